Context: an optimization exercise on an open-source flow, tuned for small area, a short achievable clock period and few clock cycles per item. The choices shown serve that exercise and are no tape-out recipe.
Where RTL was checked, it was by simulation tests only, not by an equivalence proof against the original.
Runs are listed by start time; runs that overlapped did not see each other's results, and the first one shown may already differ from the original design.
Some runs may be left out. An edit can pass the tests and still lose a function that they never use.
For runs 1 and 3, only the layout was checked, not whether the RTL still works.
Power is estimated from default activity; no workload was simulated.

--- design/flow/config.mk ---
export PLATFORM = sky130hd
export DESIGN_NAME = systolic_mm_top
export DESIGN_NICKNAME = systolic_mm_top
export VERILOG_FILES = /design/flow/design.v
export SDC_FILE = /design/flow/constraint.sdc
export NUM_CORES = 4
export LEC_CHECK = 0
export CAP_MARGIN = 20
export CORE_MARGIN = 2
export CORE_UTILIZATION = 40
export SLEW_MARGIN = 20
--- design/flow/constraint.sdc ---
create_clock -name core_clock -period 14.0 [get_ports {clk}]
set_input_delay 2.8000 -clock core_clock [delete_from_list [all_inputs] [get_ports {clk}]]
set_output_delay 2.8000 -clock core_clock [all_outputs]
set_load 0.01 [all_outputs]
--- design/flow/design.v ---
package sa_pkg;
    localparam int DATA_W   = 16;    
    localparam int EXP_W    = 8;     
    localparam int MAN_W    = 7;     
    localparam int EXP_BIAS = 127;   
    localparam int EXP_MAX  = 254;   
    typedef union packed {
        logic [DATA_W-1:0] raw;      
        struct packed {
            logic             sign;  
            logic [EXP_W-1:0] exp;   
            logic [MAN_W-1:0] man;   
        } fields;
    } fp_word_u;
endpackage
module fp_mul (
    input  sa_pkg::fp_word_u a_i,
    input  sa_pkg::fp_word_u b_i,
    output sa_pkg::fp_word_u p_o
);
    logic [7:0]  x, y;              
    logic [7:0][15:0] pp;           
    logic [5:0][15:0] s1;           
    logic [3:0][15:0] s2;
    logic [2:0][15:0] s3;
    logic [1:0][15:0] s4;
    logic [15:0] prod;
    logic        top;
    logic [9:0]  e0, e1;            
    logic        bad0, bad1;        
    logic        sign, zero;
    function automatic logic [31:0] csa(input logic [15:0] p, input logic [15:0] q, input logic [15:0] r);
        logic [15:0] s, c;
        s = p ^ q ^ r;
        c = ((p & q) | (p & r) | (q & r)) << 1;
        csa = {c, s};
    endfunction
    always_comb begin
        x = {1'b1, a_i.fields.man};
        y = {1'b1, b_i.fields.man};
        for (int i = 0; i < 8; i++) pp[i] = y[i] ? (16'(x) << i) : 16'd0;
        s1[1:0] = csa(pp[0], pp[1], pp[2]);
        s1[3:2] = csa(pp[3], pp[4], pp[5]);
        s1[4] = pp[6];
        s1[5] = pp[7];
        s2[1:0] = csa(s1[0], s1[1], s1[2]);
        s2[3:2] = csa(s1[3], s1[4], s1[5]);
        s3[1:0] = csa(s2[0], s2[1], s2[2]);
        s3[2] = s2[3];
        s4[1:0] = csa(s3[0], s3[1], s3[2]);
        prod = s4[0] + s4[1];
        top  = prod[15];
        e0 = {2'b00, a_i.fields.exp} + {2'b00, b_i.fields.exp} - 10'd127;
        e1 = {2'b00, a_i.fields.exp} + {2'b00, b_i.fields.exp} - 10'd126;
        bad0 = e0[9] || (e0 == 10'd0) || (e0 > 10'd254);
        bad1 = e1[9] || (e1 == 10'd0) || (e1 > 10'd254);
        sign = a_i.fields.sign ^ b_i.fields.sign;
        zero = (a_i.fields.exp == 8'd0) || (b_i.fields.exp == 8'd0);
        if (zero) begin
            p_o.raw = '0;
        end else if (top ? bad1 : bad0) begin
            p_o.raw = {sign, 8'hFF, 7'h00};
        end else begin
            p_o.raw = {sign, (top ? e1[7:0] : e0[7:0]), (top ? prod[14:8] : prod[13:7])};
        end
    end
endmodule
module fp_add (
    input  sa_pkg::fp_word_u a_i,   
    input  sa_pkg::fp_word_u b_i,   
    output sa_pkg::fp_word_u s_o
);
    logic [7:0] xe, ye;
    logic [6:0] xm, ym;
    logic [8:0] dxy, dyx;           
    logic       x_big;              
    logic [7:0] y_al, x_al;         
    logic [8:0] sx, sy;             
    logic [8:0] s;
    logic [7:0] he, he1;
    logic       special;
    always_comb begin
        xe = a_i.fields.exp;  xm = a_i.fields.man;
        ye = b_i.fields.exp;  ym = b_i.fields.man;
        dxy = {1'b0, xe} - {1'b0, ye};
        dyx = {1'b0, ye} - {1'b0, xe};
        x_big = a_i.raw[14:0] >= b_i.raw[14:0];
        y_al = (dxy[7:3] != 5'd0) ? 8'd0 : ({1'b1, ym} >> dxy[2:0]);
        x_al = (dyx[7:3] != 5'd0) ? 8'd0 : ({1'b1, xm} >> dyx[2:0]);
        sx = {1'b0, 1'b1, xm} + {1'b0, y_al};
        sy = {1'b0, 1'b1, ym} + {1'b0, x_al};
        s   = x_big ? sx : sy;
        he  = x_big ? xe : ye;
        he1 = x_big ? (xe + 8'd1) : (ye + 8'd1);
        s_o.fields.sign = a_i.fields.sign;
        s_o.fields.exp  = s[8] ? he1 : he;
        s_o.fields.man  = s[8] ? s[7:1] : s[6:0];
        special = 1'b0;
        if ((&xe) || (&ye)) begin
            s_o.raw = '0;
        end else if (a_i.raw == '0) begin
            s_o = b_i;
        end else if (b_i.raw == '0) begin
            s_o = a_i;
        end else if (a_i.fields.sign != b_i.fields.sign) begin
            s_o.raw = '0;
        end
    end
endmodule
module systolic_mm_top #(
    parameter int N = 4                      
) (
    input  logic                          clk,
    input  logic                          reset,    
    input  logic                          load_i,   
    input  logic                          start_i,  
    input  logic [N*N*sa_pkg::DATA_W-1:0] a_i,      
    input  logic [N*N*sa_pkg::DATA_W-1:0] b_i,      
    output logic [N*N*sa_pkg::DATA_W-1:0] c_o,      
    output logic                          done_o    
);
    localparam int W = sa_pkg::DATA_W;
    logic [N-1:0][N-1:0][W-1:0] a_q;         
    logic [N-1:0][N-1:0][W-1:0] b_q;         
    logic [N*N*W-1:0]           p_q;         
    logic [2:0]                 cnt;         
    logic                       step;
    assign step = start_i && !load_i && !done_o;
    always_ff @(posedge clk) begin
        if (load_i) begin
            for (int m = 0; m < N; m++)
                for (int s = 0; s < N; s++) begin
                    a_q[m][s] <= a_i[(m*N+s)*W +: W];
                    b_q[m][s] <= b_i[(s*N+m)*W +: W];
                end
        end else if (step) begin
            for (int m = 0; m < N; m++)
                for (int s = 0; s < N-1; s++) begin
                    a_q[m][s] <= a_q[m][s+1];
                    b_q[m][s] <= b_q[m][s+1];
                end
        end
    end
    always_ff @(posedge clk or negedge reset) begin
        if (!reset) begin
            cnt    <= '0;
            done_o <= 1'b0;
        end else if (load_i) begin
            cnt    <= '0;
            done_o <= 1'b0;
        end else if (step) begin
            cnt    <= cnt + 1'b1;
            done_o <= (cnt == 3'(N));
        end
    end
    for (genvar m = 0; m < N; m++) begin : g_row
        for (genvar k = 0; k < N; k++) begin : g_col
            sa_pkg::fp_word_u prod;
            sa_pkg::fp_word_u sum;
            fp_mul u_mul (.a_i(a_q[m][0]), .b_i(b_q[k][0]), .p_o(prod));
            fp_add u_add (.a_i(c_o[(m*N+k)*W +: W]), .b_i(p_q[(m*N+k)*W +: W]), .s_o(sum));
            always_ff @(posedge clk) begin
                if (load_i) begin
                    p_q[(m*N+k)*W +: W] <= '0;
                    c_o[(m*N+k)*W +: W] <= '0;
                end else if (step) begin
                    p_q[(m*N+k)*W +: W] <= prod.raw;
                    c_o[(m*N+k)*W +: W] <= sum.raw;
                end
            end
        end
    end
endmodule
--- design/flow/run.sh ---
#!/bin/bash
# synth_recipe.tcl (not shown) runs the flow's synth.tcl, then flattens the netlist and writes it again
# the make line also repeats each setting of config.mk as NAME=value (left out here)
make -C /OpenROAD-flow-scripts/flow DESIGN_CONFIG=/design/flow/config.mk WORK_HOME=/design/flow/orfs CLKGATE_MAP_FILE= SYNTH_SCRIPT=/design/flow/synth_recipe.tcl finish
==> impl_metrics.toml, run 1 <==
[drt]
drt-total-wl_mm = 426
via_count = 108514
vias_per_cell = 5.84
drt_iter0_drc = 9246
wl_per_cell_um = 22.9
ant_nets = 0
first_pass_iters = 7
drc = 0

[cts]
cts_resized = 0
clk_path_buf_depth = 4
clk_pin_slew_ns = 0.06
postCtsHoldBufs = 0
htree_levels = 4
cts_root_buf = "clkbuf_16"
post_cts_buffers = 0
cts_tree = "built"
cts_buffers = 137
cts.sinks = 1028
clock_latency_ns = 0.83

[synthesis]
ys_ff_latch = 1028
synth_top_area_cell = "edfxtp_1"
synth_edf_count = 512
yosys_most_used_dff = "edfxtp_1"
syn_area_per_cell_um2 = 8.60
syn-num-nets = 16323
ys_warn_count = 3
synth_area_mm2 = 0.120
synth_cell_types = 111
synth.area.top_cells = "edfxtp_1 13%, ha_1 11%, fa_1 11%, dfxtp_1 8.5%, inv_1 4.3%"
yosysSeqAreaShare = 0.214
synthesis.instances = 14013
synth_top_area_share = 0.128
async_flop_share = 0.00389

[setup_path]
cp_max_fo = 32
critical_path_arrival_ns = 7.31
end_kind = "flop"
crit_required_ns = 14.67
critPathKind = "flop to flop"
critPathLaunchType = "flop"

[timing]
final.setup.worst_slack_ns = 7.36
hold_viol = 0
fmax_ghz = 0.151
setup_viol = 0
finalMaxSlewViolations = 0
finClkSkew_ns = 0.0745
min_period_ns = 6.64
fin_crit_sh = 0.474
relSlewSlack = 0.141
worst_slew_pin_slew_ns = 1.29
rsz0062_at_grt = "no"
tns_ns = 0

[grt]
grt_pass1_vias = 103502
grt_antenna_before_repair = 46
grt_max_degree = 139
track_usage = 0.269
grt_overflow_total = 0
grt_first_pass_wirelength_mm = 644

[floorplan]
io_pins = 773
start_util = 0.402
num_rows = 201
die_h_um = 553
die_w_um = 553
core_area_mm2 = 0.300
die-area_mm2 = 0.306

[layout]
syn_to_final_growth_pct = 13.6
layout.nets = 16815
layout_commonest_cell = "inv_1"
post_route_cells_drive_above_1_share = 0.0731
layout_common_cells = "1,372 x inv_1, 1,206 x nand2_1, 1,106 x ha_1"

[placement]
pre_cts_ws_ns = 6.89
hpwl_mm = 334
numPortBuffers = 772
globalplace.congestion = 0.944

[job]
cap_violations = 0

[status]
status = "complete, no violations"

[min_path]
hold_class = "flop to flop"
[worst max-delay path, stage by stage, from the launching register on]
cell      delay, ns
edfxtp_1       0.32
buf_4          0.41
nand2_1        0.15
fa_1           0.51
fa_1           0.51
fa_1           0.50
inv_1          0.05
fa_1           0.44
ha_1           0.41
and2_1         0.17
or4b_1         0.47
a21oi_1        0.48
a311o_1        0.34
xnor2_2        0.12
buf_4          0.29
o221ai_1       0.19
nor4b_1        0.45
or2_1          0.30
nor2_1         0.13
a221o_1        0.27
[worst paths after layout]
path / start / to / slack [ns] / cells past startpoint
min in group asynchronous: reset / cnt[1] / 2.27 / 1
worst min-delay path: p_q[207] / c_o[207] / 0.52 / 2
worst max register to register: a_q[196] / p_q[236] / 7.36 / 19
max in group asynchronous: reset / cnt[0] / 11.47 / 1
worst max-delay path: a_q[196] / p_q[236] / 7.36 / 19
worst min register to register: p_q[207] / c_o[207] / 0.52 / 2
[synth_stat cells (all sizes together) (36+ instances only)]
master / count
o21a: 162
fa: 688
xor2: 194
edfxtp: 512
nor4: 233
dfxtp: 512
buf: 66
mux4: 71
o221ai: 83
a211oi: 173
a22oi: 113
o21ai: 734
inv: 1374
nand4: 126
or3: 91
a22o: 60
o22ai: 123
nand3: 274
clkbuf: 518
mux2i: 225
ha: 1106
a211o: 82
nand2: 1208
nor2b: 224
or2: 82
and3: 114
o211ai: 143
xnor2: 395
nand2b: 148
a21oi: 737
a21boi: 56
nor3b: 63
a221oi: 42
o21bai: 55
nor2: 928
a21o: 216
a221o: 89
o32ai: 36
and2: 411
mux2: 451
o31ai: 69
or4: 42
o31a: 42
nor3: 340
a31oi: 110
[cell type report]
cell class | count | area [um2]
Multi-Input combinational cell | 11027 | 87500
Fill cell | 29589 | 163000
Sequential cell | 1028 | 25700
Antenna cell | 16 | 40.0
Inverter | 1374 | 5160
Timing Repair Buffer | 937 | 9020
Tap cell | 3958 | 4950
Clock inverter | 62 | 676
Clock buffer | 180 | 3830
[sequential cells by signal, indices dropped and copies added (netlist names)]
signal	cells
a_q	256
b_q	256
c_o	256
p_q	256
cnt	3
done_o	1
[cell families (layout without fill, tap and decap cells)]
| group | after synthesis | after routing | share of synthesized area |
|---|---|---|---|
| DFF | 1028 | 1028 | 0.214 |
| xor gates and xnor gates | 594 | 594 | 0.0438 |
| buffers and inverters | 1958 | 2553 | 0.0614 |
| muxes | 747 | 747 | 0.0743 |
| other | 0 | 16 | 0 |
| AOI/OAI and AO/OA | 3471 | 3471 | 0.195 |
| adders and majority gates | 1794 | 1794 | 0.229 |
| and+or+nand+nor | 4421 | 4421 | 0.183 |
[per-stage QoR]
step / cells / hold WS (ns) / cell area, um2 / utilization
2_1_floorplan: 14013 / 0.471 / 120000 / -
3_3_place_gp: 18322 / 0.507 / 132000 / 0.441
3_5_place_dp: 18322 / 0.521 / 132000 / 0.441
4_1_cts: 18564 / 0.531 / 137000 / 0.456
5_1_grt: 18575 / 0.549 / 137000 / 0.456
6_report: 18582 / 0.522 / 137000 / 0.457
[layer usage]
layer	track usage	share of wire
met5	0	0.00053
met2	0.440	0.46
met3	0.0510	0.077
met4	0.0971	0.041
met1	0.353	0.43
Power of run 1 is not shown: the default activity estimate is doubtful for this run.
==> run 2, diff against run 1 <==
--- a/design/flow/design.v
+++ b/design/flow/design.v
@@ -72,30 +72,39 @@
 );
     logic [7:0] xe, ye;
     logic [6:0] xm, ym;
-    logic [8:0] dxy, dyx;           
+    logic [2:0] dxy, dyx;           
+    logic [8:0] d;                  
     logic       x_big;              
+    logic       near;               
     logic [7:0] y_al, x_al;         
     logic [8:0] sx, sy;             
     logic [8:0] s;
-    logic [7:0] he, he1;
-    logic       special;
+    logic [7:0] he;
     always_comb begin
         xe = a_i.fields.exp;  xm = a_i.fields.man;
         ye = b_i.fields.exp;  ym = b_i.fields.man;
-        dxy = {1'b0, xe} - {1'b0, ye};
-        dyx = {1'b0, ye} - {1'b0, xe};
-        x_big = a_i.raw[14:0] >= b_i.raw[14:0];
-        y_al = (dxy[7:3] != 5'd0) ? 8'd0 : ({1'b1, ym} >> dxy[2:0]);
-        x_al = (dyx[7:3] != 5'd0) ? 8'd0 : ({1'b1, xm} >> dyx[2:0]);
+        dxy = xe[2:0] - ye[2:0];
+        dyx = ye[2:0] - xe[2:0];
+        d   = {1'b0, xe} - {1'b0, ye};
+        x_big = !d[8];
+        near  = (d[8:3] == 6'b000000) || ((d[8:3] == 6'b111111) && (d[2:0] != 3'd0));
+        y_al = {1'b1, ym} >> dxy;
+        x_al = {1'b1, xm} >> dyx;
         sx = {1'b0, 1'b1, xm} + {1'b0, y_al};
         sy = {1'b0, 1'b1, ym} + {1'b0, x_al};
-        s   = x_big ? sx : sy;
-        he  = x_big ? xe : ye;
-        he1 = x_big ? (xe + 8'd1) : (ye + 8'd1);
+        s  = x_big ? sx : sy;
+        he = x_big ? xe : ye;
         s_o.fields.sign = a_i.fields.sign;
-        s_o.fields.exp  = s[8] ? he1 : he;
-        s_o.fields.man  = s[8] ? s[7:1] : s[6:0];
-        special = 1'b0;
+        if (!near) begin
+            s_o.fields.exp = he;
+            s_o.fields.man = x_big ? xm : ym;
+        end else if (s[8]) begin
+            s_o.fields.exp = he + 8'd1;
+            s_o.fields.man = s[7:1];
+        end else begin
+            s_o.fields.exp = he;
+            s_o.fields.man = s[6:0];
+        end
         if ((&xe) || (&ye)) begin
             s_o.raw = '0;
         end else if (a_i.raw == '0) begin
==> design/flow/flow/run.sh (new file) <==
#!/bin/bash
set -euo pipefail
SETUP_MARGIN=${SETUP_MARGIN:-9.5}
bash standard.sh SETUP_SLACK_MARGIN=$SETUP_MARGIN finish > make_finish.log 2>&1
==> design/flow/standard.sh (new file) <==
#!/bin/bash
# synth_recipe.tcl (not shown) runs the flow's synth.tcl, then flattens the netlist and writes it again
# the make line also repeats each setting of config.mk as NAME=value (left out here)
make -C /OpenROAD-flow-scripts/flow DESIGN_CONFIG=/design/flow/config.mk WORK_HOME=/design/flow/orfs CLKGATE_MAP_FILE= SYNTH_SCRIPT=/design/flow/synth_recipe.tcl "${@:-finish}"
removed: design/flow/run.sh
==> run 2 against run 1 <==
Die area fell by 5.8%. Cell count fell by 2.0%. Final area is 5.2% higher. Utilization up 5.4 points. Worst hold slack got worse by 0.050 ns. Routed wire length rose by 2.0%. Non-clock buffer count up 741. Sequential share of layout area down 0.51 points. Critical path type unchanged. Critical endpoint is now p_q[89].
==> impl_metrics.toml, run 2 <==
[placement]
hpwl_mm = 302
pre_cts_ws_ns = 6.98
numPortBuffers = 772
dpl_cell_area_mm2 = 0.126
globalplace.congestion = 0.919

[drt]
ant_nets = 0
drt-total-wl_mm = 435
wl_per_cell_um = 23.9
vias_per_cell = 5.88
drc = 0
via_count = 107121
drt_iter0_drc = 9289
first_pass_iters = 7

[setup_path]
critPathKind = "flop to flop"
critPathLaunchType = "flop"
cp_max_fo = 8
end_kind = "flop"
reg2reg_from = "b_q[66]"
worst_r2r_path_depth = 20
critical_path_arrival_ns = 6.35
crit_required_ns = 14.69
worst_r2r_endpoint = "p_q[89]"
reg2reg_slack_ns = 8.34

[synthesis]
synth_most_common_cell = "nand2_1"
synth_top_area_share = 0.136
synth.area.top_cells = "edfxtp_1 14%, fa_1 12%, ha_1 10%, dfxtp_1 9.0%, nand2_1 4.4%"
ys_warn_count = 3
syn-num-nets = 15165
synthesis.instances = 13047
synth_top_area_cell = "edfxtp_1"
synth_cell_types = 116
yosys_most_used_dff = "edfxtp_1"
ys_ff_latch = 1028
synth_edf_count = 512
async_flop_share = 0.00389
synth_area_mm2 = 0.113
synth_common_cells = "1,319 x nand2_1, 1,047 x inv_1, 914 x ha_1"
syn_area_per_cell_um2 = 8.69
yosysSeqAreaShare = 0.227

[cts]
cts_tree = "built"
clk_path_buf_depth = 4
cts.sinks = 1028
cts_buffers = 136
htree_levels = 4
clock_latency_ns = 0.88
postCtsHoldBufs = 0
clk_pin_slew_ns = 0.06
cts_root_buf = "clkbuf_16"

[timing]
final.setup.worst_slack_ns = 8.34
holdWs_ns = 0.472
finalMaxSlewViolations = 0
fin_crit_sh = 0.404
worst_slew_pin_slew_ns = 1.20
fmax_ghz = 0.177
rsz0062_at_grt = "yes"
tns_ns = 0
relSlewSlack = 0.198
min_period_ns = 5.66
finClkSkew_ns = 0.0838
hold_viol = 0
setup_viol = 0

[grt]
grt_antenna_before_repair = 51
grt_pass1_vias = 101392
grt_first_pass_wirelength_mm = 635
track_usage = 0.286
grt_max_degree = 83
grt_overflow_total = 0

[layout]
stdcell_area_mm2 = 0.144
layout.nets = 16465
layout_common_cells = "1,267 x nand2_1, 1,002 x inv_1, 840 x nor2_1"
layout_commonest_cell = "nand2_1"
syn_to_final_growth_pct = 27.0
post_route_cells_drive_above_1_share = 0.202
n_fill_cell = 26073

[floorplan]
start_util = 0.402
io_pins = 773
die-area_mm2 = 0.288
die_w_um = 537
core_area_mm2 = 0.282
die_h_um = 537
num_rows = 195

[min_path]
hold_start = "b_q[251]"
hold_class = "flop to flop"
hold_path_depth = 1
hold_path_end = "b_q[235]"

[job]
cap_violations = 0

[status]
status = "complete, no violations"
## run 2: cell count changes after synthesis, moves of 49 or more
cell and delta:
clkbuf_1 -49, nor2b_1 -58, a21oi_1 -182, ha_1 -192
nand2_1 +112, o21ai_0 +135, o221ai_1 -56, inv_1 -326
## run 2: what timing repair did
item,in CTS,in global routing
endpoints found under the setup margin,1317,664
setup buffers,433,276
hold endpoints to repair,0,0
gates resized for setup,1632,688
pin swaps,303,355
cloned,44,14
## run 2: per-layer routing
metal / track usage / share of wire / vias up
met5: 0.00197 / 0.00092 / -
met4: 0.138 / 0.058 / 50
met3: 0.0632 / 0.088 / 994
met2: 0.457 / 0.45 / 4345
met1: 0.366 / 0.40 / 51868
li1: - / - / 49864
## run 2: worst max-delay path by stage
| stage | from | to | slack (ns) | cells past startpoint |
|---|---|---|---|---|
| 5_1_grt | b_q[194] | p_q[253] | 8.20 | 25 |
| 2_1_floorplan | a_q[3] | p_q[11] | 8.37 | 21 |
| 3_3_place_gp | load_i | p_q[182] | 6.93 | 8 |
| 4_1_cts | b_q[66] | p_q[90] | 8.32 | 20 |
| 6_report | b_q[66] | p_q[89] | 8.34 | 20 |
| 3_5_place_dp | start_i | p_q[252] | 6.98 | 8 |
## run 2: final cells by class
class / instances / area [um2] / area share
repair inverters: 3 / 26.3 / 0.000182
repair buffers: 1678 / 16900 / 0.117
clock buffers: 167 / 3650 / 0.0253
well taps: 3743 / 4680 / 0.0325
clock inverters: 70 / 589 / 0.00409
diodes: 17 / 42.5 / 0.000295
flip-flops and latches: 1028 / 26300 / 0.183
multi-input cells: 10451 / 87800 / 0.610
inverters: 1049 / 3960 / 0.0275
## run 2: through the flow
step | utilization | std cells
after floorplan | - | 13047
after global placement | 0.446 | 17183
after detailed placement | 0.446 | 17185
after CTS | 0.492 | 17899
after global routing | 0.510 | 18196
final | 0.510 | 18206
## run 2: critical path: stages, from the launching register on
cell and delay [ns]:
edfxtp_1 0.50, buf_12 0.20, and2_4 0.15, fa_1 0.47
inv_1 0.05, fa_2 0.54, fa_1 0.41, fa_1 0.53
inv_2 0.04, ha_4 0.20, and2_4 0.13, a221o_1 0.28
a211o_1 0.27, a311oi_2 0.28, xnor2_2 0.17, buf_6 0.13
a21bo_4 0.22, nor4bb_4 0.27, or2_4 0.20, nor3_4 0.06
a221o_1 0.31
## run 2: cells by family after synthesis
logic type,after synthesis,share of synthesized area
adder cells (fa/ha/maj),1602,0.222
XOR/XNOR,609,0.0475
AO/OA/AOI/OAI,3196,0.189
buffers and inverters,1577,0.0526
multiplexers,750,0.0761
flip-flops,1028,0.227
AND/OR/NAND/NOR,4285,0.186
Testbench counts for the RTL of run 2, summed over its fixed seeds: cycles 2,304, items 384.
Power of run 2 is not shown: the default activity estimate is doubtful for this run.
==> run 3, diff against run 2 <==
--- a/design/flow/design.v
+++ b/design/flow/design.v
@@ -16,19 +16,20 @@
 module fp_mul (
     input  sa_pkg::fp_word_u a_i,
     input  sa_pkg::fp_word_u b_i,
-    output sa_pkg::fp_word_u p_o
+    output sa_pkg::fp_word_u p_o,
+    output logic             zero_o,
+    output logic             ovf_o
 );
-    logic [7:0]  x, y;              
+    logic [7:0]       x, y;         
     logic [7:0][15:0] pp;           
     logic [5:0][15:0] s1;           
     logic [3:0][15:0] s2;
     logic [2:0][15:0] s3;
     logic [1:0][15:0] s4;
-    logic [15:0] prod;
-    logic        top;
-    logic [9:0]  e0, e1;            
-    logic        bad0, bad1;        
-    logic        sign, zero;
+    logic [15:0]      prod;
+    logic             top;
+    logic [9:0]       e0, e1;       
+    logic             bad0, bad1;   
     function automatic logic [31:0] csa(input logic [15:0] p, input logic [15:0] q, input logic [15:0] r);
         logic [15:0] s, c;
         s = p ^ q ^ r;
@@ -54,20 +55,18 @@
         e1 = {2'b00, a_i.fields.exp} + {2'b00, b_i.fields.exp} - 10'd126;
         bad0 = e0[9] || (e0 == 10'd0) || (e0 > 10'd254);
         bad1 = e1[9] || (e1 == 10'd0) || (e1 > 10'd254);
-        sign = a_i.fields.sign ^ b_i.fields.sign;
-        zero = (a_i.fields.exp == 8'd0) || (b_i.fields.exp == 8'd0);
-        if (zero) begin
-            p_o.raw = '0;
-        end else if (top ? bad1 : bad0) begin
-            p_o.raw = {sign, 8'hFF, 7'h00};
-        end else begin
-            p_o.raw = {sign, (top ? e1[7:0] : e0[7:0]), (top ? prod[14:8] : prod[13:7])};
-        end
+        zero_o = (a_i.fields.exp == 8'd0) || (b_i.fields.exp == 8'd0);
+        ovf_o  = top ? bad1 : bad0;
+        p_o.fields.sign = a_i.fields.sign ^ b_i.fields.sign;
+        p_o.fields.exp  = top ? e1[7:0] : e0[7:0];
+        p_o.fields.man  = top ? prod[14:8] : prod[13:7];
     end
 endmodule
 module fp_add (
-    input  sa_pkg::fp_word_u a_i,   
-    input  sa_pkg::fp_word_u b_i,   
+    input  sa_pkg::fp_word_u a_i,       
+    input  sa_pkg::fp_word_u b_i,       
+    input  logic             b_zero_i,  
+    input  logic             b_ovf_i,   
     output sa_pkg::fp_word_u s_o
 );
     logic [7:0] xe, ye;
@@ -105,11 +104,11 @@
             s_o.fields.exp = he;
             s_o.fields.man = s[6:0];
         end
-        if ((&xe) || (&ye)) begin
+        if ((&xe) || (b_ovf_i && !b_zero_i)) begin
             s_o.raw = '0;
         end else if (a_i.raw == '0) begin
-            s_o = b_i;
-        end else if (b_i.raw == '0) begin
+            s_o.raw = b_zero_i ? 16'h0000 : b_i.raw;
+        end else if (b_zero_i) begin
             s_o = a_i;
         end else if (a_i.fields.sign != b_i.fields.sign) begin
             s_o.raw = '0;
@@ -132,6 +131,8 @@
     logic [N-1:0][N-1:0][W-1:0] a_q;         
     logic [N-1:0][N-1:0][W-1:0] b_q;         
     logic [N*N*W-1:0]           p_q;         
+    logic [N*N-1:0]             pz_q;        
+    logic [N*N-1:0]             po_q;
     logic [2:0]                 cnt;         
     logic                       step;
     assign step = start_i && !load_i && !done_o;
@@ -165,15 +166,23 @@
     for (genvar m = 0; m < N; m++) begin : g_row
         for (genvar k = 0; k < N; k++) begin : g_col
             sa_pkg::fp_word_u prod;
+            logic             prod_zero;
+            logic             prod_ovf;
             sa_pkg::fp_word_u sum;
-            fp_mul u_mul (.a_i(a_q[m][0]), .b_i(b_q[k][0]), .p_o(prod));
-            fp_add u_add (.a_i(c_o[(m*N+k)*W +: W]), .b_i(p_q[(m*N+k)*W +: W]), .s_o(sum));
+            fp_mul u_mul (.a_i(a_q[m][0]), .b_i(b_q[k][0]), .p_o(prod),
+                          .zero_o(prod_zero), .ovf_o(prod_ovf));
+            fp_add u_add (.a_i(c_o[(m*N+k)*W +: W]), .b_i(p_q[(m*N+k)*W +: W]),
+                          .b_zero_i(pz_q[m*N+k]), .b_ovf_i(po_q[m*N+k]), .s_o(sum));
             always_ff @(posedge clk) begin
                 if (load_i) begin
                     p_q[(m*N+k)*W +: W] <= '0;
+                    pz_q[m*N+k]         <= 1'b0;
+                    po_q[m*N+k]         <= 1'b0;
                     c_o[(m*N+k)*W +: W] <= '0;
                 end else if (step) begin
                     p_q[(m*N+k)*W +: W] <= prod.raw;
+                    pz_q[m*N+k]         <= prod_zero;
+                    po_q[m*N+k]         <= prod_ovf;
                     c_o[(m*N+k)*W +: W] <= sum.raw;
                 end
             end
==> run 3 against run 2 <==
Via count shrank 4.8%. Global-route usage fell by 0.91 points. Maximum frequency increased by 1.9%. First-iteration DRC count decreased by 8.7%. Register-to-register slack improved by 0.10 ns. Setup slack gained 0.10 ns. Synthesized cell count fell by 2.3%. Worst hold slack improved by 0.0050 ns. Critical endpoint is now po_q[8]. Largest cell class unchanged.
==> impl_metrics.toml, run 3 <==
[drt]
drc = 0
vias_per_cell = 5.72
top_layer = "met5"
drt-total-wl_mm = 417
met2WireLength_mm = 187
ant_nets = 0
wl_met3_mm = 36.3
first_pass_iters = 7
via_count = 102032
wl_per_cell_um = 23.4
drt_iter0_drc = 8481
wirelength_met1_mm = 177

[placement]
numPortBuffers = 772
globalplace.congestion = 0.924
hpwl_mm = 291

[setup_path]
critical_path.cell_chain = "buf_12 -> and2_1 -> fa_1 -> inv_2 -> fa_2 -> fa_1 -> fa_1 -> inv_2 -> ha_4 -> nand2_2 -> or4_4 -> o2111a_1 -> o31a_1 -> nor2_2 -> or4_4 -> nand3_4 -> buf_12 -> or4_4 -> a32o_1"
critical_path_arrival_ns = 6.28
worst_path_largest_cell_delay_ns = 0.53
critPathKind = "flop to flop"
end_kind = "flop"
crit_required_ns = 14.73
critPathLaunchType = "flop"
critPathSlowestCell = "fa_1"
cp_max_fo = 16

[grt]
grt_pass1_vias = 97068
grt_antenna_before_repair = 46
track_usage = 0.277
grt_first_pass_wirelength_mm = 609
grt_overflow_total = 0
grt_max_degree = 87

[synthesis]
synth.area.top_cells = "edfxtp_1 14%, fa_1 12%, ha_1 10%, dfxtp_1 9.7%, nand2_1 4.5%"
yosys_most_used_dff = "dfxtp_1"
synth_edf_count = 512
synthesis.instances = 12750
yosysSeqAreaShare = 0.236
synth_common_cells = "1,344 x nand2_1, 1,094 x inv_1, 914 x ha_1"
synth_area_mm2 = 0.112
ys_ff_latch = 1060
async_flop_share = 0.00377
synth_most_common_cell = "nand2_1"
synth_cell_types = 127
synth_top_area_share = 0.138
ys_warn_count = 3
synth_top_area_cell = "edfxtp_1"
syn_area_per_cell_um2 = 8.76
syn-num-nets = 14868

[layout]
layout.nets = 16124
layout_common_cells = "1,268 x nand2_1, 1,039 x inv_1, 802 x ha_1"
n_fill_cell = 25804
post_route_cells_drive_above_1_share = 0.208
layout_commonest_cell = "nand2_1"
syn_to_final_growth_pct = 28.4

[cts]
cts_buffers = 144
cts_root_buf = "clkbuf_16"
htree_levels = 4
clk_pin_slew_ns = 0.06
cts_tree = "built"
clock_latency_ns = 0.87
cts.sinks = 1060
clk_path_buf_depth = 4

[floorplan]
io_pins = 773
die_w_um = 532
die-area_mm2 = 0.284
core_area_mm2 = 0.279
die_h_um = 532
start_util = 0.401
num_rows = 194

[timing]
hold_viol = 0
finalMaxSlewViolations = 0
rsz0062_at_grt = "yes"
fin_crit_sh = 0.397
setup_viol = 0
fmax_ghz = 0.180
worst_slew_pin_slew_ns = 1.26
finClkSkew_ns = 0.0744
min_period_ns = 5.56
tns_ns = 0
relSlewSlack = 0.157

[job]
cap_violations = 0

[min_path]
hold_class = "flop to flop"

[status]
status = "complete, no violations"
-- run 3: final timing paths --
check | from | endpoint | slack, ns | cells after the start
worst max-delay path | b_q[1] | po_q[8] | 8.44 | 19
worst min-delay path | p_q[121] | c_o[121] | 0.48 | 2
worst max register to register | b_q[1] | po_q[8] | 8.44 | 19
worst min register to register | p_q[121] | c_o[121] | 0.48 | 2
max in group asynchronous | reset | cnt[1] | 11.62 | 1
min in group asynchronous | reset | cnt[2] | 2.21 | 1
-- run 3: logic make-up (layout without fill, tap and decap cells) --
logic type / Yosys count / in the layout / share of synthesized area
buf+inv: 1629 / 2979 / 0.0556
compound gates: 2889 / 2890 / 0.167
flops: 1060 / 1060 / 0.236
mux: 801 / 803 / 0.0819
simple gates: 4037 / 4039 / 0.176
fa+ha+maj: 1603 / 1603 / 0.226
other cells: 0 / 12 / 0
xor+xnor: 731 / 737 / 0.0579
-- run 3: area by class of cell --
cell class | count | area, um2 | share of cell area
antenna | 12 | 30.0 | 0.000209
tap | 3724 | 4660 | 0.0325
multi-input combinational | 10072 | 85800 | 0.598
timing repair inverter | 1 | 8.76 | 0.0000611
clock inverter | 72 | 701 | 0.00488
timing repair buffer | 1628 | 17200 | 0.120
clock buffer | 179 | 3870 | 0.0270
inverter | 1099 | 4170 | 0.0290
sequential | 1060 | 26900 | 0.188
-- run 3: worst max-delay path, delay by kind of cell, from the launching register on --
family / cells / cell delay (ns)
compound gates: 3 / 0.78
fa+ha+maj: 5 / 2.27
buf+inv: 4 / 0.44
flops: 1 / 0.44
simple gates: 7 / 1.47
-- run 3: what timing repair did --
item | 4_1_cts | 5_1_grt
endpoints found under the setup margin | 1359 | 656
cloned | 63 | 16
pin swaps | 243 | 368
setup buffers | 397 | 254
hold buffers | 0 | 0
gates resized for setup | 1695 | 793
hold endpoints to repair | 0 | 0
-- run 3: per-stage QoR --
| step | instances | worst slack (ns) | cell area, um2 | hold slack [ns] | util |
|---|---|---|---|---|---|
| 2_1_floorplan | 12750 | 8.62 | 113000 | 0.426 | - |
| 3_3_place_gp | 16854 | 6.63 | 124000 | 0.449 | 0.444 |
| 3_5_place_dp | 16854 | 6.69 | 124000 | 0.456 | 0.444 |
| 4_1_cts | 17565 | 8.55 | 138000 | 0.481 | 0.494 |
| 5_1_grt | 17838 | 8.33 | 143000 | 0.502 | 0.515 |
| 6_report | 17847 | 8.44 | 143000 | 0.477 | 0.515 |
-- run 3: per-layer routing --
layer	global-route usage	up-vias
met5	0	-
met4	0.0984	36
met3	0.0582	686
met2	0.440	3742
met1	0.372	49524
li1	-	48044
Power of run 3 is not shown: the default activity estimate is doubtful for this run.
==> run 4, diff against run 3 <==
==> design/flow/design.v: back to that of run 2 <==
==> design/flow/run.sh (new file) <==
#!/bin/bash
# synth_recipe.tcl (not shown) runs the flow's synth.tcl, then flattens the netlist and writes it again
# the make line also repeats each setting of config.mk as NAME=value (left out here)
make -C /OpenROAD-flow-scripts/flow DESIGN_CONFIG=/design/flow/config.mk WORK_HOME=/design/flow/orfs CLKGATE_MAP_FILE= SYNTH_SCRIPT=/design/flow/synth_recipe.tcl finish
removed: design/flow/flow/run.sh
removed: design/flow/standard.sh
==> run 4 against run 3 <==
Critical endpoint is now p_q[9]. Critical path type unchanged. Final area shrank 9.4%. Worst hold slack gained 0.055 ns. Cell count fell by 2.2%. Global-route usage is 1.1 points lower.
==> impl_metrics.toml, run 4 <==
[synthesis]
async_flop_share = 0.00389
synth_top_area_cell = "edfxtp_1"
synth_comb_area_leader = "adder cells"
synth.area.top_cells = "edfxtp_1 14%, fa_1 12%, ha_1 10%, dfxtp_1 9.0%, nand2_1 4.4%"
synth_most_common_cell = "nand2_1"
syn-num-nets = 15165
synth_area_mm2 = 0.113
synth_edf_count = 512
synth_top_area_share = 0.136
synth-compound-area-share = 0.189
synthSimpleGateAreaFrac = 0.186
synth_cell_types = 116
yosysSeqAreaShare = 0.227
syn_area_per_cell_um2 = 8.69
ys_ff_latch = 1028
synthAdderAreaFrac = 0.222
yosys.area_share.xor_xnor = 0.0475
synthesis.instances = 13047
synth_common_cells = "1,319 x nand2_1, 1,047 x inv_1, 914 x ha_1"
ys_warn_count = 3
post_synth_mux_area_share = 0.0761
yosys_most_used_dff = "edfxtp_1"

[setup_path]
crit_required_ns = 14.70
startpoint = "a_q[4]"
reg2reg_slack_ns = 7.47
critPathKind = "flop to flop"
end_kind = "flop"
reg2reg_from = "a_q[4]"
cp_max_fo = 32
crit_end = "p_q[9]"
worst_r2r_endpoint = "p_q[9]"
worst_r2r_path_depth = 18
critPathLaunchType = "flop"
critical_path_arrival_ns = 7.22

[timing]
setup_viol = 0
rsz0062_at_grt = "no"
relSlewSlack = 0.193
finClkSkew_ns = 0.0718
tns_ns = 0
hold_viol = 0
finalMaxSlewViolations = 0
fmax_ghz = 0.153
min_period_ns = 6.53
fin_crit_sh = 0.466
worst_slew_pin_slew_ns = 1.21

[cts]
clk_path_buf_depth = 4
cts_root_buf = "clkbuf_16"
cts_resized = 0
postCtsHoldBufs = 0
clock_latency_ns = 0.86
cts_tree = "built"
htree_levels = 4
cts_buffers = 141
post_cts_buffers = 0
cts.sinks = 1028
clk_pin_slew_ns = 0.07

[floorplan]
io_pins = 773
die_w_um = 537
num_rows = 195
die-area_mm2 = 0.288
die_h_um = 537
core_area_mm2 = 0.282
start_util = 0.402

[layout]
layout_commonest_cell = "nand2_1"
layout.nets = 15705
post_route_cells_drive_above_1_share = 0.0737
syn_to_final_growth_pct = 14.6
layout_common_cells = "1,318 x nand2_1, 1,045 x inv_1, 914 x ha_1"

[drt]
first_pass_iters = 6
wl_per_cell_um = 22.5
drt_iter0_drc = 8081
vias_per_cell = 5.79
via_count = 101108
drc = 0
drt-total-wl_mm = 392
ant_nets = 0

[placement]
hpwl_mm = 301
globalplace.congestion = 0.952
numPortBuffers = 772

[grt]
grt_max_degree = 152
grt_antenna_before_repair = 42
grt_overflow_total = 0
track_usage = 0.266
grt_pass1_vias = 96616
grt_first_pass_wirelength_mm = 597

[min_path]
hold_class = "flop to flop"
hold_path_depth = 2

[job]
cap_violations = 0

[status]
status = "complete, no violations"
run 4: changes by cell type after synthesis, sizes merged, moves of 53 or more:
cell / before / now
a221o: 39 / 112
mux2i: 325 / 265
xor2: 314 / 226
nor4: 153 / 222
a21o: 101 / 183
a211oi: 98 / 151
nor2: 794 / 888
o22ai: 182 / 106
nor3: 253 / 309
run 4: area by class of cell:
class,instances,area (um2)
fill,27507,152000
sequential,1028,25700
tap,3743,4680
timing repair buffer,925,8910
antenna,14,35.0
inverter,1049,3950
multi-input combinational,10442,81900
clock inverter,70,832
clock buffer,183,3930
run 4: metrics by stage:
stage	util	instance area (um2)	std cells	setup WS, ns	hold WS (ns)
2_1_floorplan	-	113000	13047	5.00	0.469
3_3_place_gp	0.443	125000	17186	7.20	0.511
3_5_place_dp	0.443	125000	17186	7.18	0.509
4_1_cts	0.460	130000	17439	7.50	0.526
5_1_grt	0.460	130000	17443	7.01	0.543
6_report	0.460	130000	17454	7.47	0.533
run 4: worst min-delay path by stage:
stage / startpoint / endpoint / slack [ns]
2_1_floorplan: p_q[143] / c_o[143] / 0.47
3_3_place_gp: p_q[47] / c_o[47] / 0.51
3_5_place_dp: p_q[190] / c_o[190] / 0.51
4_1_cts: p_q[31] / c_o[31] / 0.53
5_1_grt: a_q[88] / a_q[72] / 0.54
6_report: p_q[159] / p_q[159] / 0.53
run 4: per-layer routing:
layer | share of wire | track usage
met5 | 0.00053 | 0
met4 | 0.042 | 0.0969
met3 | 0.073 | 0.0508
met2 | 0.45 | 0.426
met1 | 0.43 | 0.356
run 4: kinds of logic after synthesis:
logic type	Yosys count
AO/OA/AOI/OAI	3196
XOR/XNOR	609
adder cells (fa/ha/maj)	1602
buffers and inverters	1577
flip-flops	1028
multiplexers	750
AND/OR/NAND/NOR	4285
run 4: critical path: stages, from the launching register on:
cell	delay (ns)
edfxtp_1	0.32
buf_4	0.40
nand2_1	0.16
fa_1	0.58
fa_1	0.44
fa_1	0.53
fa_1	0.56
inv_1	0.04
ha_1	0.33
nand2_1	0.06
or4_4	0.44
nand3_1	0.10
or3b_1	0.34
a221o_1	0.67
a31o_1	0.34
nor4_2	0.35
a21oi_1	0.10
and2_1	0.28
a221o_1	0.28
Testbench counts for the RTL of run 4, summed over its fixed seeds: cycles 2,304, items 384.
Power of run 4 is not shown: the default activity estimate is doubtful for this run.
==> run 5, diff against run 4 <==
--- a/design/flow/design.v
+++ b/design/flow/design.v
@@ -16,19 +16,22 @@
 module fp_mul (
     input  sa_pkg::fp_word_u a_i,
     input  sa_pkg::fp_word_u b_i,
-    output sa_pkg::fp_word_u p_o
+    output logic             sign_o,
+    output logic             top_o,
+    output logic [7:0]       man_o,
+    output logic [7:0]       exp0_o,
+    output logic             bad0_o,
+    output logic             bad1_o,
+    output logic             zero_o
 );
-    logic [7:0]  x, y;              
+    logic [7:0]       x, y;         
     logic [7:0][15:0] pp;           
     logic [5:0][15:0] s1;           
     logic [3:0][15:0] s2;
     logic [2:0][15:0] s3;
     logic [1:0][15:0] s4;
-    logic [15:0] prod;
-    logic        top;
-    logic [9:0]  e0, e1;            
-    logic        bad0, bad1;        
-    logic        sign, zero;
+    logic [15:0]      prod;
+    logic [9:0]       e0, e1;       
     function automatic logic [31:0] csa(input logic [15:0] p, input logic [15:0] q, input logic [15:0] r);
         logic [15:0] s, c;
         s = p ^ q ^ r;
@@ -48,70 +51,72 @@
         s3[1:0] = csa(s2[0], s2[1], s2[2]);
         s3[2] = s2[3];
         s4[1:0] = csa(s3[0], s3[1], s3[2]);
-        prod = s4[0] + s4[1];
-        top  = prod[15];
+        prod  = s4[0] + s4[1];
+        top_o = prod[15];
+        man_o = prod[14:7];
         e0 = {2'b00, a_i.fields.exp} + {2'b00, b_i.fields.exp} - 10'd127;
         e1 = {2'b00, a_i.fields.exp} + {2'b00, b_i.fields.exp} - 10'd126;
-        bad0 = e0[9] || (e0 == 10'd0) || (e0 > 10'd254);
-        bad1 = e1[9] || (e1 == 10'd0) || (e1 > 10'd254);
-        sign = a_i.fields.sign ^ b_i.fields.sign;
-        zero = (a_i.fields.exp == 8'd0) || (b_i.fields.exp == 8'd0);
-        if (zero) begin
-            p_o.raw = '0;
-        end else if (top ? bad1 : bad0) begin
-            p_o.raw = {sign, 8'hFF, 7'h00};
-        end else begin
-            p_o.raw = {sign, (top ? e1[7:0] : e0[7:0]), (top ? prod[14:8] : prod[13:7])};
-        end
+        exp0_o = e0[7:0];
+        bad0_o = e0[9] || (e0 == 10'd0) || (e0 > 10'd254);
+        bad1_o = e1[9] || (e1 == 10'd0) || (e1 > 10'd254);
+        zero_o = (a_i.fields.exp == 8'd0) || (b_i.fields.exp == 8'd0);
+        sign_o = a_i.fields.sign ^ b_i.fields.sign;
     end
 endmodule
 module fp_add (
-    input  sa_pkg::fp_word_u a_i,   
-    input  sa_pkg::fp_word_u b_i,   
+    input  sa_pkg::fp_word_u a_i,       
+    input  logic             b_sign_i,  
+    input  logic             b_top_i,
+    input  logic [7:0]       b_man_i,
+    input  logic [7:0]       b_exp0_i,
+    input  logic             b_bad0_i,
+    input  logic             b_bad1_i,
+    input  logic             b_zero_i,
     output sa_pkg::fp_word_u s_o
 );
-    logic [7:0] xe, ye;
+    logic [7:0] xe, ye, ye1;
     logic [6:0] xm, ym;
+    logic       b_ovf;              
     logic [2:0] dxy, dyx;           
     logic [8:0] d;                  
     logic       x_big;              
     logic       near;               
     logic [7:0] y_al, x_al;         
     logic [8:0] sx, sy;             
-    logic [8:0] s;
-    logic [7:0] he;
+    logic [15:0] y_word;            
     always_comb begin
         xe = a_i.fields.exp;  xm = a_i.fields.man;
-        ye = b_i.fields.exp;  ym = b_i.fields.man;
-        dxy = xe[2:0] - ye[2:0];
-        dyx = ye[2:0] - xe[2:0];
-        d   = {1'b0, xe} - {1'b0, ye};
+        ym  = b_top_i ? b_man_i[7:1] : b_man_i[6:0];
+        ye  = b_exp0_i + {7'd0, b_top_i};
+        ye1 = b_exp0_i + {7'd0, b_top_i} + 8'd1;
+        b_ovf = b_top_i ? b_bad1_i : b_bad0_i;
+        y_word = {b_sign_i, ye, ym};
+        dxy = xe[2:0] - b_exp0_i[2:0] - {2'd0, b_top_i};
+        dyx = b_exp0_i[2:0] + {2'd0, b_top_i} - xe[2:0];
+        d   = {1'b0, xe} - {1'b0, b_exp0_i} - {8'd0, b_top_i};
         x_big = !d[8];
         near  = (d[8:3] == 6'b000000) || ((d[8:3] == 6'b111111) && (d[2:0] != 3'd0));
         y_al = {1'b1, ym} >> dxy;
         x_al = {1'b1, xm} >> dyx;
         sx = {1'b0, 1'b1, xm} + {1'b0, y_al};
         sy = {1'b0, 1'b1, ym} + {1'b0, x_al};
-        s  = x_big ? sx : sy;
-        he = x_big ? xe : ye;
         s_o.fields.sign = a_i.fields.sign;
-        if (!near) begin
-            s_o.fields.exp = he;
-            s_o.fields.man = x_big ? xm : ym;
-        end else if (s[8]) begin
-            s_o.fields.exp = he + 8'd1;
-            s_o.fields.man = s[7:1];
+        if (x_big) begin
+            if (!near)       begin s_o.fields.exp = xe;         s_o.fields.man = xm;       end
+            else if (sx[8])  begin s_o.fields.exp = xe + 8'd1;  s_o.fields.man = sx[7:1];  end
+            else             begin s_o.fields.exp = xe;         s_o.fields.man = sx[6:0];  end
         end else begin
-            s_o.fields.exp = he;
-            s_o.fields.man = s[6:0];
+            if (!near)       begin s_o.fields.exp = ye;         s_o.fields.man = ym;       end
+            else if (sy[8])  begin s_o.fields.exp = ye1;        s_o.fields.man = sy[7:1];  end
+            else             begin s_o.fields.exp = ye;         s_o.fields.man = sy[6:0];  end
         end
-        if ((&xe) || (&ye)) begin
+        if ((&xe) || (b_ovf && !b_zero_i)) begin
             s_o.raw = '0;
         end else if (a_i.raw == '0) begin
-            s_o = b_i;
-        end else if (b_i.raw == '0) begin
+            s_o.raw = b_zero_i ? 16'h0000 : y_word;
+        end else if (b_zero_i) begin
             s_o = a_i;
-        end else if (a_i.fields.sign != b_i.fields.sign) begin
+        end else if (a_i.fields.sign != b_sign_i) begin
             s_o.raw = '0;
         end
     end
@@ -131,7 +136,8 @@
     localparam int W = sa_pkg::DATA_W;
     logic [N-1:0][N-1:0][W-1:0] a_q;         
     logic [N-1:0][N-1:0][W-1:0] b_q;         
-    logic [N*N*W-1:0]           p_q;         
+    localparam int PW = 21;                  
+    logic [N*N*PW-1:0]          p_q;
     logic [2:0]                 cnt;         
     logic                       step;
     assign step = start_i && !load_i && !done_o;
@@ -164,17 +170,24 @@
     end
     for (genvar m = 0; m < N; m++) begin : g_row
         for (genvar k = 0; k < N; k++) begin : g_col
-            sa_pkg::fp_word_u prod;
+            logic [PW-1:0]    prod;          
+            logic [PW-1:0]    pq;
             sa_pkg::fp_word_u sum;
-            fp_mul u_mul (.a_i(a_q[m][0]), .b_i(b_q[k][0]), .p_o(prod));
-            fp_add u_add (.a_i(c_o[(m*N+k)*W +: W]), .b_i(p_q[(m*N+k)*W +: W]), .s_o(sum));
+            fp_mul u_mul (.a_i(a_q[m][0]), .b_i(b_q[k][0]),
+                          .sign_o(prod[20]), .top_o(prod[19]), .man_o(prod[18:11]),
+                          .exp0_o(prod[10:3]), .bad0_o(prod[2]), .bad1_o(prod[1]), .zero_o(prod[0]));
+            assign pq = p_q[(m*N+k)*PW +: PW];
+            fp_add u_add (.a_i(c_o[(m*N+k)*W +: W]),
+                          .b_sign_i(pq[20]), .b_top_i(pq[19]), .b_man_i(pq[18:11]),
+                          .b_exp0_i(pq[10:3]), .b_bad0_i(pq[2]), .b_bad1_i(pq[1]), .b_zero_i(pq[0]),
+                          .s_o(sum));
             always_ff @(posedge clk) begin
                 if (load_i) begin
-                    p_q[(m*N+k)*W +: W] <= '0;
-                    c_o[(m*N+k)*W +: W] <= '0;
+                    p_q[(m*N+k)*PW +: PW] <= '0;
+                    c_o[(m*N+k)*W +: W]   <= '0;
                 end else if (step) begin
-                    p_q[(m*N+k)*W +: W] <= prod.raw;
-                    c_o[(m*N+k)*W +: W] <= sum.raw;
+                    p_q[(m*N+k)*PW +: PW] <= prod;
+                    c_o[(m*N+k)*W +: W]   <= sum.raw;
                 end
             end
         end
==> design/flow/flow/run.sh (new file) <==
#!/bin/bash
set -euo pipefail
SETUP_MARGIN=${SETUP_MARGIN:-9.5}
TNS_END=${TNS_END:-5}
bash standard.sh SETUP_SLACK_MARGIN=$SETUP_MARGIN TNS_END_PERCENT=$TNS_END finish > make_finish.log 2>&1
==> design/flow/standard.sh (new file) <==
#!/bin/bash
# synth_recipe.tcl (not shown) runs the flow's synth.tcl, then flattens the netlist and writes it again
# the make line also repeats each setting of config.mk as NAME=value (left out here)
make -C /OpenROAD-flow-scripts/flow DESIGN_CONFIG=/design/flow/config.mk WORK_HOME=/design/flow/orfs CLKGATE_MAP_FILE= SYNTH_SCRIPT=/design/flow/synth_recipe.tcl "${@:-finish}"
removed: design/flow/run.sh
==> run 5 against run 4 <==
Still clean. Cell count up 9.0%. Count of clock-buffer cells in the layout up 11. Maximum frequency up 35%. Worst hold slack worse by 0.079 ns. Routed wire length up 12%. Die area up 6.1%.
==> impl_metrics.toml, run 5 <==
[status]
status = "complete, no violations"

[drt]
via_count = 109301
drt-total-wl_mm = 440
drt_iter0_drc = 9665
wl_per_cell_um = 23.1
drc = 0
vias_per_cell = 5.75
first_pass_iters = 6
ant_nets = 0

[synthesis]
syn-num-nets = 16211
yosysSeqAreaShare = 0.227
synth_cell_types = 111
synth_common_cells = "1,359 x nand2_1, 1,343 x inv_1, 1,090 x ha_1"
async_flop_share = 0.00361
synth_top_area_cell = "edfxtp_1"
ys_warn_count = 3
synth_edf_count = 512
synth_most_common_cell = "nand2_1"
synth_top_area_share = 0.128
synthesis.instances = 13901
syn_area_per_cell_um2 = 8.66
yosys_most_used_dff = "dfxtp_1"
synth.area.top_cells = "edfxtp_1 13%, fa_1 12%, ha_1 11%, dfxtp_1 9.8%, mux2_2 4.3%"
synth_area_mm2 = 0.120
ys_ff_latch = 1108

[setup_path]
cp_max_fo = 5
end_kind = "flop"
worst_r2r_endpoint = "p_q[103]"
crit_required_ns = 14.73
reg2reg_from = "b_q[5]"
reg2reg_slack_ns = 9.17
critical_path_arrival_ns = 5.56
startpoint = "b_q[5]"
critPathKind = "flop to flop"
crit_end = "p_q[103]"
critPathLaunchType = "flop"
worst_r2r_path_depth = 19

[cts]
cts_root_buf = "clkbuf_16"
cts_buffers = 147
clock_latency_ns = 0.89
htree_levels = 4
postCtsHoldBufs = 0
cts_tree = "built"
cts.sinks = 1108
clk_pin_slew_ns = 0.06
clk_path_buf_depth = 4

[layout]
layout_common_cells = "1,334 x nand2_1, 1,292 x inv_1, 1,017 x ha_1"
multiInputGateArea_mm2 = 0.0904
layout.nets = 17242
syn_to_final_growth_pct = 22.3
post_route_cells_drive_above_1_share = 0.162
regArea_mm2 = 0.0277
largest_reg_flops = 336
n_fill_cell = 28312
layout_commonest_cell = "nand2_1"
top_register = "p_q"
stdcell_area_mm2 = 0.147

[floorplan]
io_pins = 773
start_util = 0.402
die_h_um = 553
die_w_um = 553
die-area_mm2 = 0.305
num_rows = 201
core_area_mm2 = 0.300

[timing]
rsz0062_at_grt = "yes"
tns_ns = 0
hold_viol = 0
fin_crit_sh = 0.345
worst_slew_pin_slew_ns = 1.14
finClkSkew_ns = 0.116
relSlewSlack = 0.216
setup_viol = 0
fmax_ghz = 0.207
min_period_ns = 4.83
finalMaxSlewViolations = 0

[min_path]
hold_class = "flop to flop"

[grt]
track_usage = 0.272
grt_max_degree = 149
grt_overflow_total = 0
grt_antenna_before_repair = 47
grt_pass1_vias = 103466
grt_first_pass_wirelength_mm = 645

[job]
cap_violations = 0

[placement]
globalplace.congestion = 0.940
numPortBuffers = 772
hpwl_mm = 319
dpl_cell_area_mm2 = 0.132
-- run 5: routing by layer --
layer / global-route usage / vias to the layer above / share of wire
met3: 0.0584 / 790 / 0.087
met4: 0.107 / 58 / 0.046
met5: 0 / - / 0.00087
met1: 0.360 / 52829 / 0.42
met2: 0.431 / 4206 / 0.44
li1: - / 51418 / -
-- run 5: cell families (layout without fill, tap and decap cells) --
group / after synthesis / after routing / synth area share
simple gates: 4227 / 4229 / 0.170
compound gates: 3164 / 3167 / 0.171
buf+inv: 1929 / 3062 / 0.0604
fa+ha+maj: 1794 / 1794 / 0.230
flops: 1108 / 1108 / 0.227
xor+xnor: 853 / 857 / 0.0630
mux: 826 / 826 / 0.0783
other cells: 0 / 16 / 0
-- run 5: worst min-delay path by stage --
stage / start / endpoint / slack, ns / cells after the start
floorplan: p_q[232] / p_q[232] / 0.42 / 2
global placement: p_q[232] / p_q[232] / 0.44 / 2
detailed placement: p_q[232] / p_q[232] / 0.44 / 2
CTS: p_q[249] / p_q[249] / 0.46 / 2
global route: p_q[228] / p_q[228] / 0.47 / 2
finish: p_q[249] / p_q[249] / 0.45 / 2
-- run 5: repair_timing --
item	CTS	global route
gates resized for setup	861	541
endpoints found under the setup margin	1137	1054
endpoints found under the hold margin	0	0
gates cloned	18	16
setup buffers	313	204
pin swaps	236	367
-- run 5: final cells by class --
class	count	area share
Clock inverter	66	0.00419
Clock buffer	194	0.0278
Tap cell	3958	0.0336
Sequential cell	1108	0.188
Multi-Input combinational cell	10873	0.614
Timing Repair Buffer	1456	0.0974
Inverter	1345	0.0348
Antenna cell	16	0.000272
Timing Repair inverter	1	0.000110
-- run 5: through the flow --
stage                      util  cells  worst slack, ns  hold WS [ns]
after CTS                 0.478  18781             9.20         0.456
after global routing      0.492  19005             9.02         0.469
after detailed placement  0.442  18190             7.49         0.444
after global placement    0.442  18190             7.55         0.438
after floorplan               -  13901             9.32         0.425
final                     0.492  19017             9.17         0.453
-- run 5: critical path, stage by stage (launching register included) --
cell	delay, ns
edfxtp_1	0.43
buf_6	0.15
buf_12	0.14
and2_4	0.16
fa_1	0.56
inv_2	0.05
fa_2	0.53
inv_2	0.04
fa_2	0.37
ha_4	0.30
ha_4	0.20
and3_4	0.17
a41oi_4	0.19
o21ba_4	0.21
nor2b_4	0.04
o41a_1	0.35
a211o_1	0.36
a21oi_2	0.19
xnor2_2	0.14
o22ai_1	0.10
Testbench counts for the RTL of run 5, summed over its fixed seeds: cycles 2,304, items 384.
Power of run 5 is not shown: the default activity estimate is doubtful for this run.
==> run 6, diff against run 5 <==
--- a/design/flow/design.v
+++ b/design/flow/design.v
@@ -31,7 +31,7 @@
     logic [2:0][15:0] s3;
     logic [1:0][15:0] s4;
     logic [15:0]      prod;
-    logic [9:0]       e0, e1;       
+    logic [9:0]       e0;           
     function automatic logic [31:0] csa(input logic [15:0] p, input logic [15:0] q, input logic [15:0] r);
         logic [15:0] s, c;
         s = p ^ q ^ r;
@@ -55,10 +55,9 @@
         top_o = prod[15];
         man_o = prod[14:7];
         e0 = {2'b00, a_i.fields.exp} + {2'b00, b_i.fields.exp} - 10'd127;
-        e1 = {2'b00, a_i.fields.exp} + {2'b00, b_i.fields.exp} - 10'd126;
         exp0_o = e0[7:0];
-        bad0_o = e0[9] || (e0 == 10'd0) || (e0 > 10'd254);
-        bad1_o = e1[9] || (e1 == 10'd0) || (e1 > 10'd254);
+        bad0_o = e0[9] || (e0 == 10'd0) || (e0 >= 10'd255);
+        bad1_o = e0[9] || (e0 >= 10'd254);
         zero_o = (a_i.fields.exp == 8'd0) || (b_i.fields.exp == 8'd0);
         sign_o = a_i.fields.sign ^ b_i.fields.sign;
     end
--- a/design/flow/config.mk
+++ b/design/flow/config.mk
@@ -7,5 +7,5 @@
 export LEC_CHECK = 0
 export CAP_MARGIN = 20
 export CORE_MARGIN = 2
-export CORE_UTILIZATION = 40
+export CORE_UTILIZATION = 55
 export SLEW_MARGIN = 20
==> run 6 against run 5 <==
Setup slack got worse by 0.11 ns. Worst hold slack improved by 0.0092 ns. Largest cell class unchanged. Flip-flop and latch count unchanged. Clock skew fell by 0.061 ns. Still clean on timing, DRC and antenna. Critical path depth did not move. Highest routed layer unchanged. Sequential share of layout area up 0.65 points. Critical path type unchanged. Maximum frequency is 2.1% lower.
==> impl_metrics.toml, run 6 <==
[status]
status = "complete, no violations"

[timing]
finClkSkew_ns = 0.0548
worst_slew_pin_slew_ns = 1.22
fmax_ghz = 0.202
hold_viol = 0
fin_crit_sh = 0.353
finalMaxSlewViolations = 0
setup_viol = 0
relSlewSlack = 0.188
tns_ns = 0
rsz0062_at_grt = "yes"
min_period_ns = 4.94

[floorplan]
io_pins = 773
core_area_mm2 = 0.210
die-area_mm2 = 0.215
die_w_um = 464
num_rows = 168
die_h_um = 464
start_util = 0.554

[setup_path]
startpoint = "b_q[133]"
critical_path_arrival_ns = 5.64
reg2reg_slack_ns = 9.06
reg2reg_from = "b_q[133]"
critPathBufInv = 4
cp_max_fo = 7
worst_path_largest_cell_delay_ns = 0.56
path_depth = 19
crit_end = "p_q[145]"
critPathSlowestCell = "fa_2"
cp_common_cell = "fa_2"
crit_required_ns = 14.70
critical_path.cell_chain = "buf_6 -> clkbuf_16 -> and2_4 -> fa_1 -> inv_2 -> fa_2 -> inv_1 -> fa_2 -> ha_4 -> ha_1 -> and2_0 -> a41o_1 -> a21oi_4 -> o21ai_2 -> a311o_1 -> a31o_4 -> a21oi_2 -> xnor2_2 -> o22ai_1"
worst_r2r_path_depth = 19
worst_r2r_endpoint = "p_q[145]"
end_kind = "flop"
critPathLaunchType = "flop"
critPathKind = "flop to flop"
cp_top_family = "adder cells"

[drt]
wl_per_cell_um = 25.4
drt-total-wl_mm = 437
ant_nets = 0
wl_met3_mm = 44.4
vias_per_cell = 6.29
met2WireLength_mm = 196
via_count = 108457
first_pass_iters = 9
wirelength_met1_mm = 168
drt_iter0_drc = 11090
top_layer = "met5"
drc = 0

[placement]
dp.cells = 16380
hpwl_mm = 315
numPortBuffers = 772
globalplace.congestion = 0.991

[layout]
post_route_cells_drive_above_1_share = 0.162
syn_to_final_growth_pct = 22.2
top_register = "p_q"
layout.nets = 16633
fin_cells = 17238
layout_commonest_cell = "nand2_1"
layout_common_cells = "1,382 x nand2_1, 1,309 x inv_1, 1,038 x ha_1"
largest_reg_flops = 336

[cts]
cts.sinks = 1108
cts_tree = "built"
htree_levels = 4
clock_latency_ns = 0.88
cts_buffers = 136
clk_path_buf_depth = 3
clk_pin_slew_ns = 0.07
cts_root_buf = "clkbuf_16"

[synthesis]
yosys_most_used_dff = "dfxtp_1"
synth_top_area_share = 0.132
syn-num-nets = 15583
synth_edf_count = 512
synth_common_cells = "1,411 x nand2_1, 1,350 x inv_1, 1,122 x ha_1"
syn_area_per_cell_um2 = 8.77
synth_top_area_cell = "edfxtp_1"
synthesis.instances = 13241
synth.area.top_cells = "edfxtp_1 13%, fa_1 12%, ha_1 12%, dfxtp_1 10%, nand2_1 4.6%"
synth_most_common_cell = "nand2_1"
async_flop_share = 0.00361
ys_warn_count = 3
ys_ff_latch = 1108
yosysSeqAreaShare = 0.235
synth_cell_types = 111
synth_area_mm2 = 0.116

[grt]
track_usage = 0.385
grt_max_degree = 197
grt_first_pass_wirelength_mm = 639
grt_overflow_total = 0
grt_antenna_before_repair = 37
grt_pass1_vias = 104782

[min_path]
hold_class = "flop to flop"

[job]
cap_violations = 0
run 6: cell families after synthesis:
group | Yosys count | share of synthesized area
AO/OA/AOI/OAI | 2966 | 0.165
AND/OR/NAND/NOR | 3892 | 0.160
flip-flops | 1108 | 0.235
adder cells (fa/ha/maj) | 1826 | 0.242
XOR/XNOR | 734 | 0.0564
buffers and inverters | 1910 | 0.0619
multiplexers | 805 | 0.0791
run 6: through the flow:
step | cell area, um2 | util | setup slack, ns | hold WS (ns)
floorplan | 118000 | - | 9.32 | 0.429
global route | 142000 | 0.677 | 8.98 | 0.481
CTS | 138000 | 0.659 | 9.17 | 0.453
finish | 142000 | 0.677 | 9.06 | 0.462
global placement | 127000 | 0.606 | 7.31 | 0.445
detailed placement | 127000 | 0.606 | 7.30 | 0.446
run 6: metal layers:
layer | global-route usage | up-vias
met1 | 0.489 | 52894
li1 | - | 48835
met4 | 0.213 | 24
met2 | 0.609 | 5602
met3 | 0.0830 | 1102
met5 | 0 | -
run 6: cell type report:
type,count,area [um2]
clock inverters,88,1130
fillers,17003,67700
multi-input cells,10233,86100
well taps,2805,3510
diodes,29,72.6
repair buffers,1460,14800
flip-flops and latches,1108,27600
inverters,1352,5160
clock buffers,163,3660
run 6: tightest hold or removal path, stage by stage, from the launching register on:
cell	delay (ns)
dfxtp_1	0.32
nand2_1	0.05
a21oi_1	0.05
run 6: timing repair:
| item | 4_1_cts | 5_1_grt |
|---|---|---|
| setup endpoints to repair | 1303 | 1084 |
| setup buffers | 358 | 174 |
| hold buffers | 0 | 0 |
| endpoints found under the hold margin | 0 | 0 |
| resized for setup | 796 | 431 |
| cloned | 25 | 21 |
| pin swaps | 243 | 263 |
run 6: how the worst min path moves through the flow:
| stage | startpoint | endpoint | slack (ns) | cells past startpoint |
|---|---|---|---|---|
| floorplan | p_q[116] | p_q[116] | 0.43 | 2 |
| global placement | p_q[228] | p_q[228] | 0.44 | 2 |
| detailed placement | p_q[228] | p_q[228] | 0.45 | 2 |
| CTS | p_q[228] | p_q[228] | 0.45 | 2 |
| global route | p_q[332] | p_q[332] | 0.48 | 2 |
| finish | p_q[18] | p_q[18] | 0.46 | 2 |
Testbench counts for the RTL of run 6, summed over its fixed seeds: cycles 2,304, items 384.
Power of run 6 is not shown: the default activity estimate is doubtful for this run.
==> run 7, diff against run 6 <==
--- a/design/flow/design.v
+++ b/design/flow/design.v
@@ -73,23 +73,35 @@
     input  logic             b_zero_i,
     output sa_pkg::fp_word_u s_o
 );
-    logic [7:0] xe, ye, ye1;
-    logic [6:0] xm, ym;
-    logic       b_ovf;              
-    logic [2:0] dxy, dyx;           
-    logic [8:0] d;                  
-    logic       x_big;              
-    logic       near;               
-    logic [7:0] y_al, x_al;         
-    logic [8:0] sx, sy;             
+    logic [7:0]  xe, ye, ye1, xe1;
+    logic [6:0]  xm, ym;
+    logic        b_ovf;             
+    logic [2:0]  dxy, dyx;          
+    logic [8:0]  d;                 
+    logic        x_big;             
+    logic        near;              
+    logic [7:0]  y_al, x_al;        
+    logic [8:0]  sx, sy;            
     logic [15:0] y_word;            
+    logic        to_zero;           
+    logic        to_y;
+    logic        to_x;
+    logic        normal;
+    logic        sel_x, sel_y, sel_xc, sel_xn, sel_yc, sel_yn;
     always_comb begin
         xe = a_i.fields.exp;  xm = a_i.fields.man;
         ym  = b_top_i ? b_man_i[7:1] : b_man_i[6:0];
         ye  = b_exp0_i + {7'd0, b_top_i};
         ye1 = b_exp0_i + {7'd0, b_top_i} + 8'd1;
+        xe1 = xe + 8'd1;
         b_ovf = b_top_i ? b_bad1_i : b_bad0_i;
         y_word = {b_sign_i, ye, ym};
+        to_zero = (&xe) || (b_ovf && !b_zero_i)
+               || ((a_i.raw == '0) && b_zero_i)
+               || ((a_i.raw != '0) && !b_zero_i && (a_i.fields.sign != b_sign_i));
+        to_y    = !to_zero && (a_i.raw == '0);
+        to_x    = !to_zero && (a_i.raw != '0) && b_zero_i;
+        normal  = !to_zero && !to_y && !to_x;
         dxy = xe[2:0] - b_exp0_i[2:0] - {2'd0, b_top_i};
         dyx = b_exp0_i[2:0] + {2'd0, b_top_i} - xe[2:0];
         d   = {1'b0, xe} - {1'b0, b_exp0_i} - {8'd0, b_top_i};
@@ -99,25 +111,18 @@
         x_al = {1'b1, xm} >> dyx;
         sx = {1'b0, 1'b1, xm} + {1'b0, y_al};
         sy = {1'b0, 1'b1, ym} + {1'b0, x_al};
-        s_o.fields.sign = a_i.fields.sign;
-        if (x_big) begin
-            if (!near)       begin s_o.fields.exp = xe;         s_o.fields.man = xm;       end
-            else if (sx[8])  begin s_o.fields.exp = xe + 8'd1;  s_o.fields.man = sx[7:1];  end
-            else             begin s_o.fields.exp = xe;         s_o.fields.man = sx[6:0];  end
-        end else begin
-            if (!near)       begin s_o.fields.exp = ye;         s_o.fields.man = ym;       end
-            else if (sy[8])  begin s_o.fields.exp = ye1;        s_o.fields.man = sy[7:1];  end
-            else             begin s_o.fields.exp = ye;         s_o.fields.man = sy[6:0];  end
-        end
-        if ((&xe) || (b_ovf && !b_zero_i)) begin
-            s_o.raw = '0;
-        end else if (a_i.raw == '0) begin
-            s_o.raw = b_zero_i ? 16'h0000 : y_word;
-        end else if (b_zero_i) begin
-            s_o = a_i;
-        end else if (a_i.fields.sign != b_sign_i) begin
-            s_o.raw = '0;
-        end
+        sel_x  = to_x || (normal && x_big && !near);
+        sel_y  = to_y || (normal && !x_big && !near);
+        sel_xc = normal && x_big && near && sx[8];
+        sel_xn = normal && x_big && near && !sx[8];
+        sel_yc = normal && !x_big && near && sy[8];
+        sel_yn = normal && !x_big && near && !sy[8];
+        s_o.raw = ({16{sel_x}}  & a_i.raw)
+                | ({16{sel_y}}  & y_word)
+                | ({16{sel_xc}} & {a_i.fields.sign, xe1, sx[7:1]})
+                | ({16{sel_xn}} & {a_i.fields.sign, xe,  sx[6:0]})
+                | ({16{sel_yc}} & {a_i.fields.sign, ye1, sy[7:1]})
+                | ({16{sel_yn}} & {a_i.fields.sign, ye,  sy[6:0]});
     end
 endmodule
 module systolic_mm_top #(
==> run 7 against run 6 <==
Critical endpoint is now p_q[124]. Via count fell by 6.7%. Final area fell by 3.9%. Synthesized area fell by 2.8%. Utilization fell by 0.95 points.
==> impl_metrics.toml, run 7 <==
[status]
status = "complete, no violations"

[timing]
fmax_ghz = 0.197
rsz0062_at_grt = "yes"
min_period_ns = 5.06
final.setup.worst_slack_ns = 8.94
finClkSkew_ns = 0.0797
hold_viol = 0
fin_crit_sh = 0.362
worst_slew_pin_slew_ns = 1.31
tns_ns = 0
finalMaxSlewViolations = 0
relSlewSlack = 0.103
setup_viol = 0

[drt]
wl_per_cell_um = 24.6
first_pass_iters = 8
drt-total-wl_mm = 401
ant_nets = 0
vias_per_cell = 6.20
via_count = 101213
drc = 0
drt_iter0_drc = 9192

[floorplan]
num_rows = 166
io_pins = 773
die_w_um = 457
core_area_mm2 = 0.204
die-area_mm2 = 0.209
start_util = 0.553
die_h_um = 457

[pwr]
leakagePower_nw = 57.6
p_switching_w = 0.0150
p_comb_frac = 0.717
p_int_w = 0.0151
clkPwrFrac = 0.126
p_seq_frac = 0.156
vdd_drop_max_v = 0.000143
power_density_mw_per_mm2 = 220
sw_frac_of_total = 0.497

[placement]
numPortBuffers = 772
hpwl_mm = 294
globalplace.congestion = 0.963
pre_cts_ws_ns = 6.75
dp.cells = 15607

[synthesis]
syn-num-nets = 14889
synth_most_common_cell = "inv_1"
synth_top_area_cell = "edfxtp_1"
synth_edf_count = 512
synth_common_cells = "1,311 x inv_1, 1,165 x nand2_1, 1,122 x ha_1"
synth_area_mm2 = 0.113
ys_ff_latch = 1108
synth.area.top_cells = "edfxtp_1 14%, fa_1 12%, ha_1 12%, dfxtp_1 10%, mux2_2 5.0%"
synthesis.instances = 12547
syn_area_per_cell_um2 = 9.00
ys_warn_count = 3
synth_cell_types = 132
synth_top_area_share = 0.136
async_flop_share = 0.00361
yosys_most_used_dff = "dfxtp_1"
yosysSeqAreaShare = 0.242

[cts]
htree_levels = 4
cts.sinks = 1108
cts_buffers = 139
clock_latency_ns = 0.85
cts_tree = "built"
clk_path_buf_depth = 3
clk_pin_slew_ns = 0.06
cts_root_buf = "clkbuf_16"

[setup_path]
end_kind = "flop"
critPathSlowestCell = "fa_1"
critPathKind = "flop to flop"
worst_path_largest_cell_delay_ns = 0.53
critPathBufInv = 3
cp_max_fo = 25
critical_path.cell_chain = "buf_4 -> and2_1 -> fa_1 -> inv_1 -> fa_1 -> fa_1 -> inv_1 -> ha_1 -> ha_1 -> nand3_1 -> o41ai_4 -> a21oi_2 -> o21ai_1 -> a41oi_2 -> o21bai_1 -> a21oi_1 -> xnor2_2 -> o22ai_1"
critPathLaunchType = "flop"
cp_top_family = "adder cells"
cp_common_cell = "fa_1"
crit_required_ns = 14.70
reg2reg_slack_ns = 8.94
critical_path_arrival_ns = 5.77

[grt]
grt_antenna_before_repair = 43
grt_max_degree = 151
grt_pass1_vias = 97986
grt_overflow_total = 0
grt_first_pass_wirelength_mm = 590
track_usage = 0.366

[min_path]
hold_class = "flop to flop"

[layout]
layout_commonest_cell = "inv_1"
layout_common_cells = "1,259 x inv_1, 1,146 x nand2_1, 1,052 x ha_1"
layout.nets = 15843
syn_to_final_growth_pct = 20.8
post_route_cells_drive_above_1_share = 0.157
largest_reg_flops = 336
post-route-util = 0.668
n_fill_cell = 16607
multiInputGateArea_mm2 = 0.0828
fin_cells = 16323
top_register = "p_q"
regArea_mm2 = 0.0275

[job]
cap_violations = 0
-- run 7: repair_timing --
| action | in CTS | in global routing |
|---|---|---|
| gates resized for setup | 352 | 690 |
| endpoints found under the setup margin | 1378 | 1060 |
| cloned | 11 | 14 |
| setup buffers | 151 | 265 |
| hold buffers | 0 | 0 |
| pin swaps | 85 | 277 |
-- run 7: final timing paths --
path | from | end | cells past startpoint
setup / recovery | a_q[64] | p_q[124] | 18
hold / removal | p_q[165] | p_q[165] | 2
setup reg to reg | a_q[64] | p_q[124] | 18
hold reg to reg | p_q[165] | p_q[165] | 2
max in group asynchronous | reset | done_o | 1
min in group asynchronous | reset | cnt[0] | 1
-- run 7: routing by layer --
| metal | wire length (um) | vias up | GRT usage |
|---|---|---|---|
| met5 | 103 | - | 0 |
| met4 | 22900 | 16 | 0.186 |
| met3 | 38300 | 932 | 0.0820 |
| met2 | 182000 | 4469 | 0.582 |
| met1 | 158000 | 49794 | 0.467 |
| li1 | - | 46002 | - |
-- run 7: layout make-up --
cell class	count	area share
diodes	24	0.000440
well taps	2688	0.0247
clock buffers	167	0.0272
flip-flops and latches	1108	0.202
clock inverters	84	0.00824
inverters	1312	0.0369
repair buffers	1314	0.0939
repair inverters	1	0.000119
multi-input cells	9625	0.607
-- run 7: power groups by stage --
stage               Combinational (W)  Sequential, W  Clock (W)
detailed placement             0.0186        0.00475          0
finish                         0.0216        0.00470    0.00380
floorplan                      0.0139        0.00440          0
CTS                            0.0195        0.00469    0.00384
global route                   0.0236        0.00473    0.00397
global placement               0.0181        0.00473          0
-- run 7: stage by stage --
stage	hold slack [ns]	instance area, um2	power (W)
floorplan	0.428	114000	0.0183
CTS	0.453	131000	0.0281
finish	0.452	136000	0.0301
global placement	0.438	123000	0.0229
detailed placement	0.444	123000	0.0234
global route	0.474	136000	0.0323
-- run 7: worst register-to-register path, cell delays in order (launching register included) --
cell and delay (ns):
edfxtp_1 0.37, buf_4 0.24, and2_1 0.27, fa_1 0.53, inv_1 0.05, fa_1 0.46
fa_1 0.52, inv_1 0.04, ha_1 0.26, ha_1 0.28, nand3_1 0.11, o41ai_4 0.30
a21oi_2 0.16, o21ai_1 0.26, a41oi_2 0.20, o21bai_1 0.24, a21oi_1 0.14, xnor2_2 0.37
o22ai_1 0.14
-- run 7: kinds of logic after synthesis --
| family | Yosys count | synth area share |
|---|---|---|
| AO/OA/AOI/OAI | 2684 | 0.155 |
| XOR/XNOR | 775 | 0.0606 |
| adder cells (fa/ha/maj) | 1826 | 0.249 |
| buffers and inverters | 1826 | 0.0616 |
| flip-flops | 1108 | 0.242 |
| multiplexers | 719 | 0.0738 |
| AND/OR/NAND/NOR | 3609 | 0.158 |
Testbench counts for the RTL of run 7, summed over its fixed seeds: cycles 2,304, items 384.
==> run 8, diff against run 7 <==
==> design/flow/design.v: back to that of run 6 <==
==> design/flow/flow/run.sh (replaced) <==
#!/bin/bash
set -euo pipefail
SETUP_MARGIN=${SETUP_MARGIN:-9.3}
TNS_END=${TNS_END:-5}
bash standard.sh SETUP_SLACK_MARGIN=$SETUP_MARGIN TNS_END_PERCENT=$TNS_END finish > make_finish.log 2>&1
==> run 8 against run 7 <==
First-iteration DRC count rose by 19%. Critical path depth grew 1. Cell count grew 5.0%.
==> impl_metrics.toml, run 8 <==
[status]
status = "complete, no violations"

[grt]
grt_antenna_before_repair = 27
grt_overflow_total = 0
track_usage = 0.367
grt_first_pass_wirelength_mm = 614
grt_pass1_vias = 102225
grt_max_degree = 112

[layout]
syn_to_final_growth_pct = 20.8
layout_commonest_cell = "nand2_1"
largest_reg_flops = 336
layout.nets = 16537
top_register = "p_q"
post_route_cells_drive_above_1_share = 0.147
fin_cells = 17145
post-route-util = 0.669
layout_common_cells = "1,391 x nand2_1, 1,315 x inv_1, 1,064 x ha_1"

[drt]
top_layer = "met5"
via_count = 107271
met2WireLength_mm = 191
vias_per_cell = 6.26
drt_iter0_drc = 10956
drc = 0
ant_nets = 0
first_pass_iters = 10
wl_met3_mm = 40.4
wirelength_met1_mm = 167
wl_per_cell_um = 24.7
drt-total-wl_mm = 424

[cts]
cts_buffers = 140
clk_path_buf_depth = 3
clk_pin_slew_ns = 0.06
cts.sinks = 1108
cts_tree = "built"
cts_root_buf = "clkbuf_16"
clock_latency_ns = 0.84
htree_levels = 4

[floorplan]
core_area_mm2 = 0.210
die-area_mm2 = 0.215
start_util = 0.554
die_h_um = 464
die_w_um = 464
num_rows = 168
io_pins = 773

[synthesis]
synth_cell_types = 111
yosys_most_used_dff = "dfxtp_1"
ys_ff_latch = 1108
async_flop_share = 0.00361
synth_area_mm2 = 0.116
synth.area.top_cells = "edfxtp_1 13%, fa_1 12%, ha_1 12%, dfxtp_1 10%, nand2_1 4.6%"
ys_warn_count = 3
syn-num-nets = 15583
synth_edf_count = 512
synth_most_common_cell = "nand2_1"
syn_area_per_cell_um2 = 8.77
yosysSeqAreaShare = 0.235
synth_top_area_cell = "edfxtp_1"
synthesis.instances = 13241
synth_common_cells = "1,411 x nand2_1, 1,350 x inv_1, 1,122 x ha_1"
synth_top_area_share = 0.132

[timing]
fin_crit_sh = 0.356
worst_slew_pin_slew_ns = 1.22
relSlewSlack = 0.168
tns_ns = 0
setup_viol = 0
hold_viol = 0
min_period_ns = 4.99
holdWs_ns = 0.462
finalMaxSlewViolations = 0
fmax_ghz = 0.200
rsz0062_at_grt = "yes"
finClkSkew_ns = 0.0302

[setup_path]
worst_r2r_endpoint = "p_q[103]"
crit_required_ns = 14.67
reg2reg_from = "b_q[5]"
path_depth = 19
critical_path_arrival_ns = 5.66
critPathBufInv = 4
cp_common_cell = "fa_1"
cp_top_family = "adder cells"
worst_r2r_path_depth = 19
reg2reg_slack_ns = 9.01
critPathLaunchType = "flop"
cp_max_fo = 6
critPathKind = "flop to flop"
end_kind = "flop"
critPathSlowestCell = "fa_1"
crit_end = "p_q[103]"
startpoint = "b_q[5]"
worst_path_largest_cell_delay_ns = 0.51
critical_path.cell_chain = "buf_6 -> buf_12 -> buf_12 -> nand2_1 -> fa_1 -> fa_1 -> fa_1 -> inv_1 -> ha_1 -> ha_1 -> and3_1 -> a41o_1 -> a21oi_2 -> o21ai_2 -> a311o_1 -> a31o_2 -> a21oi_2 -> xnor2_2 -> o22ai_1"

[placement]
globalplace.congestion = 0.996
numPortBuffers = 772
dp.cells = 16385
hpwl_mm = 313

[job]
cap_violations = 0

[min_path]
hold_class = "flop to flop"
-- run 8: changes by cell type after synthesis, sizes merged, moves of 30 or more --
cell / delta
a221oi: -40
o31ai: +54
nand2: +246
o21a: +36
o21ai: +130
xor2: -62
mux2: -47
inv: +39
o211ai: +35
o21bai: +30
nand2b: +38
buf: -56
clkbuf: +100
mux2i: +129
-- run 8: what timing repair did --
action | in CTS | in global routing
hold buffers | 0 | 0
pin swaps | 88 | 318
setup buffers | 132 | 305
gates cloned | 8 | 27
resized for setup | 412 | 698
setup endpoints to repair | 1409 | 1159
-- run 8: metal layers --
metal / GRT usage / up-vias
li1: - / 48628
met1: 0.478 / 52364
met2: 0.583 / 5133
met3: 0.0734 / 1128
met4: 0.175 / 18
met5: 0 / -
-- run 8: worst min-delay path by stage --
stage | from | slack (ns) | end | cells past startpoint
6_report | p_q[207] | 0.46 | p_q[207] | 2
5_1_grt | p_q[264] | 0.48 | p_q[264] | 2
4_1_cts | p_q[39] | 0.46 | p_q[39] | 2
3_5_place_dp | p_q[39] | 0.45 | p_q[39] | 2
3_3_place_gp | p_q[39] | 0.44 | p_q[39] | 2
2_1_floorplan | p_q[116] | 0.43 | p_q[116] | 2
-- run 8: final cells by class --
| class | instances | area, um2 |
|---|---|---|
| antenna | 28 | 70.1 |
| fill | 17136 | 69500 |
| timing repair inverter | 1 | 17.5 |
| clock inverter | 66 | 861 |
| clock buffer | 193 | 3890 |
| inverter | 1352 | 5150 |
| tap | 2805 | 3510 |
| sequential | 1108 | 27500 |
| timing repair buffer | 1361 | 13600 |
| multi-input combinational | 10231 | 85800 |
-- run 8: logic make-up (layout without fill, tap and decap cells) --
group                    after synthesis  count (layout)  share of synthesized area
AO/OA/AOI/OAI                       2966            2967                      0.165
XOR/XNOR                             734             737                     0.0564
adder cells (fa/ha/maj)             1826            1826                      0.242
buffers and inverters               1910            2973                     0.0619
flip-flops                          1108            1108                      0.235
multiplexers                         805             805                     0.0791
other                                  0              28                          0
AND/OR/NAND/NOR                     3892            3896                      0.160
-- run 8: stage by stage --
| stage | cell area (um2) | setup slack [ns] |
|---|---|---|
| floorplan | 117000 | 9.20 |
| global placement | 127000 | 6.66 |
| detailed placement | 127000 | 6.58 |
| CTS | 134000 | 9.00 |
| global route | 140000 | 8.88 |
| finish | 140000 | 9.01 |
-- run 8: tightest hold or removal path: cells and delay by family (launching register included) --
kind	cells	cell delay (ns)
DFF	1	0.31
AOI/OAI and AO/OA	1	0.05
and+or+nand+nor	1	0.05
Testbench counts for the RTL of run 8, summed over its fixed seeds: cycles 2,304, items 384.
Power of run 8 is not shown: the default activity estimate is doubtful for this run.

[static timing again, ports no longer ideal]
How much do the figures lean on ideal ports? The routed layouts below were timed once more, with nothing changed but the port constraints.
Step 1: set_driving_cell puts a clkbuf_16 on clk and a buf_2 on each other input, an assumption about the parent block.
Step 2, shift: input delay + t, output delay - t, t = (earliest + latest rising clock arrival at the registers) / 2. This alone moves slack from input paths to output paths.
Slacks: ideal ports / drivers / drivers and shift; pairs: ideal ports / drivers.
| run | shift t [ns] | setup slack, ns | worst register clock-pin slew, ns | worst data-port slew with drivers (ns) |
|---|---|---|---|---|
| run 1 | 0.915 | 7.359 / 7.359 / 6.644 | 0.08 / 0.08 | 0.45 |
| run 2 | 0.945 | 8.340 / 8.340 / 8.340 | 0.08 / 0.08 | 0.20 |
| run 3 | 0.936 | 8.445 / 8.445 / 8.445 | 0.07 / 0.07 | 0.21 |
| run 4 | 0.928 | 7.474 / 7.474 / 7.139 | 0.07 / 0.07 | 0.17 |
| run 5 | 0.934 | 9.167 / 9.114 / 8.388 | 0.08 / 0.08 | 0.18 |
| run 6 | 0.951 | 9.061 / 9.061 / 8.261 | 0.08 / 0.08 | 0.36 |
| run 7 | 0.912 | 8.935 / 8.875 / 8.380 | 0.07 / 0.07 | 0.36 |
| run 8 | 0.924 | 9.009 / 8.917 / 8.196 | 0.07 / 0.07 | 0.22 |
After both steps setup and hold are still met in every run listed. The setup slack of run 8, which loses most, moves by -0.092 ns with the drivers and by -0.813 ns with both steps.
